What follows belongs to an exercise in optimizing a design on an open flow for small area; a production flow would make more cautious choices. Only simulation tests tie the RTL to the original design; equivalence was not proved. Runs are listed by start time; runs that overlapped did not see each other's results, and the first one shown may already differ from the original design. Not every run is shown, and edits may drop behaviour that the tests do not exercise. Power and IR drop assume default switching activity. No driver is modelled on the clock port, so clocking that relies on it looks cheaper here than on a real chip.

**design.v**
```verilog
package img_pkg;
  localparam int PIXEL_W    = 4;
  localparam int KERNEL_DIM = 3;
  localparam int WINDOW_W   = KERNEL_DIM * KERNEL_DIM * PIXEL_W;
  function automatic int slot_offset(input int k, input int pw);
    slot_offset = k * pw;
  endfunction
endpackage
module line_buffer #(
  parameter int DEPTH = 256,
  parameter int WIDTH = 4
) (
  input  logic                     clk,
  input  logic                     en,
  input  logic [$clog2(DEPTH)-1:0] addr,
  input  logic [WIDTH-1:0]         din,
  output logic [WIDTH-1:0]         dout
);
  logic [WIDTH-1:0] mem [DEPTH];
  always_ff @(posedge clk) begin
    if (en) mem[addr] <= din;
  end
  assign dout = mem[addr];
endmodule
module window_generator_3x3 #(
  parameter int PIXEL_W    = img_pkg::PIXEL_W,
  parameter int IMG_WIDTH  = 256,
  parameter int IMG_HEIGHT = 256
) (
  input  logic                                    clk,
  input  logic                                    reset,
  input  logic [PIXEL_W-1:0]                      i_pixel,
  input  logic                                    i_pixel_valid,
  input  logic                                    i_sof,
  output logic [img_pkg::KERNEL_DIM*img_pkg::KERNEL_DIM*PIXEL_W-1:0] o_pixels,
  output logic                                    o_valid,
  output logic                                    o_frame_done
);
  localparam int NSLOT = img_pkg::KERNEL_DIM * img_pkg::KERNEL_DIM;
  localparam int CW    = $clog2(IMG_WIDTH);
  localparam int RW    = $clog2(IMG_HEIGHT);
  localparam logic [CW-1:0] COL_LAST = CW'(IMG_WIDTH - 1);
  localparam logic [RW-1:0] ROW_LAST = RW'(IMG_HEIGHT - 1);
  logic [CW-1:0]      col_cnt, eff_col;
  logic [RW-1:0]      row_cnt, eff_row;
  logic [PIXEL_W-1:0] mid_q, top_q;
  logic [PIXEL_W-1:0] win [NSLOT];
  always_comb begin
    eff_col = i_sof ? '0 : col_cnt;
    eff_row = i_sof ? '0 : row_cnt;
  end
  line_buffer #(.DEPTH(IMG_WIDTH), .WIDTH(PIXEL_W)) u_lb_mid (
    .clk  (clk),
    .en   (i_pixel_valid),
    .addr (eff_col),
    .din  (i_pixel),
    .dout (mid_q)
  );
  line_buffer #(.DEPTH(IMG_WIDTH), .WIDTH(PIXEL_W)) u_lb_top (
    .clk  (clk),
    .en   (i_pixel_valid),
    .addr (eff_col),
    .din  (mid_q),
    .dout (top_q)
  );
  always_ff @(posedge clk) begin
    if (!reset) begin
      col_cnt      <= '0;
      row_cnt      <= '0;
      o_valid      <= 1'b0;
      o_frame_done <= 1'b0;
      for (int k = 0; k < NSLOT; k++) win[k] <= '0;
    end else begin
      o_valid      <= 1'b0;
      o_frame_done <= 1'b0;
      if (i_pixel_valid) begin
        for (int r = 0; r < img_pkg::KERNEL_DIM; r++) begin
          for (int c = 0; c < img_pkg::KERNEL_DIM - 1; c++) begin
            win[r*img_pkg::KERNEL_DIM + c] <= win[r*img_pkg::KERNEL_DIM + c + 1];
          end
        end
        win[img_pkg::KERNEL_DIM-1]     <= top_q;
        win[2*img_pkg::KERNEL_DIM-1]   <= mid_q;
        win[3*img_pkg::KERNEL_DIM-1]   <= i_pixel;
        o_valid <= (eff_row >= RW'(2)) && (eff_col >= CW'(2));
        if (eff_col == COL_LAST) begin
          col_cnt <= '0;
          if (eff_row == ROW_LAST) begin
            row_cnt      <= '0;
            o_frame_done <= 1'b1;
          end else begin
            row_cnt <= eff_row + 1'b1;
          end
        end else begin
          col_cnt <= eff_col + 1'b1;
          row_cnt <= eff_row;
        end
      end
    end
  end
  always_comb begin
    o_pixels = '0;
    for (int k = 0; k < NSLOT; k++) begin
      o_pixels[img_pkg::slot_offset(k, PIXEL_W) +: PIXEL_W] = win[k];
    end
  end
endmodule
```
**constraint.sdc**
```tcl
create_clock -name core_clock -period 6.0 [get_ports {clk}]
set_input_delay 1.2000 -clock core_clock [delete_from_list [all_inputs] [get_ports {clk}]]
set_output_delay 1.2000 -clock core_clock [all_outputs]
set_load 0.01 [all_outputs]
```
**config.mk**
```make
export PLATFORM = sky130hd
export DESIGN_NAME = window_generator_3x3
export DESIGN_NICKNAME = window_generator_3x3
export VERILOG_FILES = /design/flow/design.v
export SDC_FILE = /design/flow/constraint.sdc
export NUM_CORES = 4
export LEC_CHECK = 0
export CAP_MARGIN = 20
export CORE_MARGIN = 2
export CORE_UTILIZATION = 40
export SLEW_MARGIN = 20
```
**run.sh**
```bash
#!/bin/bash
# synth_recipe.tcl (not shown) runs the flow's synth.tcl, then flattens the netlist and writes it again
# the make line also repeats each setting of config.mk as NAME=value (left out here)
make -C /OpenROAD-flow-scripts/flow DESIGN_CONFIG=/design/flow/config.mk WORK_HOME=/design/flow/orfs CLKGATE_MAP_FILE= SYNTH_SCRIPT=/design/flow/synth_recipe.tcl finish
```
==> impl.org, run 1 <==
** Run
- Max-cap viol count :: 0

** Critical path
- The worst setup path is of the flop to flop kind.
- Max stage delay on crit path :: 0.73 ns
- Data required time at the worst endpoint :: between 6 and 7 ns
- Maximum fanout encountered on the critical timing path :: 51
- Length in cells of the worst reg-to-reg path :: 11
- Critical Path Source Type :: flop
- CP top delay family :: compound AO/OA/AOI/OAI gates
- For this design, the slowest cell found on the critical path is dfxtp_1.
- By instance count, the cell type seen most on the critical path is buf_4.
- Endpoint of the worst register-to-register path :: u_lb_top.mem[14][2]
- Worst-case register-to-register setup slack :: 0.83 ns
- Cells along the critical path :: or2_2, o21ai_4, buf_4, a221o_1, a22oi_1, nor3b_1, o2111ai_1, a22oi_1, buf_4, nand2_8, buf_4
- WP data arrival :: 5.68 ns
- The critical path contains buffers and inverters numbering 3 combined.
- Startpoint of the worst-slack reg-to-reg timing path :: col_cnt[3]
- STA classifies the critical path endpoint as a flop.

** Layout
- For this run, the post-layout net count is 5824.
- Area growth syn-to-layout :: 13.5%
- Of the cells placed in the final design, the portion with a size suffix greater than 1 is 0.110.
- Number of fill cells in the layout :: 17909
- Final Cell Area :: 95000 sq um

** Power
- Static power due to leakage :: 0.0308 uW
- Power spread over the standard cell area amounts to 320 nW/um^2.
- Across the VDD grid, the largest voltage drop is 272 uV.
- After layout, the design draws a total of 30400 uW.

** Global route
- The via count of the first global-routing pass came to 48613.
- First-pass GRT wire length :: 358000 microns
- Total global routing track utilization :: 0.232
- For met1 alone, demand over resource in global routing was 0.329.
- Initial antenna violation count :: 7
- Global-route track usage on met2 :: 0.353
- Global-route track usage on met3 :: 0.0474
- GRT Max-Usage Layer :: met2
- Entering global routing, the biggest net connects approximately 160 pins.
- Global routing finished with a remaining overflow of 0.

** Timing
- Between clock sinks in the finished design, the worst skew comes to a little over 0.04 ns.
- For the pin with the worst max-slew slack, the measured transition is roughly 1.1 ns.
- Headroom to the max-slew limit came out at 0.279.
- On the final layout, the worst hold slack is 0.519 ns.
- Setup violations remaining at the end of the flow were counted as 0.
- Pins Over Slew Limit :: 0
- The number of endpoints with negative hold slack in the final report came to 0.
- Part of the cycle the worst path needs :: 0.861
- Achievable Freq :: a little under 200 MHz
- Summed over all failing endpoints, the final setup total negative slack is 0 ns.
- Setup repair after global routing left no endpoint under its margin.
- The clock period could shrink to 5.17 ns.

** Floorplan
- The initial utilization of the core area, before any placement, comes to 0.404.
- The region available for standard cell placement spans 207000 sq um.
- Overall die area :: between 200000 and 250000 sq um
- Die height :: 462 microns
- Horiz. Die Dim :: 462 microns
- Number of rows in the core area :: 167
- Top Ports :: between 40 and 50

** Clocking
- Once the clock tree was built, the resizer swapped 0 gates to a different size.
- The H-tree was split into 4 levels.
- Once the clock tree was built, the setup fixing pass inserted 0 buffers.
- Buffers inserted to repair hold after CTS numbered 0.
- Clock insertion delay at the later pin of the skew report :: 0.87 ns
- TritonCTS clock tree :: done
- Clock-pin slew was measured on the worst setup and hold paths at 0.06 ns.
- Root Driver :: clkbuf_16
- The number of clock buffers added by TritonCTS is 210.
- Clock net sink count :: roughly 2100
- Counting along the longest clock path gives a buffer depth of 3.

** Synth
- Post-synthesis cell type count :: 77
- Primary flip-flop cell chosen by synthesis mapping :: edfxtp_1
- Yosys attributes the largest share of cell area to edfxtp_1, mux2i_1, nand2_1.
- Most instantiated library cell after synthesis :: edfxtp_1
- The share of the Yosys chip area taken by registers is 0.747.
- Counting flops with an async set or reset pin after synthesis yields a share of 0.
- Synthesis produced approximately 5700 cells.
- Yosys reg bits :: 2102
- Of all cell types, the one taking the most synthesized area is edfxtp_1.
- Of the post-synthesis cell area, the dominant cell type holds 0.735.
- Number of enable flip-flop cells after synthesis :: ~2000
- The mapped netlist covers 83700 sq um.
- By count the netlist is led by edfxtp_1, nand2_1, mux2i_1, a21oi_1, nor2_1.
- A synthesized cell averages 14.6 sq um.
- For this run, the number of Yosys warnings is 3.
- Counting every net in the synthesized netlist gives 5732.

** Min path
- Worst hold path stage count :: 2
- The worst hold path belongs to the class flop to flop.
- Min-Delay Startpoint :: win[0][3]
- Hold EP :: win[0][3]

** Routing
- Dividing the detail-routed wire length by the instance count gives 28.6 microns.
- Post-route DRC :: 0
- Before antenna repair, the detailed router went through 8 iterations.
- DRC violation total after the first TritonRoute iteration :: just under 7000
- Routed wire length :: 251000 microns
- Routed via count :: 51446
- Vias per cell :: 5.86
- The detail route stage leaves a number of antenna-violating nets equal to 0.

** Placement
- Placer's final routability congestion estimate :: between 0.8 and 0.9
- After detailed placement, the total cell area comes to 88400 sq um.
- In this run the tool buffered the top-level ports with 45 buffer cells.
- DP HPWL :: 148000 microns

** Status
- Outcome :: timing/DRC/antenna clean
==> per-layer routing <==
layer  routed length (microns)  up-vias  share of wire
met5                        48        -        0.00019
met2                    114000     2714           0.45
met4                      9690        8          0.039
li1                          -    22101              -
met3                     24500      476          0.097
met1                    103000    26147           0.41
==> report_power, final <==
part / switching (uW) / total, uW / internal, uW
registers: 27.1 / 16300 / 16200
clock network: 5610 / 12800 / 7160
logic: 1010 / 1400 / 388
==> sequential cells by signal, summed over array words and instances, names as in the netlist <==
| signal | cells |
|---|---|
| win | 36 |
| u_lb_top.mem | 1024 |
| o_frame_done | 1 |
| u_lb_mid.mem | 1024 |
| col_cnt | 8 |
| row_cnt | 8 |
| o_valid | 1 |
==> placed cells by master, fill, tap and decap left out, drive strengths merged, types with 16 or more instances in the layout <==
cell type,n
edfxtp,2048
nand2,806
mux2i,384
a21oi,344
nor2,319
clkbuf,269
buf,247
nand3,183
nor2b,162
o21ai,161
a31oi,137
a211oi,137
o22ai,110
clkinv,93
a22oi,76
mux2,66
dfxtp,54
a311oi,46
clkdlybuf4s50,39
nor4,29
a221o,28
inv,17
o2bb2ai,16
==> tightest hold or removal path: stages, from the launching register on <==
cell and delay, ns:
dfxtp_1 0.32, mux2i_1 0.06, nor2b_1 0.10
==> worst max path at each step <==
stage                          start  slack (ns)                   to  cells past startpoint
after floorplan                i_sof        0.84   u_lb_top.mem[0][1]                     11
after global placement         i_sof        0.23   u_lb_top.mem[6][1]                     12
after detailed placement       i_sof        0.20  u_lb_top.mem[28][1]                     12
after CTS                 col_cnt[3]        1.02  u_lb_top.mem[29][2]                     11
after global routing      col_cnt[3]        0.86  u_lb_top.mem[26][2]                     11
final                     col_cnt[3]        0.83  u_lb_top.mem[14][2]                     11
==> cells by family (layout without fill, tap and decap cells) <==
| logic type | Yosys count | count (layout) | share of synthesized area |
|---|---|---|---|
| xor+xnor | 3 | 3 | 0.000314 |
| mux | 458 | 458 | 0.0569 |
| compound gates | 1154 | 1154 | 0.0883 |
| buf+inv | 415 | 685 | 0.0236 |
| flops | 2102 | 2102 | 0.747 |
| simple gates | 1580 | 1580 | 0.0826 |
| fa+ha+maj | 6 | 6 | 0.000897 |
| other cells | 0 | 3 | 0 |
==> metrics by stage <==
step | instances | worst slack, ns | util
after floorplan | 5718 | 0.844 | -
after global placement | 8385 | 0.226 | 0.426
after detailed placement | 8385 | 0.199 | 0.426
after CTS | 8775 | 1.02 | 0.458
after global routing | 8777 | 0.864 | 0.458
final | 8779 | 0.833 | 0.458
==> cell type report <==
cell class              count  area, sq um  area share
repair buffers            286         2890      0.0304
flip-flops and latches   2102        62600       0.659
clock inverters           121         1110      0.0117
clock buffers             269         5530      0.0582
well taps                2788         3490      0.0367
diodes                      3         7.51   0.0000790
inverters                   9         57.6    0.000606
multi-input cells        3201        19400       0.204
==> run 2: changes to the inputs <==
--- a/design.v
+++ b/design.v
@@ -8,18 +8,19 @@
 endpackage
 module line_buffer #(
-  parameter int DEPTH = 256,
+  parameter int DEPTH = 253,
   parameter int WIDTH = 4
 ) (
-  input  logic                     clk,
-  input  logic                     en,
-  input  logic [$clog2(DEPTH)-1:0] addr,
-  input  logic [WIDTH-1:0]         din,
-  output logic [WIDTH-1:0]         dout
+  input  logic             clk,
+  input  logic             en,     
+  input  logic             t,      
+  input  logic [WIDTH-1:0] din,    
+  output logic [WIDTH-1:0] dout    
 );
-  logic [WIDTH-1:0] mem [DEPTH];
+  logic [WIDTH-1:0] q [DEPTH];
   always_ff @(posedge clk) begin
-    if (en) mem[addr] <= din;
+    q[0] <= en ? ~(din ^ {WIDTH{t}}) : ~q[0];
+    for (int k = 1; k < DEPTH; k++) q[k] <= en ? ~q[k-1] : ~q[k];
   end
-  assign dout = mem[addr];
+  assign dout = q[DEPTH-1] ^ {WIDTH{t}};
 endmodule
 module window_generator_3x3 #(
@@ -37,5 +38,6 @@
   output logic                                    o_frame_done
 );
-  localparam int NSLOT = img_pkg::KERNEL_DIM * img_pkg::KERNEL_DIM;
+  localparam int KD    = img_pkg::KERNEL_DIM;
+  localparam int NSLOT = KD * KD;
   localparam int CW    = $clog2(IMG_WIDTH);
   localparam int RW    = $clog2(IMG_HEIGHT);
@@ -44,24 +46,30 @@
   logic [CW-1:0]      col_cnt, eff_col;
   logic [RW-1:0]      row_cnt, eff_row;
-  logic [PIXEL_W-1:0] mid_q, top_q;
+  logic               tgl;
   logic [PIXEL_W-1:0] win [NSLOT];
+  logic [PIXEL_W-1:0] lb_out [KD-1];
+  always_ff @(posedge clk) tgl <= ~tgl;
+  for (genvar i = 0; i < KD - 1; i++) begin : g_lb
+    line_buffer #(.DEPTH(IMG_WIDTH - KD), .WIDTH(PIXEL_W)) u_lb (
+      .clk  (clk),
+      .en   (i_pixel_valid),
+      .t    (tgl),
+      .din  (win[(i+1)*KD]),
+      .dout (lb_out[i])
+    );
+  end
+  always_ff @(posedge clk) begin
+    if (i_pixel_valid) begin
+      for (int r = 0; r < KD; r++)
+        for (int c = 0; c < KD - 1; c++)
+          win[r*KD + c] <= win[r*KD + c + 1];
+      for (int r = 0; r < KD - 1; r++) win[r*KD + KD - 1] <= lb_out[r];
+      win[NSLOT-1] <= i_pixel;
+    end
+  end
   always_comb begin
     eff_col = i_sof ? '0 : col_cnt;
     eff_row = i_sof ? '0 : row_cnt;
   end
-  line_buffer #(.DEPTH(IMG_WIDTH), .WIDTH(PIXEL_W)) u_lb_mid (
-    .clk  (clk),
-    .en   (i_pixel_valid),
-    .addr (eff_col),
-    .din  (i_pixel),
-    .dout (mid_q)
-  );
-  line_buffer #(.DEPTH(IMG_WIDTH), .WIDTH(PIXEL_W)) u_lb_top (
-    .clk  (clk),
-    .en   (i_pixel_valid),
-    .addr (eff_col),
-    .din  (mid_q),
-    .dout (top_q)
-  );
   always_ff @(posedge clk) begin
     if (!reset) begin
@@ -70,17 +78,8 @@
       o_valid      <= 1'b0;
       o_frame_done <= 1'b0;
-      for (int k = 0; k < NSLOT; k++) win[k] <= '0;
     end else begin
       o_valid      <= 1'b0;
       o_frame_done <= 1'b0;
       if (i_pixel_valid) begin
-        for (int r = 0; r < img_pkg::KERNEL_DIM; r++) begin
-          for (int c = 0; c < img_pkg::KERNEL_DIM - 1; c++) begin
-            win[r*img_pkg::KERNEL_DIM + c] <= win[r*img_pkg::KERNEL_DIM + c + 1];
-          end
-        end
-        win[img_pkg::KERNEL_DIM-1]     <= top_q;
-        win[2*img_pkg::KERNEL_DIM-1]   <= mid_q;
-        win[3*img_pkg::KERNEL_DIM-1]   <= i_pixel;
         o_valid <= (eff_row >= RW'(2)) && (eff_col >= CW'(2));
         if (eff_col == COL_LAST) begin
==> impl.org, run 2 <==
** Timing
- Slew @ Worst Pin :: 1.09 ns
- Min Clock Period, post-route :: 3.17 ns
- Hold Violations, Final :: 0
- Of the available clock period, the critical path in the final layout requires 0.528.
- Remaining max-slew budget at the tightest pin :: 0.274
- Setup repair after global routing left no endpoint under its margin.
- Final setup violation count :: 0
- Maximum clock skew at final layout :: 0.0165 ns
- Achievable Freq :: 316 MHz
- Accumulated negative setup slack :: 0 ns
- Pins Over Slew Limit :: 0
- In the post-route analysis, the smallest setup slack over all paths is 2.83 ns.

** Synth
- The share of the Yosys chip area taken by registers is 0.653.
- In this run the cell area of the synthesized design comes to 64200 sq um.
- Post-synthesis cell type count :: 51
- Yosys reg bits :: 2079
- The Yosys step of the flow raised 6 warnings.
- Yosys instantiated no cell more often than dfxtp_1.
- Primary flip-flop cell chosen by synthesis mapping :: dfxtp_1
- Largest cells by area after synthesis :: dfxtp_1, mux2i_1, edfxtp_1
- Fraction of post-synthesis cell area in the top cell type by area :: 0.637
- Asr flop ratio synth :: 0
- The synthesized design contains 36 enable-type register cells.
- Number of nets in the synthesized netlist :: around 4500
- Leading post-synthesis cells by instance count :: dfxtp_1, mux2i_1, buf_2, edfxtp_1
- Averaged over all synthesized cells, the footprint is around 14 sq um.
- The biggest area contributor in the post-synthesis netlist is dfxtp_1.
- Synthesis produced a netlist whose cell count is 4471.

** Global route
- First-pass GRT wire length :: 139000 microns
- Pin count of the biggest net entering global routing :: between 150 and 200
- Total global routing track utilization :: 0.0962
- Total global routing overflow :: 0
- The number of antenna violations at the first check in global routing is 0.
- Number of global-route vias before repair :: 30745

** Floorplan
- The floorplan step set the die height to a little over 400 microns.
- Area inside the core boundary :: 160000 sq um
- Top Ports :: 46
- Horiz. Die Dim :: 405 microns
- Starting Density :: 0.402
- Overall die area :: about 160000 sq um
- Row generation in the floorplan step produced roughly 150 rows.

** Routing
- Detailed-routed wire length on met3 :: 3380 microns
- Top layer in use :: met4
- After detailed routing, the average wire length per cell comes to 11.4 microns.
- Using the TritonRoute via totals, the vias-per-cell ratio works out to 4.53.
- Post-DRT Antenna Nets :: 0
- Routed wire length :: around 77000 microns
- Wire length on met1 :: 39300 microns
- In the detailed route, the total length drawn on met2 is about 32000 microns.
- Summing over every cut layer, the via total after detailed routing is 30704.
- Before antenna repair, the detailed router went through 4 iterations.
- For this block, the initial DRC count from the detailed router was 983.
- For this run, design rule violations remaining after detail routing come to 0.

** Critical path
- STA puts the critical path data required time at 4.80 ns.
- The worst setup path is captured at an output port.
- The worst setup path is launched from a flop.
- In this design, the stage delay of the slowest critical-path cell is 0.62 ns.
- The critical path goes through clkdlybuf4s50_1.
- Critical path class :: flop to output port
- WP data arrival :: 1.97 ns
- Maximum fanout encountered on the critical timing path :: 3
- Critical path depth in cells :: 1
- Together, buffers and inverters on the worst path number 1.
- CP top delay family :: buffers and inverters
- Among all stages on the critical path, the largest delay is contributed by clkdlybuf4s50_1.
- Length in cells of the worst reg-to-reg path :: 6

** Placement
- Placed insts :: 6401
- Placer's final routability congestion estimate :: 0.692
- The HPWL after detailed placement is 41800 microns.
- Port buffering added 45 buffers.
- OpenSTA, run right after detailed placement, puts the worst setup slack at between 2 and 2.5 ns.

** Power
- Of the total power, the share spent switching nets is 0.209.
- The analysis attributes to net switching a power of 5990 uW.
- The share of total power dissipated in the clock network is 0.438.
- Of the total power, combinational logic draws 0.039.
- The internal portion of the total power is 22600 uW.
- Largest voltage drop on the vdd net :: around 270 uV
- Dividing total power by cell area gives a power density of 390 nW/um^2.
- The share of total power dissipated in sequential elements is 0.523.
- Static power due to leakage :: 0.0332 uW

** Clocking
- Clock buffer count from CTS :: 205
- Hold Buf Count CTS :: 0
- CTS saw 2079 sinks.
- Clock-pin transition on the worst setup and hold timing paths :: 0.06 ns
- Clock insertion delay at the later pin of the skew report :: 0.80 ns
- Bufs on Longest Clock Path :: 3
- The H-tree was split into 4 levels.
- Once the clock tree was built, the setup fixing pass inserted 0 buffers.
- TritonCTS clock tree :: done
- In this run, post-CTS repair resized a total of 0 instances.
- Root Driver :: clkbuf_16

** Layout
- In the layout the commonest cells are dfxtp_1, mux2i_1, clkbuf_16.
- Of the cells placed in the final design, the portion with a size suffix greater than 1 is 0.0789.
- The final layout contains between 4000 and 5000 nets.
- Area growth syn-to-layout :: 14.2%
- Number of flip-flops in the largest register :: about 2000
- For this run, the number of standard cells in the final layout without fillers is between 6000 and 7000.
- Commonest non-fill, non-tap cell in the layout :: dfxtp_1
- Largest registers in the final layout :: g_lb.u_lb.q x2024, win x36
- Ranked by flip-flop count, first place goes to g_lb.u_lb.q.

** Run
- Max-cap viol count :: 0

** Min path
- Worst hold-check path type :: flop to flop
- Worst hold path stage count :: 1

** Status
- Outcome :: timing/DRC/antenna clean
## run 2: logic make-up after synthesis
logic type	after synthesis	share of synthesized area
DFF	2079	0.653
and+or+nand+nor	70	0.00600
AOI/OAI and AO/OA	44	0.00487
xor gates and xnor gates	16	0.00218
adders and majority gates	3	0.000584
buffers and inverters	243	0.0189
muxes	2016	0.314
## run 2: power by group through the flow
stage | Sequential, uW | Clock, uW | Combinational, uW
3_5_place_dp | 15300 | 0 | 1120
6_report | 15000 | 12600 | 1110
3_3_place_gp | 15300 | 0 | 1090
2_1_floorplan | 15200 | 0 | 956
5_1_grt | 15100 | 13600 | 1220
4_1_cts | 15000 | 13100 | 1130
## run 2: per-stage QoR
stage               hold WS [ns]  utilization  power (uW)  cell area (sq um)
floorplan                  0.410            -       16100              64200
CTS                        0.426        0.458       29200              73400
global placement           0.421        0.416       16400              66600
global route               0.436        0.458       29900              73400
detailed placement         0.423        0.416       16400              66600
finish                     0.424        0.458       28600              73400
## run 2: worst paths after layout
| check | from | end | slack [ns] |
|---|---|---|---|
| setup reg to reg | col_cnt[1] | row_cnt[5] | 3.98 |
| setup / recovery | win[1][3] | o_pixels[7] | 2.83 |
| hold reg to reg | g_lb[1].u_lb.q[250][3] | g_lb[1].u_lb.q[251][3] | 0.42 |
| hold / removal | g_lb[1].u_lb.q[250][3] | g_lb[1].u_lb.q[251][3] | 0.42 |
## run 2: area by class of cell
| class | count | area (sq um) |
|---|---|---|
| fill | 14032 | 86700 |
| sequential | 2079 | 42000 |
| multi-input combinational | 2149 | 21100 |
| clock buffer | 302 | 6070 |
| tap | 2086 | 2610 |
| timing repair buffer | 80 | 881 |
| clock inverter | 71 | 738 |
| inverter | 7 | 26.3 |
| antenna | 2 | 5.00 |
## run 2: routing by layer
metal  up-vias  global-route usage
met5         -                   0
met4         0              0.0440
met3       200              0.0268
met2       298               0.147
met1     14248               0.126
li1      15958                   -
==> run 3: changes to the inputs <==
--- a/design.v
+++ b/design.v
@@ -13,4 +13,5 @@
   input  logic             clk,
   input  logic             en,     
+  input  logic             en_n,   
   input  logic             t,      
   input  logic [WIDTH-1:0] din,    
@@ -19,6 +20,6 @@
   logic [WIDTH-1:0] q [DEPTH];
   always_ff @(posedge clk) begin
-    q[0] <= en ? ~(din ^ {WIDTH{t}}) : ~q[0];
-    for (int k = 1; k < DEPTH; k++) q[k] <= en ? ~q[k-1] : ~q[k];
+    q[0] <= ~(({WIDTH{en}} & (din ^ {WIDTH{t}})) | ({WIDTH{en_n}} & q[0]));
+    for (int k = 1; k < DEPTH; k++) q[k] <= ~(({WIDTH{en}} & q[k-1]) | ({WIDTH{en_n}} & q[k]));
   end
   assign dout = q[DEPTH-1] ^ {WIDTH{t}};
@@ -54,4 +55,5 @@
       .clk  (clk),
       .en   (i_pixel_valid),
+      .en_n (~i_pixel_valid),
       .t    (tgl),
       .din  (win[(i+1)*KD]),
--- a/config.mk
+++ b/config.mk
@@ -8,4 +8,8 @@
 export CAP_MARGIN = 20
 export CORE_MARGIN = 2
-export CORE_UTILIZATION = 40
+export CORE_UTILIZATION = 65
+export CTS_BUF_LIST = sky130_fd_sc_hd__clkbuf_16
+export CTS_CLUSTER_DIAMETER = 80
+export CTS_CLUSTER_SIZE = 25
 export SLEW_MARGIN = 20
+export SYNTH_HIERARCHICAL = 1
==> impl.org, run 3 <==
** Clocking
- TritonCTS clock tree :: done
- Clock tree synthesis inserted a total of 93 buffers.
- Hold Buf Count CTS :: 0
- Clock insertion delay at the later pin of the skew report :: 0.67 ns
- The H-tree generated during clock tree synthesis spans 3 levels.
- Number of resized instances in the post-cts repair step :: 0
- Clock-pin transition on the worst setup and hold timing paths :: 0.09 ns
- Once the clock tree was built, the setup fixing pass inserted 0 buffers.
- Bufs on Longest Clock Path :: 3
- Clock net sink count :: 2079
- Root Driver :: clkbuf_16

** Critical path
- Critical Path Source Type :: input pin
- For the worst setup path, the data arrival time is 3.99 ns.
- Among all stages on the critical path, the largest delay is contributed by clkdlybuf4s50_1.
- STA classifies the critical path endpoint as a flop.
- CP top delay family :: simple AND/OR/NAND/NOR gates
- In this design, the critical path's most frequently occurring cell is inv_1.
- Maximum fanout encountered on the critical timing path :: 18
- Critical path class :: input pin to flop
- Cells along the critical path :: clkdlybuf4s50_1, inv_1, nand2_1, inv_1, ha_1, nand3_2, or3_1, or4_1, a31oi_1
- Buffer and inverter count on the worst path :: 3
- Max stage delay on crit path :: 0.70 ns
- For the worst setup path, the data required time is 6.60 ns.

** Power
- For this design the ratio of total power to cell area is 407 nW/um^2.
- Of the total power, registers draw 0.667.
- The share of total power dissipated in combinational logic is 0.071.
- For this design the total switching power over the nets is around 5700 uW.
- For this design the static power due to leakage is 0.0250 uW.
- Part of the total power dissipated in the clock network :: 0.262
- Cell internal power was estimated by the tool at ~20000 uW.
- Of the total power, the share spent switching nets is 0.224.
- Largest voltage drop on the vdd net :: 323 uV

** Timing
- The final number of max-transition violations came to 0.
- Final setup slack of the worst path :: 2.61 ns
- Subtracting the final worst setup slack from the clock period gives 3.39 ns.
- The number of endpoints with negative hold slack in the final report was 0.
- Remaining max-slew budget at the tightest pin :: 0.273
- Accumulated negative setup slack :: 0 ns
- Setup violations remaining at the end of the flow were counted as 0.
- Based on the critical path, the design can be clocked at up to 295 MHz.
- For the pin with the worst max-slew slack, the measured transition is 1.09 ns.
- Across the routed clock network, the largest skew measured is approximately 0.017 ns.
- In the finished design, the share of the clock period the worst path needs comes to 0.564.
- Setup repair after global routing left no endpoint under its margin.

** Global route
- Across every metal layer, demand over resource in global routing totals 0.161.
- The total overflow left after global routing is 0.
- Initial antenna violation count :: 1
- Number of global-route vias before repair :: 31766
- The first global-routing pass estimated between 100000 and 150000 microns of wire.
- Entering global routing, the biggest net connects 264 pins.

** Layout
- Register with the most flip-flops :: g_lb.u_lb.q
- Commonest cells after routing, fill and taps aside :: dfxtp_1, a22oi_1, clkbuf_16
- The filler cells instantiated in the layout total 7234.
- The largest registers in the layout are g_lb.u_lb.q x2024, win x36.
- FF+latch area :: between 40000 and 50000 sq um
- The library cell used most frequently in the layout, excluding fill and tap cells, is dfxtp_1.
- Number of flip-flops in the largest register :: 2024
- Area used by multi-input combinational logic :: 16000 sq um
- The area growth from synthesis to layout is 2.04%.
- Final Core Density :: 0.666
- The final layout contains 4413 nets.
- Antenna diodes :: 0
- In the final layout, the share of cells above drive strength 1 is 0.0306.

** Floorplan
- The core region is 94600 sq um.
- The initial utilization of the core area, before any placement, comes to 0.652.
- The floorplan has 113 rows.
- The die covers 97400 sq um.
- Die height :: approximately 310 microns
- Top Ports :: between 40 and 50
- Measured along the x axis, the die boundary spans 312 microns.

** Routing
- Routed wire length :: between 80000 and 90000 microns
- Detailed-router iteration count before antenna repair :: 5
- Post-DRT Antenna Nets :: 0
- Post-route DRC :: 0
- The detailed router finished its first iteration with 2998 violations.
- The final route contains 34626 vias.
- Vias per cell :: slightly above 6
- After detailed routing, the average wire length per cell comes to 14.4 microns.

** Synth
- Synthesis produced a netlist with a net count of roughly 4700.
- Largest cells by area after synthesis :: dfxtp_1, a22oi_1, buf_6
- Counting every instance in the synthesized netlist gives 4693.
- In the synthesized netlist, the cells that appear most often are dfxtp_1, a22oi_1, buf_6, buf_2, edfxtp_1.
- Yosys synthesis warning count :: 12
- dfxtp_1 takes more of the synthesized area than any other cell.
- Post-synthesis cell type count :: 45
- Most instantiated library cell after synthesis :: dfxtp_1
- After synthesis, the share of flip-flops with an asynchronous set or reset is 0.
- Yosys reg bits :: 2079
- Fraction of post-synthesis cell area in the top cell type by area :: 0.663
- The synthesized design contains 36 enable-type register cells.
- Sequential-to-total area share from yosys stat :: 0.680
- After synthesis the cells add up to 61700 sq um.
- The average instance in the mapped netlist occupies 13.1 sq um.
- Primary flip-flop cell chosen by synthesis mapping :: dfxtp_1

** Placement
- DP HPWL :: 41500 microns
- Count of buffers inserted at the top-level ports :: between 40 and 50
- Setup Slack @ Placement :: 1.94 ns
- Routability-driven placement finished with a final weighted congestion of between 0.7 and 0.8.

** Run
- Max-cap violations in this run came to 0.

** Min path
- The worst hold path belongs to the class flop to flop.

** Status
- The run finished with no timing, DRC or antenna violations.
## run 3: cell count changes after synthesis, moves of 3 or more
| cell | before | now |
|---|---|---|
| nor2_1 | 21 | 6 |
| clkbuf_1 | 21 | 24 |
| xor2_1 | 8 | 16 |
| mux2i_1 | 2016 | 1 |
| a31oi_1 | 3 | 7 |
| buf_6 | 3 | 223 |
| buf_2 | 210 | 199 |
| xnor2_1 | 8 | 0 |
| o21ai_0 | 5 | 8 |
| nand2_1 | 10 | 15 |
| buf_4 | 0 | 13 |
| a22oi_1 | 3 | 2025 |
| a21oi_1 | 16 | 9 |
## run 3: cell families (layout without fill, tap and decap cells)
group | count (synthesis) | after routing | synth area share
mux | 1 | 1 | 0.000162
simple gates | 68 | 68 | 0.00627
buf+inv | 467 | 188 | 0.0604
fa+ha+maj | 3 | 3 | 0.000608
xor+xnor | 16 | 16 | 0.00227
flops | 2079 | 2079 | 0.680
compound gates | 2059 | 2059 | 0.250
## run 3: worst reg2reg max path, delay by kind of cell (launching register included)
kind	cells	cell delay [ns]
compound gates	1	0.16
fa+ha+maj	1	0.27
simple gates	4	1.37
flops	1	0.44
## run 3: final cells by class
| type | count | share of cell area |
|---|---|---|
| clock inverters | 12 | 0.00107 |
| clock buffers | 95 | 0.0378 |
| inverters | 6 | 0.000477 |
| multi-input cells | 2147 | 0.254 |
| well taps | 1265 | 0.0251 |
| flip-flops and latches | 2079 | 0.667 |
| repair buffers | 75 | 0.0148 |
## run 3: layer usage
metal	up-vias	wire, microns	global-route usage
met5	-	0	0
met4	0	1360	0.0428
met3	84	2440	0.0267
met2	246	35600	0.268
met1	16868	42400	0.220
li1	17428	-	-
## run 3: path summary, 6_finish.rpt
kind	startpoint	slack, ns	endpoint	cells past startpoint
setup / recovery	i_sof	2.61	row_cnt[7]	9
hold / removal	g_lb[1].u_lb.q[28][0]	0.42	g_lb[1].u_lb.q[29][0]	1
setup reg to reg	col_cnt[1]	3.71	row_cnt[7]	6
hold reg to reg	g_lb[1].u_lb.q[28][0]	0.42	g_lb[1].u_lb.q[29][0]	1
## run 3: power by group through the flow
stage / sequential (uW) / clock [uW] / combinational [uW]
2_1_floorplan: 17100 / 0 / 1740
5_1_grt: 17400 / 7500 / 2110
3_5_place_dp: 17400 / 0 / 1870
4_1_cts: 17100 / 7050 / 1870
6_report: 17100 / 6710 / 1830
3_3_place_gp: 17400 / 0 / 1770
## run 3: metrics by stage
step	total power (uW)	hold slack [ns]	std cells	cell area (sq um)
floorplan	18900	0.359	4693	61700
global route	27000	0.445	5679	63000
CTS	26000	0.421	5679	63000
finish	25600	0.422	5679	63000
global placement	19100	0.420	5572	60500
detailed placement	19300	0.423	5572	60500
==> run 4: changes to the inputs <==
--- a/design.v
+++ b/design.v
@@ -70,33 +70,25 @@
     end
   end
+  logic col_ge2, row_ge2, col_last, row_last;
   always_comb begin
-    eff_col = i_sof ? '0 : col_cnt;
-    eff_row = i_sof ? '0 : row_cnt;
+    col_ge2  = !i_sof && (col_cnt[CW-1:1] != '0);
+    row_ge2  = !i_sof && (row_cnt[RW-1:1] != '0);
+    col_last = !i_sof && (col_cnt == COL_LAST);
+    row_last = !i_sof && (row_cnt == ROW_LAST);
+    eff_col  = i_sof ? '0 : col_cnt;
+    eff_row  = i_sof ? '0 : row_cnt;
   end
   always_ff @(posedge clk) begin
     if (!reset) begin
-      col_cnt      <= '0;
-      row_cnt      <= '0;
-      o_valid      <= 1'b0;
-      o_frame_done <= 1'b0;
-    end else begin
-      o_valid      <= 1'b0;
-      o_frame_done <= 1'b0;
-      if (i_pixel_valid) begin
-        o_valid <= (eff_row >= RW'(2)) && (eff_col >= CW'(2));
-        if (eff_col == COL_LAST) begin
-          col_cnt <= '0;
-          if (eff_row == ROW_LAST) begin
-            row_cnt      <= '0;
-            o_frame_done <= 1'b1;
-          end else begin
-            row_cnt <= eff_row + 1'b1;
-          end
-        end else begin
-          col_cnt <= eff_col + 1'b1;
-          row_cnt <= eff_row;
-        end
-      end
+      col_cnt <= '0;
+      row_cnt <= '0;
+    end else if (i_pixel_valid) begin
+      col_cnt <= eff_col + 1'b1;
+      row_cnt <= eff_row + RW'(col_last);
     end
+  end
+  always_ff @(posedge clk) begin
+    o_valid      <= reset && i_pixel_valid && row_ge2 && col_ge2;
+    o_frame_done <= reset && i_pixel_valid && row_last && col_last;
   end
   always_comb begin
==> flow/run.sh (new file) <==
#!/bin/bash
set -euo pipefail
export BUFFER_PORTS_ARGS="-buffer_cell sky130_fd_sc_hd__buf_1"
export CTS_ARGS="-sink_clustering_enable -repair_clock_nets -dont_use_dummy_load -buf_list sky130_fd_sc_hd__clkbuf_16 -sink_clustering_size 30 -sink_clustering_max_diameter 90"
bash standard.sh finish > make.log 2>&1
==> standard.sh (new file) <==
#!/bin/bash
# synth_recipe.tcl (not shown) runs the flow's synth.tcl, then flattens the netlist and writes it again
# the make line also repeats each setting of config.mk as NAME=value (left out here)
make -C /OpenROAD-flow-scripts/flow DESIGN_CONFIG=/design/flow/config.mk WORK_HOME=/design/flow/orfs CLKGATE_MAP_FILE= SYNTH_SCRIPT=/design/flow/synth_recipe.tcl "${@:-finish}"
--- a/config.mk
+++ b/config.mk
@@ -10,6 +10,6 @@
 export CORE_UTILIZATION = 65
 export CTS_BUF_LIST = sky130_fd_sc_hd__clkbuf_16
-export CTS_CLUSTER_DIAMETER = 80
-export CTS_CLUSTER_SIZE = 25
+export CTS_CLUSTER_DIAMETER = 90
+export CTS_CLUSTER_SIZE = 30
 export SLEW_MARGIN = 20
 export SYNTH_HIERARCHICAL = 1
removed: run.sh
==> impl.org, run 4 <==
** Critical path
- Among all stages on the critical path, the largest delay is contributed by buf_12.
- Critical path class :: input pin to flop
- The largest single stage delay on the critical path is 0.72 ns.
- Endpoint of the worst register-to-register path :: row_cnt[4]
- The worst setup path is captured at a flop.
- For the worst flop-to-flop path, the logic depth is 7.
- Startpoint of the worst-slack reg-to-reg timing path :: col_cnt[2]
- Critical Path Source Type :: input pin
- Data arrives at the worst endpoint at 3.60 ns.
- Setup slack on the worst reg-to-reg path comes out at 3.83 ns.
- Along the worst path, the maximum fanout reaches 259.
- Data required time at the worst endpoint :: 6.48 ns
- Traced cell by cell, the critical path runs through clkbuf_4, buf_4, buf_12, a22oi_1.

** Routing
- Routed via count :: 34473
- Final routed wire length divided by cell count :: 14.5 microns
- Using the TritonRoute via totals, the vias-per-cell ratio works out to 6.13.
- The routed design has 81300 microns of wire.
- DRC violation total after the first TritonRoute iteration :: 2820
- The first TritonRoute pass finished after 5 iterations.
- The count of nets left with antenna violations once routing finished came out at 0.
- Post-route DRC :: 0

** Clocking
- Hold Buf Count CTS :: 0
- TritonCTS clock tree :: done
- # Post-CTS Setup Buffers :: 0
- Deepest level of the CTS H-tree :: 3
- Clock-pin slew was measured on the worst setup and hold paths at 0.11 ns.
- Post-CTS repair changed the size of 0 cells.
- For this design, the sink count on the clock tree is between 2000 and 2500.
- No sink is reached through more buffers than the 3 on the longest clock path.
- Clock insertion delay at the later pin of the skew report :: 0.66 ns
- Root Driver :: clkbuf_16
- Buffers inserted during clock tree synthesis total ~80.

** Synth
- After synthesis, the netlist uses 38 different library cells.
- Counting flops with an async set or reset pin after synthesis yields a share of 0.
- Yosys reg bits :: 2079
- The mapped netlist covers ~62000 sq um.
- The number of nets in the synthesized netlist is 4672.
- Leading post-synthesis cells by instance count :: dfxtp_1, a22oi_1, buf_6, buf_2, edfxtp_1
- Cells after Synth :: approximately 4700
- Most instantiated library cell after synthesis :: dfxtp_1
- In the post-synthesis netlist, the biggest area contributors are dfxtp_1, a22oi_1, buf_6.
- For this run, the number of Yosys warnings is 12.
- Fraction of post-synthesis cell area in the top cell type by area :: 0.665
- Counting flops with a built-in enable in the synthesized netlist gives 36.
- Primary flip-flop cell chosen by synthesis mapping :: dfxtp_1
- The largest total area in the synthesized netlist belongs to dfxtp_1.
- Each instance of the synthesized netlist takes up on average between 10 and 15 sq um.
- Sequential-to-total area share from yosys stat :: 0.682

** Power
- The share of total power dissipated in sequential elements is 0.683.
- The analysis attributes to cell leakage a power of 0.0246 uW.
- Of the total power, combinational logic draws 0.072.
- Switch Pwr :: 5630 uW
- Fraction of power spent switching nets :: 0.225
- The share of total power dissipated in the clock network is 0.245.
- Across the VDD grid, the largest voltage drop is 282 uV.
- Dividing total power by cell area gives a power density of 402 nW/um^2.
- Power Internal :: around 19000 uW

** Placement
- OpenSTA, run right after detailed placement, puts the worst setup slack at between 2 and 2.5 ns.
- DP HPWL :: 41800 microns
- Count of buffers inserted at the top-level ports :: 45
- Routability-driven placement finished with a final weighted congestion of 0.673.

** Layout
- Register with the most flip-flops :: g_lb.u_lb.q
- Commonest non-fill, non-tap cell in the layout :: dfxtp_1
- At the end of the flow, the number of nets in the layout was approximately 4400.
- Largest registers in the final layout :: g_lb.u_lb.q x2024, win x36
- The number of antenna diodes in the final layout is 0.
- The register with the most flip-flops in the layout has roughly 2000 of them.
- The area growth from synthesis to layout is 1.01%.
- Commonest cells after routing, fill and taps aside :: dfxtp_1, a22oi_1, clkbuf_16
- Of the cells placed in the final design, the portion with a size suffix greater than 1 is 0.0284.

** Min path
- Hold EP :: g_lb[1].u_lb.q[207][1]
- Worst hold path stage count :: 1
- Worst hold-check path type :: flop to flop
- Min-Delay Startpoint :: g_lb[1].u_lb.q[206][1]

** Run
- Max-cap viol count :: 0

** Timing
- Slew @ Worst Pin :: 1.18 ns
- The number of endpoints with negative hold slack in the final report is 0.
- Achievable Freq :: 320 MHz
- Accumulated negative setup slack :: 0 ns
- Setup slack on the critical path of the routed design comes to 2.88 ns.
- In this run the tightest slew margin relative to its limit is 0.211.
- Setup repair after global routing left no endpoint under its margin.
- Min Clock Period, post-route :: 3.12 ns
- Pins Over Slew Limit :: 0
- Maximum clock skew at final layout :: 0.0478 ns
- Dividing the final minimum period by the clock period gives 0.521.
- Final setup violation count :: 0

** Floorplan
- The die covers 97100 sq um.
- Horiz. Die Dim :: slightly above 300 microns
- Area inside the core boundary :: 93600 sq um
- Pin placement for this block handled 46 I/O pins.
- Number of rows in the core area :: 112
- From bottom edge to top edge, the die measures 312 microns.
- The initial utilization of the core area, before any placement, comes to 0.657.

** Global route
- After global routing the overflow that remains totals 0.
- The first global-routing pass estimated 143000 microns of wire.
- The via count of the first global-routing pass is 31904.
- Initial antenna violation count :: 0
- Total global routing track utilization :: 0.162
- Pin count of the biggest net entering global routing :: 274

** Status
- Outcome :: timing/DRC/antenna clean
## run 4: layout make-up
cell class / instances / area, sq um
Clock buffer: 79 / 1980
Sequential cell: 2079 / 42000
Multi-Input combinational cell: 2120 / 15900
Tap cell: 1254 / 1570
Timing Repair Buffer: 87 / 738
Fill cell: 7280 / 31500
Inverter: 3 / 18.8
## run 4: cell families after synthesis
family                   count (synthesis)  synth area share
buffers and inverters                  462            0.0599
flip-flops                            2079             0.682
adder cells (fa/ha/maj)                  3          0.000610
AO/OA/AOI/OAI                         2054             0.250
multiplexers                             4          0.000651
XOR/XNOR                                16           0.00228
AND/OR/NAND/NOR                         43           0.00415
## run 4: power by group through the flow
stage,Clock (uW),Combinational [uW],Sequential (uW)
2_1_floorplan,0,1740,17100
3_3_place_gp,0,1740,17400
3_5_place_dp,0,1850,17400
4_1_cts,6440,1850,17100
5_1_grt,6880,2090,17400
6_report,6120,1800,17100
## run 4: worst max-delay path by stage
| stage | endpoint | cells past startpoint | start |
|---|---|---|---|
| 2_1_floorplan | row_cnt[4] | 7 | i_sof |
| 3_3_place_gp | g_lb[0].u_lb.q[65][1] | 4 | i_pixel_valid |
| 3_5_place_dp | g_lb[0].u_lb.q[197][2] | 4 | i_pixel_valid |
| 4_1_cts | g_lb[0].u_lb.q[143][1] | 4 | i_pixel_valid |
| 5_1_grt | g_lb[0].u_lb.q[143][1] | 4 | i_pixel_valid |
| 6_report | g_lb[0].u_lb.q[143][1] | 4 | i_pixel_valid |
## run 4: metrics by stage
stage                util  hold slack [ns]  total power [uW]  instance area, sq um  instances
floorplan               -            0.359             18900                 61500       4661
global placement    0.643            0.419             19100                 60200       5543
detailed placement  0.643            0.424             19200                 60200       5543
CTS                 0.664            0.386             25400                 62200       5622
global route        0.664            0.399             26300                 62200       5622
finish              0.664            0.382             25000                 62200       5622
## run 4: worst max-delay path, delay by kind of cell
family                 cells  cell delay (ns)
AOI/OAI and AO/OA          1             0.18
buffers and inverters      3             1.94
## run 4: per-layer routing
| metal | wire [microns] | global-route usage | part of all wire |
|---|---|---|---|
| met3 | 2070 | 0.0262 | 0.025 |
| met2 | 35600 | 0.270 | 0.44 |
| met4 | 1560 | 0.0391 | 0.019 |
| met5 | 0 | 0 | 0 |
| met1 | 42100 | 0.222 | 0.52 |
==> run 5: changes to the inputs <==
==> run.sh (new file) <==
#!/bin/bash
# synth_recipe.tcl (not shown) runs the flow's synth.tcl, then flattens the netlist and writes it again
# the make line also repeats each setting of config.mk as NAME=value (left out here)
make -C /OpenROAD-flow-scripts/flow DESIGN_CONFIG=/design/flow/config.mk WORK_HOME=/design/flow/orfs CLKGATE_MAP_FILE= SYNTH_SCRIPT=/design/flow/synth_recipe.tcl finish
removed: flow/run.sh
removed: standard.sh
==> impl.org, run 5 <==
** Status
- The run finished with no timing, DRC or antenna violations.

** Clocking
- Bufs on Longest Clock Path :: 3
- Deepest level of the CTS H-tree :: 3
- TritonCTS clock tree :: done
- After clock tree synthesis, the clock-pin slew on the worst setup and hold paths is 0.10 ns.
- Clock buffer count from CTS :: 79
- The tree built by TritonCTS fans out to just over 2000 sinks.
- The number of gates resized after CTS was 0.
- The number of hold buffers added after CTS was 0.
- Root Driver :: clkbuf_16
- # Post-CTS Setup Buffers :: 0
- Clock insertion delay at the later pin of the skew report :: roughly 0.67 ns

** Layout
- Final Net Count :: around 4400
- Number of fill cells in the layout :: 7310
- Register with the most flip-flops :: g_lb.u_lb.q
- FF+latch area :: 42000 sq um
- Number of flip-flops in the largest register :: 2024
- In the final layout, the share of cells above drive strength 1 is 0.0268.
- Largest registers in the final layout :: g_lb.u_lb.q x2024, win x36
- Antenna diodes :: 0
- Commonest non-fill, non-tap cell in the layout :: dfxtp_1
- Area used by multi-input combinational logic :: 15900 sq um
- The area growth from synthesis to layout is 1.46%.
- Commonest cells after routing, fill and taps aside :: dfxtp_1, a22oi_1, clkbuf_16

** Synth
- Post-synthesis cell type with the largest combined area :: dfxtp_1
- Dominant combinational cell family by area after synthesis :: compound AO/OA/AOI/OAI gates
- Share of the synthesized netlist area taken by xor and xnor gates :: 0.00228
- Yosys synthesis warning count :: 12
- In the post-synthesis netlist, the biggest area contributors are dfxtp_1, a22oi_1, buf_6.
- The number of nets in the synthesized netlist is around 4700.
- Cells after Synth :: about 4700
- Most instantiated library cell after synthesis :: dfxtp_1
- Post-synthesis share of cell area spent on and, or, nand and nor gates :: 0.00415
- Ranked by instance count, the synthesized netlist is headed by dfxtp_1, a22oi_1, buf_6, buf_2, edfxtp_1.
- Mapped Avg Cell Area :: 13.2 sq um
- In the synthesized netlist the dominant register cell turns out to be dfxtp_1.
- Adder-cell share of the synthesized area :: 0.000610
- Yosys reg bits :: 2079
- Of the post-synthesis cell area, the dominant cell type holds 0.665.
- Share of synthesized area spent on multiplexers :: 0.000651
- For this run, asynchronously set or reset flops after synthesis account for 0.
- Number of enable flip-flop cells after synthesis :: 36
- Post-synthesis cell type count :: 38
- For this run, the register share of the synthesized area comes to 0.682.
- In this run the cell area of the synthesized design comes to 61500 sq um.
- Post-synthesis compound-gate area fraction :: 0.250

** Floorplan
- In this run the standard cell core region covers between 90000 and 100000 sq um.
- Pin placement for this block handled between 40 and 50 I/O pins.
- Starting Density :: 0.657
- The die is 312 microns tall.
- Horiz. Die Dim :: 312 microns
- The die covers just under 100000 sq um.
- The initialized floorplan defines 112 standard-cell rows.

** Power
- Pwr per Cell Area :: 403 nW/um^2
- Largest voltage drop on the vdd net :: 275 uV
- Static power due to leakage :: 0.0247 uW

** Routing
- Vias per cell :: 6.13
- After detailed routing, the average wire length per cell comes to 14.5 microns.
- DRC violation total after the first TritonRoute iteration :: 3028
- Routed wire length :: 81200 microns
- The count of nets left with antenna violations once routing finished came out at 0.
- The final route contains 34439 vias.
- Post-route DRC :: 0
- Detailed-router iteration count before antenna repair :: 7

** Placement
- Once detailed placement completed, the half-perimeter wirelength came to 41700 microns.
- Count of buffers inserted at the top-level ports :: 45
- Setup Slack @ Placement :: 2.36 ns
- The congestion estimate from routability-driven global placement came to a little under 0.7.

** Global route
- Total global routing track utilization :: 0.159
- Initial antenna violation count :: 0
- Number of global-route vias before repair :: 31554
- The first global-routing pass estimated 140000 microns of wire.
- Total global routing overflow :: 0
- Entering global routing, the biggest net connects 228 pins.

** Min path
- Hold EP :: g_lb[1].u_lb.q[26][2]
- Worst hold-check path type :: flop to flop
- Worst hold path stage count :: 1
- In this run the most critical hold path is launched from g_lb[1].u_lb.q[25][2].

** Critical path
- Critical-path top delay cell :: clkdlybuf4s50_1
- The cell family contributing the most delay on the critical path is simple AND/OR/NAND/NOR gates.
- Critical Path Source Type :: input pin
- Worst path most repeated cell :: ha_1
- Length in cells of the worst reg-to-reg path :: 7
- Along the worst path, the maximum fanout reaches 17.
- Worst-case register-to-register setup slack :: just under 4 ns
- The critical path is of the input pin to flop type.
- WP data arrival :: 3.61 ns
- For this run, the slowest stage of the critical path takes 0.68 ns.
- Cells along the critical path :: clkdlybuf4s50_1, nand3b_1, nor3_1, ha_1, ha_1, nand2_1, or4b_1, a21oi_1
- Endpoint of the worst register-to-register path :: row_cnt[4]
- Startpoint of the worst-slack reg-to-reg timing path :: col_cnt[2]
- Buffer and inverter count on the worst path :: 1
- CP endpoint kind :: flop
- Data required time at the worst endpoint :: 6.60 ns

** Timing
- Counting I/O delays and the setup requirement, the final critical path takes around 3 ns.
- Accumulated negative setup slack :: 0 ns
- Maximum clock skew at final layout :: 0.0242 ns
- The final number of max-transition violations is 0.
- Remaining max-slew budget at the tightest pin :: 0.318
- Part of the cycle the worst path needs :: 0.502
- Slew @ Worst Pin :: 1.02 ns
- The number of endpoints with negative hold slack in the final report was 0.
- Setup repair after global routing missed its margin :: no
- Achievable Freq :: 332 MHz
- Final setup violation count :: 0
- Final setup slack of the worst path :: around 3.0 ns

** Run
- Max-cap viol count :: 0
## run 5: cell counts after synthesis
Identical to the previous run, type by type.
## run 5: cells by family (layout without fill, tap and decap cells)
logic type	after synthesis	after routing
compound gates	2054	2054
simple gates	43	43
buf+inv	462	167
fa+ha+maj	3	3
flops	2079	2079
mux	4	4
xor+xnor	16	16
## run 5: per-stage QoR
step	hold slack, ns	utilization	area (sq um)	power, uW	std cells
after floorplan	0.359	-	61500	18900	4661
after global placement	0.419	0.645	60400	19100	5532
after CTS	0.423	0.667	62400	25500	5620
after detailed placement	0.424	0.645	60400	19300	5532
final	0.427	0.667	62400	25100	5620
after global routing	0.440	0.667	62400	26500	5620
## run 5: worst max path at each step
stage                       to  slack [ns]   from  cells past startpoint
floorplan           row_cnt[4]        3.31  i_sof                      7
global placement    row_cnt[4]        2.39  i_sof                      8
detailed placement  row_cnt[4]        2.36  i_sof                      8
CTS                 row_cnt[4]        3.08  i_sof                      8
global route        row_cnt[4]        2.85  i_sof                      8
finish              row_cnt[4]        2.99  i_sof                      8
## run 5: layout make-up
| cell class | count | area share |
|---|---|---|
| clock buffers | 81 | 0.0325 |
| multi-input cells | 2120 | 0.254 |
| repair buffers | 76 | 0.0148 |
| well taps | 1254 | 0.0251 |
| inverters | 3 | 0.000301 |
| flip-flops and latches | 2079 | 0.672 |
| clock inverters | 7 | 0.000701 |
## run 5: metal layers
metal / GRT usage / vias to the layer above / part of all wire
li1: - / 17269 / -
met1: 0.217 / 16849 / 0.51
met4: 0.0406 / 0 / 0.020
met5: 0 / - / 0
met3: 0.0262 / 101 / 0.024
met2: 0.264 / 220 / 0.44
## run 5: report_power, final
| part | internal [uW] | total (uW) | switching, uW |
|---|---|---|---|
| Sequential | 16000 | 17100 | 1100 |
| Combinational | 1020 | 1820 | 803 |
| Clock | 2450 | 6230 | 3780 |
| Total | 19500 | 25100 | 5670 |
==> run 6: changes to the inputs <==
--- a/design.v
+++ b/design.v
@@ -45,6 +45,6 @@
   localparam logic [CW-1:0] COL_LAST = CW'(IMG_WIDTH - 1);
   localparam logic [RW-1:0] ROW_LAST = RW'(IMG_HEIGHT - 1);
-  logic [CW-1:0]      col_cnt, eff_col;
-  logic [RW-1:0]      row_cnt, eff_row;
+  logic [CW-1:0]      col_cnt;
+  logic [RW-1:0]      row_cnt;
   logic               tgl;
   logic [PIXEL_W-1:0] win [NSLOT];
@@ -72,10 +72,8 @@
   logic col_ge2, row_ge2, col_last, row_last;
   always_comb begin
-    col_ge2  = !i_sof && (col_cnt[CW-1:1] != '0);
-    row_ge2  = !i_sof && (row_cnt[RW-1:1] != '0);
+    col_ge2  = !i_sof && (col_cnt >= CW'(2));
+    row_ge2  = !i_sof && (row_cnt >= RW'(2));
     col_last = !i_sof && (col_cnt == COL_LAST);
     row_last = !i_sof && (row_cnt == ROW_LAST);
-    eff_col  = i_sof ? '0 : col_cnt;
-    eff_row  = i_sof ? '0 : row_cnt;
   end
   always_ff @(posedge clk) begin
@@ -84,6 +82,6 @@
       row_cnt <= '0;
     end else if (i_pixel_valid) begin
-      col_cnt <= eff_col + 1'b1;
-      row_cnt <= eff_row + RW'(col_last);
+      col_cnt <= i_sof ? CW'(1) : col_cnt + 1'b1;
+      row_cnt <= i_sof ? '0 : row_cnt + RW'(col_last);
     end
   end
==> flow/run.sh (new file) <==
#!/bin/bash
set -euo pipefail
export BUFFER_PORTS_ARGS="-buffer_cell sky130_fd_sc_hd__buf_1"
export CTS_ARGS="-sink_clustering_enable -repair_clock_nets -dont_use_dummy_load -buf_list sky130_fd_sc_hd__clkbuf_16 -sink_clustering_size 30 -sink_clustering_max_diameter 90"
bash standard.sh finish > make.log 2>&1
==> standard.sh (new file) <==
#!/bin/bash
# synth_recipe.tcl (not shown) runs the flow's synth.tcl, then flattens the netlist and writes it again
# the make line also repeats each setting of config.mk as NAME=value (left out here)
make -C /OpenROAD-flow-scripts/flow DESIGN_CONFIG=/design/flow/config.mk WORK_HOME=/design/flow/orfs CLKGATE_MAP_FILE= SYNTH_SCRIPT=/design/flow/synth_recipe.tcl "${@:-finish}"
removed: run.sh
==> impl.org, run 6 <==
** Layout
- The number of antenna diodes in the final layout is 0.
- The layout has ~7200 filler cells.
- Share of post-route cells with drive strength above 1 :: 0.0278
- The register with the most flip-flops in the layout has 2024 of them.
- g_lb.u_lb.q holds more flip-flops than any other register.
- The top cell types in the final layout, fill and taps aside, are dfxtp_1, a22oi_1, clkbuf_16.
- Area growth syn-to-layout :: 1.03%
- Largest registers in the final layout :: g_lb.u_lb.q x2024, win x36
- Excluding fillers, the count of instances in the completed layout stands at 5609.
- The library cell used most frequently in the layout, excluding fill and tap cells, is dfxtp_1.
- Final Net Count :: 4369

** Timing
- Accumulated negative setup slack :: 0 ns
- Pins Over Slew Limit :: 0
- Dividing the final minimum period by the clock period gives 0.447.
- Setup repair after global routing missed its margin :: no
- Final hold analysis gives a worst-case slack of 0.378 ns.
- The clock arrives with 0.0464 ns of skew.
- For the pin with the worst max-slew slack, the measured transition is 1.02 ns.
- Achievable Freq :: 373 MHz
- Setup violations remaining at the end of the flow were counted as 0.
- Headroom to the max-slew limit came out at 0.321.
- The number of endpoints with negative hold slack in the final report is 0.
- Counting I/O delays and the setup requirement, the final critical path takes 2.68 ns.

** Synth
- Primary flip-flop cell chosen by synthesis mapping :: dfxtp_1
- Post-synthesis cell type with the largest combined area :: dfxtp_1
- The number of nets in the synthesized netlist is 4662.
- A synthesized cell averages 13.2 sq um.
- Cells after Synth :: 4650
- Yosys reg bits :: 2079
- The share of synthesized area in the top cell type comes to 0.666.
- Synthesis instantiated 29 different standard cells from the library.
- Leading post-synthesis cells by instance count :: dfxtp_1, a22oi_1, buf_6, buf_2, edfxtp_1
- Yosys synthesis warning count :: 12
- Cell Area, Synth :: 61500 sq um
- Sequential-to-total area share from yosys stat :: 0.683
- Yosys instantiated no cell more often than dfxtp_1.
- In the post-synthesis netlist, the biggest area contributors are dfxtp_1, a22oi_1, buf_6.
- Of all flip-flops after synthesis, the portion carrying an async set or reset was 0.
- The synthesized design contains 36 enable-type register cells.

** Critical path
- Buffer and inverter count on the worst path :: 3
- CP endpoint kind :: flop
- Data arrives at the worst endpoint at 3.19 ns.
- Critical path class :: input pin to flop
- The cell family contributing the most delay on the critical path is buffers and inverters.
- Maximum fanout encountered on the critical timing path :: 247
- The largest single stage delay on the critical path is 0.75 ns.
- Data required time at the worst endpoint :: 6.50 ns
- Cells along the critical path :: clkbuf_4, buf_4, buf_12, a22oi_1
- The largest individual stage delay along the critical path comes from the cell buf_12.
- STA classifies the critical path startpoint as an input pin.

** Routing
- Post-DRT Antenna Nets :: 0
- Before antenna repair, the detailed router went through 6 iterations.
- Final routed wire length divided by cell count :: 14.4 microns
- In the detailed route, the total length drawn on met2 is approximately 35000 microns.
- Routed wire length :: ~81000 microns
- The highest layer touched by signal routing is met5.
- Post-route DRC :: 0
- The routed design uses 2160 microns of met3 wire.
- The final route contains 34199 vias.
- For this block, the initial DRC count from the detailed router was 3072.
- Vias per cell :: slightly above 6
- After detailed routing, the wire length on met1 is between 40000 and 50000 microns.

** Clocking
- The H-tree was split into 3 levels.
- In this run the deepest clock path goes through 3 buffers.
- Clock tree synthesis found a total of 2079 sinks.
- The later pin in the worst-skew pair is clocked with a latency of 0.66 ns.
- In this run the post-CTS setup repair buffer count came out at 0.
- Root Driver :: clkbuf_16
- The number of clock buffers added by TritonCTS is 79.
- Clock-pin slew was measured on the worst setup and hold paths at 0.10 ns.
- In this run, post-CTS hold repair placed 0 buffers.
- Gates resized during post-CTS repair numbered 0.
- TritonCTS built the clock tree.

** Power
- Pwr per Cell Area :: 403 nW/um^2
- Fraction of power spent switching nets :: 0.225
- Across the VDD grid, the largest voltage drop is 325 uV.
- Relative contribution of sequential cells to total power :: 0.683
- The analysis attributes to cell leakage a power of 0.0246 uW.
- The share of total power dissipated in the clock network is 0.245.
- For this design the total switching power over the nets is approximately 5600 uW.
- Power comes to between 20000 and 30000 uW.
- Gate power share :: 0.072
- Cell internal power was estimated by the tool at 19400 uW.

** Placement
- Routability-driven placement finished with a final weighted congestion of 0.658.
- DP HPWL :: 41600 microns
- Placed insts :: around 5500
- In this run the tool buffered the top-level ports with 45 buffer cells.

** Floorplan
- The region available for standard cell placement spans 93500 sq um.
- Row generation in the floorplan step produced 112 rows.
- Horiz. Die Dim :: 311 microns
- For this configuration, the core starts out at a cell density of 0.657.
- Die height :: 311 microns
- Top Ports :: 46
- The floorplan step defined a die boundary enclosing 97000 sq um.

** Global route
- Summed over all layers, the global routing overflow is 0.
- First-pass GRT wire length :: 140000 microns
- Pin count of the biggest net entering global routing :: 248
- The number of antenna violations at the first check in global routing came to 1.
- The via count of the first global-routing pass is just over 30000.
- Total global routing track utilization :: 0.160

** Min path
- Worst hold-check path type :: flop to flop

** Run
- Max-cap viol count :: 0

** Status
- Outcome :: timing/DRC/antenna clean
## run 6: cell types whose count changed after synthesis, sizes merged, moves of 3 or more
| cell | before | now |
|---|---|---|
| nand2b | 3 | 0 |
| a22oi | 2024 | 2027 |
| mux2i | 4 | 0 |
| o311ai | 3 | 0 |
| clkbuf | 27 | 24 |
| o211ai | 4 | 0 |
| nand4 | 3 | 6 |
| xor2 | 16 | 22 |
| inv | 3 | 7 |
| nor3 | 4 | 1 |
## run 6: power groups by stage
| stage | clock network (uW) | registers [uW] | logic (uW) |
|---|---|---|---|
| CTS | 6440 | 17100 | 1840 |
| finish | 6120 | 17100 | 1800 |
| detailed placement | 0 | 17400 | 1840 |
| global placement | 0 | 17400 | 1740 |
| global route | 6880 | 17400 | 2080 |
| floorplan | 0 | 17100 | 1740 |
## run 6: metrics by stage
step           cell area, sq um  setup slack (ns)   util
4_1_cts                   62100              3.29  0.664
5_1_grt                   62100              3.21  0.664
2_1_floorplan             61500              3.53      -
3_5_place_dp              60100              2.66  0.643
3_3_place_gp              60100              2.67  0.643
6_report                  62100              3.32  0.664
## run 6: final cells by class
cell class	count	area, sq um	area share
clock buffers	79	1980	0.0318
well taps	1254	1570	0.0253
inverters	7	33.8	0.000544
flip-flops and latches	2079	42000	0.676
repair buffers	82	738	0.0119
multi-input cells	2108	15800	0.254
## run 6: worst paths after layout
kind,start,end,slack [ns],depth (start not counted)
setup reg to reg,col_cnt[1],row_cnt[6],3.95,8
setup / recovery,i_pixel_valid,g_lb[0].u_lb.q[246][3],3.32,4
hold reg to reg,g_lb[1].u_lb.q[36][2],g_lb[1].u_lb.q[37][2],0.38,1
hold / removal,g_lb[1].u_lb.q[36][2],g_lb[1].u_lb.q[37][2],0.38,1
## run 6: kinds of logic (layout without fill, tap and decap cells)
logic type	Yosys count	after routing	share of synthesized area
flip-flops	2079	2079	0.683
XOR/XNOR	22	22	0.00314
AND/OR/NAND/NOR	39	39	0.00381
adder cells (fa/ha/maj)	4	4	0.000814
AO/OA/AOI/OAI	2043	2043	0.249
buffers and inverters	463	168	0.0600
## run 6: routing by layer
| metal | GRT usage | up-vias |
|---|---|---|
| met4 | 0.0372 | 2 |
| met3 | 0.0275 | 90 |
| met5 | 0 | - |
| li1 | - | 17242 |
| met2 | 0.260 | 236 |
| met1 | 0.224 | 16629 |
## run 6: worst register-to-register path, cell delays in order (launching register included)
cell,delay (ns)
dfxtp_1,0.44
ha_1,0.24
nand4b_1,0.10
nor2_1,0.15
ha_1,0.22
ha_1,0.18
nand2_1,0.10
or3_2,0.44
a21oi_1,0.14
==> run 7: changes to the inputs <==
==> flow/run.sh (replaced) <==
#!/bin/bash
set -euo pipefail
export BUFFER_PORTS_ARGS="-buffer_cell sky130_fd_sc_hd__buf_1"
export CTS_ARGS="-sink_clustering_enable -repair_clock_nets -dont_use_dummy_load -buf_list sky130_fd_sc_hd__clkbuf_16 -sink_clustering_size 32 -sink_clustering_max_diameter 100"
bash standard.sh finish > make.log 2>&1
==> impl.org, run 7 <==
** Power
- The analysis attributes to cell leakage a power of 0.0245 uW.
- VDD sags by at most 324 uV.
- Final total power :: 24800 uW
- In this run the power density over the cells is 401 nW/um^2.

** Critical path
- Data required time at the worst endpoint :: about 6.5 ns
- Critical path class :: input pin to flop
- The number of buffers and inverters on the critical path is 3.
- Max stage delay on crit path :: 0.65 ns
- For the worst setup path, the data arrival time is 3.19 ns.
- Length in cells of the worst reg-to-reg path :: 8
- CP top delay family :: buffers and inverters
- Counting buffers and inverters, the worst setup path is 4 cells deep.
- Among all stages on the critical path, the largest delay is contributed by buf_12.
- The critical path goes through clkbuf_4, buf_4, buf_12, a22oi_1.
- Maximum fanout encountered on the critical timing path :: around 250
- The worst setup path is captured at a flop.
- The worst setup path is launched from an input pin.

** Clocking
- Clock net sink count :: 2079
- After clock tree synthesis, the clock-pin slew on the worst setup and hold paths is 0.11 ns.
- Clock insertion delay at the later pin of the skew report :: 0.67 ns
- TritonCTS built the clock tree.
- Once the clock tree was built, the setup fixing pass inserted 0 buffers.
- In this run the number of H-tree levels came out at 3.
- The number of clock buffers added by TritonCTS is 74.
- Root Driver :: clkbuf_16
- Gates resized during post-CTS repair numbered 0.
- Bufs on Longest Clock Path :: 3
- For this design, the CTS-stage hold fixing added 0 buffers.

** Routing
- Summing over every cut layer, the via total after detailed routing is 34199.
- After detailed routing, the number of vias per cell comes to between 6 and 7.
- Final routed wire length divided by cell count :: 14.4 microns
- Post-DRT Antenna Nets :: 0
- After detailed routing, the number of remaining DRC violations is 0.
- After detailed routing, the total wire length is 80800 microns.
- The pre-antenna-repair detailed-routing pass consisted of 5 iterations.
- The detailed router finished its first iteration with slightly above 3000 violations.

** Timing
- Setup repair after global routing missed its margin :: no
- The worst pin sits at a relative slew slack of 0.276.
- Final setup violation count :: 0
- In the finished design, the share of the clock period the worst path needs comes to 0.447.
- At the pin with the least slew margin, the transition time is 1.09 ns.
- The number of endpoints with negative hold slack in the final report is 0.
- Derived from the worst setup path, the maximum achievable clock frequency is 373 MHz.
- Summed over all failing endpoints, the final setup total negative slack is 0 ns.
- The final number of max-transition violations was 0.
- Between clock sinks in the finished design, the worst skew comes to about 0.034 ns.
- Min Clock Period, post-route :: 2.68 ns

** Layout
- Summing all multi-input logic gate instances after layout gives about 16000 sq um.
- The sequential cells in the finished layout cover a total of 42000 sq um.
- For this run, the share of the core covered by cells in the final layout is 0.663.
- Number of fill cells in the layout :: a little over 7000
- The area growth from synthesis to layout is 0.823%.
- Largest registers in the final layout :: g_lb.u_lb.q x2024, win x36
- Final Cell Area :: about 62000 sq um
- Share of post-route cells with drive strength above 1 :: 0.0267
- g_lb.u_lb.q holds more flip-flops than any other register.
- Antenna diodes :: 0
- Final Net Count :: 4364
- Commonest non-fill, non-tap cell in the layout :: dfxtp_1
- Number of flip-flops in the largest register :: 2024
- Commonest cells after routing, fill and taps aside :: dfxtp_1, a22oi_1, clkbuf_16

** Global route
- First-pass GRT wire length :: 140000 microns
- The via count of the first global-routing pass came to 30946.
- The number of antenna violations at the first check in global routing is 1.
- Entering global routing, the biggest net connects 248 pins.
- Global routing finished with a remaining overflow of 0.
- Across every metal layer, demand over resource in global routing totals 0.159.

** Placement
- After detailed placement, the total cell area comes to 60100 sq um.
- Buffers placed on the I/O ports in this run total 45.
- Placer's final routability congestion estimate :: approximately 0.66
- The HPWL after detailed placement is 41600 microns.

** Synth
- Largest cells by area after synthesis :: dfxtp_1, a22oi_1, buf_6
- Sequential-to-total area share from yosys stat :: 0.683
- Number of nets in the synthesized netlist :: approximately 4700
- The average instance in the mapped netlist occupies 13.2 sq um.
- Measured against the total synthesized area, the mux share comes to 0.
- By area, the combinational part of the netlist is dominated by compound AO/OA/AOI/OAI gates.
- The commonest cells after synthesis are dfxtp_1, a22oi_1, buf_6, buf_2, edfxtp_1.
- Of the total synthesized cell area, the portion taken by AND, OR, NAND and NOR gates is 0.00381.
- The largest total area in the synthesized netlist belongs to dfxtp_1.
- Fraction of post-synthesis cell area in the top cell type by area :: 0.666
- Of the total synthesized cell area, the portion taken by full adders, half adders and majority gates is 0.000814.
- Share of the synthesized netlist area taken by xor and xnor gates :: 0.00314
- Most instantiated library cell after synthesis :: dfxtp_1
- For this run, asynchronously set or reset flops after synthesis account for 0.
- Among all flip-flop cells after synthesis, the most frequent one is dfxtp_1.
- In this run the cell area of the synthesized design comes to 61500 sq um.
- Yosys reg bits :: 2079
- After technology mapping, the gate count stands at 4650.
- Post-synthesis cell type count :: 29
- The Yosys step of the flow raised 12 warnings.
- Number of enable flip-flop cells after synthesis :: 36
- Post-synthesis compound-gate area fraction :: 0.249

** Status
- The run finished with no timing, DRC or antenna violations.

** Min path
- Worst hold path stage count :: 1
- Worst hold-check path type :: flop to flop

** Floorplan
- The floorplan has ~110 rows.
- Starting Density :: 0.657
- Top Ports :: 46
- The die covers approximately 97000 sq um.
- Die height :: roughly 310 microns
- The die is 311 microns wide.
- Area inside the core boundary :: 93500 sq um

** Run
- Max-cap viol count :: 0
run 7: per-layer routing:
| metal | track usage | routed length, microns | vias up |
|---|---|---|---|
| met3 | 0.0258 | 1970 | 95 |
| li1 | - | - | 17238 |
| met1 | 0.224 | 42200 | 16632 |
| met4 | 0.0388 | 1600 | 2 |
| met5 | 0 | 11 | - |
| met2 | 0.258 | 35000 | 232 |
run 7: report_power, final:
group | total (uW) | switching, uW | internal, uW | leakage [uW]
logic | 1800 | 798 | 1000 | 0.00604
clock network | 5950 | 3700 | 2240 | 0.000912
registers | 17100 | 1090 | 16000 | 0.0176
run 7: stage by stage:
| stage | worst slack [ns] | std cells | hold slack [ns] |
|---|---|---|---|
| 6_report | 3.32 | 5604 | 0.417 |
| 5_1_grt | 3.19 | 5604 | 0.438 |
| 4_1_cts | 3.30 | 5604 | 0.414 |
| 3_5_place_dp | 2.66 | 5530 | 0.425 |
| 3_3_place_gp | 2.67 | 5530 | 0.419 |
| 2_1_floorplan | 3.53 | 4650 | 0.359 |
run 7: worst paths after layout:
kind                               start                endpoint  slack (ns)
setup reg to reg              col_cnt[1]              row_cnt[6]        3.92
hold / removal    g_lb[1].u_lb.q[216][1]  g_lb[1].u_lb.q[217][1]        0.42
hold reg to reg   g_lb[1].u_lb.q[216][1]  g_lb[1].u_lb.q[217][1]        0.42
setup / recovery           i_pixel_valid  g_lb[0].u_lb.q[246][3]        3.32
run 7: logic make-up after synthesis:
logic type / Yosys count
flip-flops: 2079
AO/OA/AOI/OAI: 2043
buffers and inverters: 463
AND/OR/NAND/NOR: 39
XOR/XNOR: 22
adder cells (fa/ha/maj): 4
run 7: layout make-up:
type                    count  area share
multi-input cells        2108       0.255
clock buffers              74      0.0299
inverters                   7    0.000545
flip-flops and latches   2079       0.678
well taps                1254      0.0253
repair buffers             82      0.0119
run 7: worst reg2reg max path, stage by stage, from the launching register on:
cell	delay, ns
dfxtp_1	0.44
ha_1	0.23
nand4b_1	0.10
nor2_1	0.15
ha_1	0.22
ha_1	0.18
nand2_1	0.10
or3_2	0.44
a21oi_1	0.14
==> run 8: changes to the inputs <==
--- a/design.v
+++ b/design.v
@@ -61,9 +61,10 @@
     );
   end
+  always_ff @(posedge clk) win[0] <= win[1];
   always_ff @(posedge clk) begin
     if (i_pixel_valid) begin
       for (int r = 0; r < KD; r++)
         for (int c = 0; c < KD - 1; c++)
-          win[r*KD + c] <= win[r*KD + c + 1];
+          if (r*KD + c != 0) win[r*KD + c] <= win[r*KD + c + 1];
       for (int r = 0; r < KD - 1; r++) win[r*KD + KD - 1] <= lb_out[r];
       win[NSLOT-1] <= i_pixel;
==> flow/run.sh (replaced) <==
#!/bin/bash
set -euo pipefail
export BUFFER_PORTS_ARGS="-buffer_cell sky130_fd_sc_hd__buf_1"
export CTS_ARGS="-sink_clustering_enable -repair_clock_nets -dont_use_dummy_load -buf_list sky130_fd_sc_hd__clkbuf_16 -sink_clustering_size 36 -sink_clustering_max_diameter 110"
export MIN_CLK_ROUTING_LAYER=met1
bash standard.sh finish > make.log 2>&1
==> impl.org, run 8 <==
** Critical path
- Length in cells of the worst reg-to-reg path :: 8
- The endpoint identified for the worst register-to-register timing path is row_cnt[6].
- Among all stages on the critical path, the largest delay is contributed by buf_12.
- For this run, the slowest stage of the critical path takes 0.64 ns.
- Worst-case register-to-register setup slack :: 3.93 ns
- Critical path class :: input pin to flop
- The critical path contains buffers and inverters numbering 3 combined.
- Startpoint of the worst-slack reg-to-reg timing path :: col_cnt[1]
- WP data arrival :: 3.51 ns
- Critical Path Source Type :: input pin
- Maximum fanout encountered on the critical timing path :: 249
- CP top delay family :: buffers and inverters
- Walking the worst path, the cells encountered are clkbuf_4, buf_4, buf_12, a22oi_1.
- Data required time at the worst endpoint :: 6.49 ns
- CP endpoint kind :: flop

** Floorplan
- 46 I/O pins were placed.
- Horiz. Die Dim :: 311 microns
- The initialized floorplan defines 112 standard-cell rows.
- In this run the vertical extent of the chip is 311 microns.
- Starting Density :: 0.657
- Overall die area :: approximately 97000 sq um
- Area inside the core boundary :: 93500 sq um

** Layout
- For this run, the post-layout net count is 4359.
- Ranked by flip-flop count, first place goes to g_lb.u_lb.q.
- Final Cell Area :: 61700 sq um
- Area growth syn-to-layout :: 0.503%
- In the final layout, the share of cells above drive strength 1 is 0.0258.
- Number of flip-flops in the largest register :: 2024
- Commonest non-fill, non-tap cell in the layout :: dfxtp_1
- Largest registers in the final layout :: g_lb.u_lb.q x2024, win x36
- The repair_antennas step left the layout with diodes totalling 0.
- In the layout the commonest cells are dfxtp_1, a22oi_1, clkbuf_16.

** Routing
- Across all layers, the routed design uses 34140 vias.
- Vias per cell :: 6.10
- For this block, the routed nets add up to 80200 microns of wire.
- Final routed wire length divided by cell count :: 14.3 microns
- Detailed-router iteration count before antenna repair :: 5
- Once detail routing completed, the nets flagged for antenna violations numbered 0.
- After the first detailed-routing iteration, the DRC count stood at 3024.
- After detailed routing, the number of remaining DRC violations is 0.

** Global route
- Initial antenna violation count :: 0
- Pin count of the biggest net entering global routing :: around 260
- First-pass GRT wire length :: 139000 microns
- Total global routing overflow :: 0
- Total global routing track utilization :: 0.157
- The via count of the first global-routing pass is between 30000 and 40000.

** Synth
- Primary flip-flop cell chosen by synthesis mapping :: dfxtp_1
- Cell Area, Synth :: 61400 sq um
- Counting every instance in the synthesized netlist gives 4650.
- Most instantiated library cell after synthesis :: dfxtp_1
- Yosys reg bits :: 2079
- Mapped Avg Cell Area :: 13.2 sq um
- Number of enable flip-flop cells after synthesis :: 32
- Asr flop ratio synth :: 0
- By count the netlist is led by dfxtp_1, a22oi_1, buf_6, buf_2, edfxtp_1.
- The synthesized netlist contains 29 unique library cells.
- The share of synthesized area in the top cell type comes to 0.667.
- Post-synthesis cell type with the largest combined area :: dfxtp_1
- Number of nets in the synthesized netlist :: 4662
- For this run, the register share of the synthesized area comes to 0.683.
- Yosys synthesis warning count :: 12
- Largest cells by area after synthesis :: dfxtp_1, a22oi_1, buf_6

** Clocking
- Bufs on Longest Clock Path :: 3
- Clock-pin transition on the worst setup and hold timing paths :: 0.12 ns
- In this run the post-CTS setup repair buffer count came out at 0.
- TritonCTS clock tree :: done
- For this design, the CTS-stage hold fixing added 0 buffers.
- Buffers inserted during clock tree synthesis total 67.
- The tree built by TritonCTS fans out to 2079 sinks.
- The H-tree was split into 3 levels.
- The cell sitting at the root of the clock tree is a clkbuf_16.
- Number of resized instances in the post-cts repair step :: 0
- Clock insertion delay at the later pin of the skew report :: 0.68 ns

** Status
- Outcome :: timing/DRC/antenna clean

** Timing
- Dividing the final minimum period by the clock period gives 0.503.
- Measured against its own limit, the worst slew margin works out to 0.260.
- Setup violations remaining at the end of the flow were counted as 0.
- Static timing analysis puts the maximum clock frequency at 331 MHz.
- Summed over all failing endpoints, the final setup total negative slack is 0 ns.
- For the final database, setup skew stands at 0.0339 ns.
- The tightest hold path in the finished design has a slack of 0.382 ns.
- Final setup slack of the worst path :: 2.98 ns
- Setup repair after global routing left no endpoint under its margin.
- Pins Over Slew Limit :: 0
- At the pin with the least slew margin, the transition time is 1.11 ns.
- The number of endpoints with negative hold slack in the final report was 0.
- Counting I/O delays and the setup requirement, the final critical path takes 3.02 ns.

** Power
- Of the total power, registers draw 0.695.
- Final total power :: 24600 uW
- Across the VDD grid, the largest voltage drop is about 350 uV.
- Switch Pwr :: between 5000 and 6000 uW
- Of the total power, combinational logic draws 0.073.
- The share of total power dissipated in the clock network is 0.232.
- Dividing total power by cell area gives a power density of 398 nW/um^2.
- Cell internal power was estimated by the tool at 19000 uW.
- The analysis attributes to cell leakage a power of 0.0244 uW.
- Fraction of power spent switching nets :: 0.225

** Min path
- For hold timing, the worst endpoint is win[0][2].
- The worst hold path passes through 0 cells.
- In this run the most critical hold path is launched from win[1][2].
- The worst hold path belongs to the class flop to flop.

** Placement
- The congestion estimate from routability-driven global placement came to approximately 0.65.
- After detailed placement, the total cell area comes to 60000 sq um.
- Count of buffers inserted at the top-level ports :: 45
- OpenSTA, run right after detailed placement, puts the worst setup slack at ~2.4 ns.
- Once detailed placement completed, the half-perimeter wirelength came to about 42000 microns.

** Run
- Max-cap viol count :: 0
run 8: routing by layer:
layer	GRT usage	vias to the layer above	wire length, microns
met5	0	-	0
met4	0.000549	0	29
li1	-	17205	-
met2	0.277	152	36600
met3	0.000466	2	847
met1	0.234	16781	42700
run 8: area by class of cell:
cell class	instances	area, sq um
inverter	7	33.8
tap	1254	1570
fill	7339	31800
multi-input combinational	2108	15800
timing repair buffer	84	716
clock buffer	67	1680
sequential	2079	41900
run 8: how the worst max path moves through the flow:
stage                        startpoint  cells past startpoint                     end
after detailed placement  i_pixel_valid                      4  g_lb[1].u_lb.q[240][3]
after global placement    i_pixel_valid                      4  g_lb[1].u_lb.q[233][3]
after CTS                 i_pixel_valid                      4  g_lb[1].u_lb.q[206][3]
after floorplan                   i_sof                      7              row_cnt[6]
final                     i_pixel_valid                      4   g_lb[0].u_lb.q[69][3]
after global routing      i_pixel_valid                      4   g_lb[0].u_lb.q[68][3]
run 8: kinds of logic after synthesis:
kind of cell | after synthesis | synth area share
AOI/OAI and AO/OA | 2043 | 0.249
DFF | 2079 | 0.683
xor gates and xnor gates | 22 | 0.00314
and+or+nand+nor | 39 | 0.00381
adders and majority gates | 4 | 0.000815
buffers and inverters | 463 | 0.0600
run 8: through the flow:
| step | util | cells |
|---|---|---|
| floorplan | - | 4650 |
| global placement | 0.642 | 5532 |
| detailed placement | 0.642 | 5532 |
| CTS | 0.660 | 5599 |
| global route | 0.660 | 5599 |
| finish | 0.660 | 5599 |
run 8: power groups by stage:
stage	Sequential, uW	Combinational [uW]	Clock [uW]
2_1_floorplan	17100	1740	0
3_3_place_gp	17400	1740	0
3_5_place_dp	17400	1840	0
4_1_cts	17100	1840	6020
5_1_grt	17400	2070	6380
6_report	17100	1790	5690
==> run 9: changes to the inputs <==
==> flow/run.sh (replaced) <==
#!/bin/bash
set -euo pipefail
export BUFFER_PORTS_ARGS="-buffer_cell sky130_fd_sc_hd__buf_1"
export CTS_ARGS="-sink_clustering_enable -repair_clock_nets -dont_use_dummy_load -buf_list sky130_fd_sc_hd__clkbuf_16 -sink_clustering_size 32 -sink_clustering_max_diameter 100"
export MIN_CLK_ROUTING_LAYER=met1
bash standard.sh finish > make.log 2>&1
==> impl.org, run 9 <==
** Status
- The run finished with no timing, DRC or antenna violations.

** Power
- Total power for the finished layout comes to 24800 uW.
- In this run the static leakage power is 0.0245 uW.
- Largest voltage drop on the vdd net :: 305 uV
- Pwr per Cell Area :: roughly 400 nW/um^2

** Floorplan
- The initial utilization of the core area, before any placement, comes to 0.657.
- During I/O placement, the number of pins put on the boundary was 46.
- From left edge to right edge, the die measures 311 microns.
- Overall die area :: 97000 sq um
- Area inside the core boundary :: 93500 sq um
- In this run the core area contains 112 standard-cell rows.
- The die is 311 microns tall.

** Synth
- Cells after Synth :: roughly 4700
- Asr flop ratio synth :: 0
- Summed over all instances, the cell type with the most area after synthesis is dfxtp_1.
- Yosys mapped the design onto 29 distinct sky130hd cell types.
- Cell Area, Synth :: about 60000 sq um
- Number of nets in the synthesized netlist :: approximately 4700
- The commonest cells after synthesis are dfxtp_1, a22oi_1, buf_6, buf_2, edfxtp_1.
- Most instantiated library cell after synthesis :: dfxtp_1
- Yosys mapped a number of flops with a built-in enable equal to 32.
- Averaged over all synthesized cells, the footprint is 13.2 sq um.
- Primary flip-flop cell chosen by synthesis mapping :: dfxtp_1
- Of the synthesized area, sequential elements account for 0.683.
- Yosys synthesis warning count :: 12
- Largest cells by area after synthesis :: dfxtp_1, a22oi_1, buf_6
- Yosys reg bits :: 2079
- Fraction of post-synthesis cell area in the top cell type by area :: 0.667

** Critical path
- In this run the worst path has a maximum fanout of 249.
- The worst register-to-register path has a depth of 8.
- In this run the critical register-to-register path is captured at row_cnt[6].
- WP data arrival :: approximately 3.5 ns
- Data required time at the worst endpoint :: 6.49 ns
- The critical path is of the input pin to flop type.
- Buffer and inverter count on the worst path :: 3
- STA classifies the critical path startpoint as an input pin.
- Startpoint of the worst-slack reg-to-reg timing path :: col_cnt[1]
- Worst-case register-to-register setup slack :: 3.91 ns
- Critical-path top delay cell :: buf_12
- CP endpoint kind :: flop
- The kind of cell with the highest combined delay along the critical path is buffers and inverters.
- Max stage delay on crit path :: 0.64 ns
- Cells along the critical path :: clkbuf_4, buf_4, buf_12, a22oi_1

** Global route
- First-pass GRT wire length :: ~140000 microns
- The global routing stage identified its most utilized layer as met2.
- For this run, the total global-route usage over all layers was measured as 0.158.
- Pin count of the biggest net entering global routing :: 256
- In the global route stage, met1 resource usage came out at 0.235.
- Number of global-route vias before repair :: 30622
- Global-route track usage on met2 :: 0.277
- For this run, global-route usage on met3 was measured as 0.000466.
- The total overflow left after global routing is 0.
- The number of antenna violations at the first check in global routing came to 0.

** Layout
- Commonest cells after routing, fill and taps aside :: dfxtp_1, a22oi_1, clkbuf_16
- Leaving out fill and tap cells, the most frequent cell in the layout is dfxtp_1.
- Ranked by flip-flop count, first place goes to g_lb.u_lb.q.
- Largest registers in the final layout :: g_lb.u_lb.q x2024, win x36
- Number of fill cells in the layout :: 7315
- Final Net Count :: roughly 4400
- Of the cells placed in the final design, the portion with a size suffix greater than 1 is 0.0273.
- The area growth from synthesis to layout is 0.789%.
- The register with the most flip-flops in the layout has 2024 of them.
- Antenna diodes :: 0

** Min path
- Along the worst hold path, the cell count comes to 0.
- Worst hold-check path type :: flop to flop
- In this run the most critical hold path is launched from win[1][1].
- Hold EP :: win[0][1]

** Routing
- DRC violation total after the first TritonRoute iteration :: slightly below 3000
- For this run, the detailed router's first-pass iteration total came to 5.
- Post-route DRC :: 0
- The detail route stage leaves a number of antenna-violating nets equal to 0.
- Across all layers, the routed design uses approximately 34000 vias.
- For this block, the routed nets add up to 80500 microns of wire.
- Using the TritonRoute via totals, the vias-per-cell ratio works out to about 6.
- After detailed routing, the average wire length per cell comes to 14.4 microns.

** Run
- Max-cap viol count :: 0

** Clocking
- Deepest level of the CTS H-tree :: 3
- Root Driver :: clkbuf_16
- The clock net in this run drives a total of about 2100 sinks.
- The later pin in the worst-skew pair is clocked with a latency of 0.66 ns.
- Hold Buf Count CTS :: 0
- The number of gates resized after CTS was 0.
- The number of clock buffers added by TritonCTS is between 70 and 80.
- Once the clock tree was built, the setup fixing pass inserted 0 buffers.
- Bufs on Longest Clock Path :: 3
- TritonCTS clock tree :: done
- Clock-pin transition on the worst setup and hold timing paths :: 0.11 ns

** Timing
- Summed over all failing endpoints, the final setup total negative slack is 0 ns.
- Setup repair after global routing left no endpoint under its margin.
- For the final database, setup skew stands at 0.0375 ns.
- Setup violations remaining at the end of the flow were counted as 0.
- Part of the cycle the worst path needs :: 0.505
- At the pin with the least slew margin, the transition time is 1.11 ns.
- Measured against its own limit, the worst slew margin works out to 0.260.
- Subtracting the final worst setup slack from the clock period gives 3.03 ns.
- Based on the critical path, the design can be clocked at up to 330 MHz.
- The final number of max-transition violations came to 0.
- After layout, the worst setup slack is roughly 3.0 ns.
- Hold Violations, Final :: 0

** Placement
- Before CTS, the worst setup slack after placement is 2.36 ns.
- Placer's final routability congestion estimate :: roughly 0.65
- Port buffering added 45 buffers.
- Detailed placement finished with a half-perimeter wire length of around 42000 microns.
run 9: cell types whose count changed in the layout (fill, tap and decap cells not counted), sizes merged:
cell / change
clkbuf: +7
run 9: metrics by stage:
| stage | area [sq um] | utilization | hold slack (ns) | cells |
|---|---|---|---|---|
| CTS | 61900 | 0.662 | 0.385 | 5606 |
| global route | 61900 | 0.662 | 0.406 | 5606 |
| floorplan | 61400 | - | 0.359 | 4650 |
| detailed placement | 60000 | 0.642 | 0.359 | 5532 |
| finish | 61900 | 0.662 | 0.381 | 5606 |
| global placement | 60000 | 0.642 | 0.350 | 5532 |
run 9: cell families after synthesis:
family | after synthesis | synth area share
DFF | 2079 | 0.683
adders and majority gates | 4 | 0.000815
xor gates and xnor gates | 22 | 0.00314
AOI/OAI and AO/OA | 2043 | 0.249
buffers and inverters | 463 | 0.0600
and+or+nand+nor | 39 | 0.00381
run 9: worst max path at each step:
stage / startpoint / to / slack, ns / depth (start not counted)
6_report: i_pixel_valid / g_lb[0].u_lb.q[47][3] / 2.97 / 4
5_1_grt: i_pixel_valid / g_lb[0].u_lb.q[68][3] / 2.84 / 4
4_1_cts: i_pixel_valid / g_lb[1].u_lb.q[208][3] / 3.09 / 4
3_5_place_dp: i_pixel_valid / g_lb[1].u_lb.q[240][3] / 2.36 / 4
3_3_place_gp: i_pixel_valid / g_lb[1].u_lb.q[233][3] / 2.38 / 4
2_1_floorplan: i_sof / row_cnt[6] / 3.53 / 7
run 9: cell type report:
cell class,instances,area [sq um],share of cell area
sequential,2079,41900,0.678
multi-input combinational,2108,15800,0.255
clock buffer,74,1850,0.0299
tap,1254,1570,0.0253
timing repair buffer,84,716,0.0116
inverter,7,33.8,0.000546
run 9: per-layer routing:
metal	up-vias	wire, microns
li1	17213	-
met1	16779	42800
met2	195	36900
met3	0	737
met4	0	0
met5	-	0
run 9: report_power, final:
part	total, uW	switching (uW)	internal [uW]
sequential	17100	1100	16000
combinational	1800	796	999
clock	5930	3690	2250
==> run 10: changes to the inputs <==
==> flow/run.sh (replaced) <==
#!/bin/bash
set -euo pipefail
export BUFFER_PORTS_ARGS="-buffer_cell sky130_fd_sc_hd__buf_1"
export CTS_ARGS="-sink_clustering_enable -repair_clock_nets -dont_use_dummy_load -buf_list sky130_fd_sc_hd__clkbuf_16 -sink_clustering_size 32 -sink_clustering_max_diameter 100"
bash standard.sh finish > make.log 2>&1
==> impl.org, run 10 <==
** Status
- Outcome :: timing/DRC/antenna clean

** Critical path
- STA classifies the critical path endpoint as a flop.
- The startpoint identified for the worst register-to-register timing path is col_cnt[1].
- The cell that appears most often on the critical path is buf_12.
- Critical-path top delay cell :: buf_12
- For the worst setup path, the data required time is ~6.5 ns.
- Critical path class :: input pin to flop
- For this run, the slowest stage of the critical path takes 0.65 ns.
- CP top delay family :: buffers and inverters
- Maximum fanout encountered on the critical timing path :: 255
- The worst setup path is launched from an input pin.
- The critical path contains buffers and inverters numbering 3 combined.
- Crit. Startpoint :: i_pixel_valid
- WP data arrival :: 3.53 ns
- Cells along the critical path :: clkbuf_4, buf_12, buf_12, a22oi_1

** Clocking
- Clock-pin transition on the worst setup and hold timing paths :: 0.11 ns
- # Post-CTS Setup Buffers :: 0
- TritonCTS built the clock tree.
- Clock buffer count from CTS :: 74
- The number of gates resized after CTS was 0.
- For this design, the sink count on the clock tree is about 2100.
- Hold repair after CTS inserted 0 buffers.
- CTS built an H-tree with a depth of 3.
- Bufs on Longest Clock Path :: 3
- Root Driver :: clkbuf_16
- For the worst-skew pair, the clock arrives at the later sink with an insertion delay of 0.66 ns.

** Run
- Max-cap viol count :: 0

** Layout
- Register with the most flip-flops :: g_lb.u_lb.q
- The library cell used most frequently in the layout, excluding fill and tap cells, is dfxtp_1.
- Antenna diodes :: 0
- The register with the most flip-flops in the layout has 2024 of them.
- Commonest cells after routing, fill and taps aside :: dfxtp_1, a22oi_1, clkbuf_16
- Share of post-route cells with drive strength above 1 :: 0.0273
- The largest registers in the layout are g_lb.u_lb.q x2024, win x36.
- Compared with the post-synthesis result, the final layout area differs by 0.789%.
- The net count of the finished layout is 4366.

** Timing
- Setup slack closes at 2.94 ns.
- Measured against its own limit, the worst slew margin works out to 0.242.
- Hold Violations, Final :: 0
- Setup repair after global routing left no endpoint under its margin.
- Part of the cycle the worst path needs :: 0.510
- Between clock sinks in the finished design, the worst skew comes to 0.0354 ns.
- For the final routed database, the setup TNS stands at 0 ns.
- The routed design could run at a clock period as short as 3.06 ns.
- Pins Over Slew Limit :: 0
- Derived from the worst setup path, the maximum achievable clock frequency is 327 MHz.
- For the pin with the worst max-slew slack, the measured transition is 1.14 ns.
- Setup violations remaining at the end of the flow were counted as 0.

** Power
- Dividing total power by cell area gives a power density of about 400 nW/um^2.
- Largest voltage drop on the vdd net :: just over 300 uV
- Static power due to leakage :: 0.0245 uW

** Global route
- Pin count of the biggest net entering global routing :: 256
- For this run the aggregate overflow at the end of global routing stands at 0.
- Initial antenna violation count :: 0
- Number of global-route vias before repair :: 30887
- First-pass GRT wire length :: 139000 microns
- For this run, the total global-route usage over all layers was measured as 0.158.

** Synth
- The share of synthesized area in the top cell type comes to 0.667.
- In this run the mean area of a mapped cell was 13.2 sq um.
- Cells after Synth :: between 4000 and 5000
- Of the total synthesized cell area, the portion taken by XOR and XNOR cells is 0.00314.
- The synthesized design contains 2079 register bits.
- Summed over all instances, the cell type with the most area after synthesis is dfxtp_1.
- Leading post-synthesis cells by instance count :: dfxtp_1, a22oi_1, buf_6, buf_2, edfxtp_1
- Cell Area, Synth :: 61400 sq um
- Post-synthesis share of cell area spent on and, or, nand and nor gates :: 0.00381
- By area the synthesized netlist is led by dfxtp_1, a22oi_1, buf_6.
- For this run, the register share of the synthesized area comes to 0.683.
- Post-synthesis compound-gate area fraction :: 0.249
- Measured against the total synthesized area, the mux share comes to 0.
- Asr flop ratio synth :: 0
- Adder-cell share of the synthesized area :: 0.000815
- The synthesized design contains 32 enable-type register cells.
- Primary flip-flop cell chosen by synthesis mapping :: dfxtp_1
- Number of nets in the synthesized netlist :: 4662
- Synthesis instantiated 29 different standard cells from the library.
- The Yosys step of the flow raised 12 warnings.
- Dominant combinational cell family by area after synthesis :: compound AO/OA/AOI/OAI gates
- Yosys instantiated no cell more often than dfxtp_1.

** Min path
- The worst hold path begins at win[1][1].
- Worst hold-check path type :: flop to flop

** Placement
- At the end of routability-driven placement, the weighted congestion stood at 0.655.
- Count of buffers inserted at the top-level ports :: 45
- DP HPWL :: 41800 microns
- OpenSTA, run right after detailed placement, puts the worst setup slack at 2.36 ns.

** Routing
- For this run, the detailed router's first-pass iteration total came to 5.
- The final layout contains routed wiring with a total length of about 80000 microns.
- The first routing iteration left 2831 violations.
- In the routed design, unresolved DRC markers number 0.
- Vias per cell :: 6.10
- Post-DRT Antenna Nets :: 0
- Routed via count :: approximately 34000
- Dividing the detail-routed wire length by the instance count gives 14.3 microns.

** Floorplan
- The initial utilization of the core area, before any placement, comes to 0.657.
- From left edge to right edge, the die measures 311 microns.
- Area inside the core boundary :: about 93000 sq um
- Number of rows in the core area :: 112
- 46 I/O pins were placed.
- The floorplan step defined a die boundary enclosing about 97000 sq um.
- Die height :: between 300 and 400 microns
-- run 10: cell type report --
type,instances,area [sq um]
fill,7315,31600
inverter,7,33.8
sequential,2079,41900
tap,1254,1570
clock buffer,74,1850
multi-input combinational,2108,15800
timing repair buffer,84,716
-- run 10: worst paths after layout --
kind | to | cells after the start | slack [ns]
worst max-delay path | g_lb[0].u_lb.q[203][3] | 4 | 2.94
worst max register to register | row_cnt[6] | 8 | 3.91
worst min-delay path | win[0][1] | 0 | 0.38
worst min register to register | win[0][1] | 0 | 0.38
-- run 10: metrics by stage --
| stage | util | power, uW | hold WS [ns] | instance area, sq um | cells |
|---|---|---|---|---|---|
| finish | 0.662 | 24800 | 0.381 | 61900 | 5606 |
| global route | 0.662 | 26100 | 0.406 | 61900 | 5606 |
| CTS | 0.662 | 25200 | 0.385 | 61900 | 5606 |
| detailed placement | 0.642 | 19200 | 0.359 | 60000 | 5532 |
| global placement | 0.642 | 19100 | 0.350 | 60000 | 5532 |
| floorplan | - | 18800 | 0.359 | 61400 | 4650 |
-- run 10: cell families after synthesis --
logic type                 after synthesis
DFF                                   2079
and+or+nand+nor                         39
adders and majority gates                4
buffers and inverters                  463
xor gates and xnor gates                22
AOI/OAI and AO/OA                     2043
-- run 10: layer usage --
layer  global-route usage  wire, microns  vias up
met2                0.259          35100      229
met1                0.222          41700    16671
met5                    0              0        -
li1                     -              -    17207
met3               0.0215           1850       96
met4               0.0414           1610        0
-- run 10: where the power goes --
group          internal (uW)  switching [uW]  total (uW)
registers              16000            1090       17100
clock network           2240            3700        5950
logic                    999             795        1790
==> run 11: changes to the inputs <==
==> flow/run.sh (replaced) <==
#!/bin/bash
set -euo pipefail
export BUFFER_PORTS_ARGS="-buffer_cell sky130_fd_sc_hd__buf_1"
export CTS_ARGS="-sink_clustering_enable -repair_clock_nets -dont_use_dummy_load -buf_list sky130_fd_sc_hd__clkbuf_16 -sink_clustering_size 34 -sink_clustering_max_diameter 100"
bash standard.sh finish > make.log 2>&1
--- a/config.mk
+++ b/config.mk
@@ -8,8 +8,9 @@
 export CAP_MARGIN = 20
 export CORE_MARGIN = 2
-export CORE_UTILIZATION = 65
+export CORE_UTILIZATION = 75
 export CTS_BUF_LIST = sky130_fd_sc_hd__clkbuf_16
-export CTS_CLUSTER_DIAMETER = 90
-export CTS_CLUSTER_SIZE = 30
+export CTS_CLUSTER_DIAMETER = 100
+export CTS_CLUSTER_SIZE = 34
+export PLACE_DENSITY = 0.85
 export SLEW_MARGIN = 20
 export SYNTH_HIERARCHICAL = 1
==> impl.org, run 11 <==
** Status
- Outcome :: timing/DRC/antenna clean

** Critical path
- Broken down by cell family, the worst path's largest delay share belongs to buffers and inverters.
- Together, buffers and inverters on the worst path number 3.
- Critical Path Source Type :: input pin
- Max stage delay on crit path :: ~0.65 ns
- In this run the worst path has a maximum fanout of 258.
- STA classifies the critical path endpoint as a flop.
- Counting stages on the worst path, the most repeated cell is buf_12.
- Data on the critical path is required at its endpoint by 6.47 ns.
- The signal on the critical path passes through clkbuf_4, buf_12, buf_12, a22oi_1.
- The slowest stage of the critical path is the buf_12 cell.
- WP data arrival :: 3.55 ns
- By startpoint and endpoint, the worst setup path is classified as input pin to flop.

** Layout
- The register with the most flip-flops in the layout has 2024 of them.
- Commonest non-fill, non-tap cell in the layout :: dfxtp_1
- Commonest cells after routing, fill and taps aside :: dfxtp_1, a22oi_1, clkbuf_16
- More flip-flops sit in one register than any other, and that register is g_lb.u_lb.q.
- After the last flow step, the layout net total stands at roughly 4400.
- From synthesis to final layout, the design area changed by 0.230%.
- Final Core Density :: 0.762
- The largest registers in the layout are g_lb.u_lb.q x2024, win x36.
- Share of post-route cells with drive strength above 1 :: 0.0267
- Antenna diodes :: 0

** Synth
- Largest cells by area after synthesis :: dfxtp_1, a22oi_1, buf_6
- Synthesis produced a netlist whose cell count is 4650.
- Share of the synthesized netlist area taken by xor and xnor gates :: 0.00314
- For this run, asynchronously set or reset flops after synthesis account for 0.
- Of the total synthesized cell area, the portion taken by AND, OR, NAND and NOR gates is 0.00381.
- During synthesis, Yosys emitted a total of 12 warnings.
- Of the post-synthesis cell area, the dominant cell type holds 0.667.
- Post-synthesis cell type count :: 29
- The synthesized design contains 2079 register bits.
- The mapped netlist covers 61400 sq um.
- Mapped Avg Cell Area :: ~13 sq um
- Adder-cell share of the synthesized area :: 0.000815
- Sequential-to-total area share from yosys stat :: 0.683
- The largest total area in the synthesized netlist belongs to dfxtp_1.
- After synthesis, the largest family of logic cells by area is compound AO/OA/AOI/OAI gates.
- The synthesized design contains 32 enable-type register cells.
- Most instantiated library cell after synthesis :: dfxtp_1
- The synthesized-area fraction occupied by ao, oa, aoi and oai cells is 0.249.
- Share of synthesized area spent on multiplexers :: 0
- Counting instances in the post-synthesis netlist gives the leading cell types as dfxtp_1, a22oi_1, buf_6, buf_2, edfxtp_1.
- The number of nets in the synthesized netlist is between 4000 and 5000.
- The most used flip-flop cell after synthesis is dfxtp_1.

** Floorplan
- The core region is between 80000 and 90000 sq um.
- Overall die area :: approximately 84000 sq um
- Top Ports :: 46
- Die height :: 290 microns
- The floorplan step set the die width to 290 microns.
- After floorplanning, the core was divided into between 100 and 150 placement rows.
- The initial utilization of the core area, before any placement, comes to 0.760.

** Routing
- In this run, the number of DRC markers left after iteration 0 of detailed routing was 3012.
- Detailed-routed wire length on met3 :: ~2100 microns
- The final layout contains routed wiring with a total length of 85500 microns.
- The detailed router placed 34694 vias in this run.
- Summed over all nets, wire length on met2 after detailed routing comes to 41400 microns.
- Final routed wire length divided by cell count :: 15.8 microns
- For this block, wires on met1 add up to between 40000 and 50000 microns.
- After detailed routing, no signal wire sits above met4.
- Post-route DRC :: 0
- Vias per cell :: 6.41
- Detailed-router iteration count before antenna repair :: 6
- The count of nets left with antenna violations once routing finished came out at 0.

** Placement
- Count of buffers inserted at the top-level ports :: 45
- DP HPWL :: 47000 microns
- The congestion estimate from routability-driven global placement came to roughly 0.7.
- Setup Slack @ Placement :: 2.28 ns

** Clocking
- After clock tree synthesis, the clock-pin slew on the worst setup and hold paths is between 0.1 and 0.15 ns.
- The clock drives about 2100 sinks.
- # Post-CTS Setup Buffers :: 0
- Clock buffer count from CTS :: between 70 and 80
- Deepest level of the CTS H-tree :: 3
- Root Driver :: clkbuf_16
- TritonCTS clock tree :: done
- Bufs on Longest Clock Path :: 3
- Buffers inserted to repair hold after CTS numbered 0.
- Clock insertion delay at the later pin of the skew report :: 0.64 ns
- Once the clock tree was built, the resizer swapped 0 gates to a different size.

** Global route
- First-pass GRT wire length :: 146000 microns
- Total global routing track utilization :: 0.194
- The number of antenna violations at the first check in global routing is 0.
- After global routing the overflow that remains totals 0.
- Entering global routing, the biggest net connects 272 pins.
- Number of global-route vias before repair :: 32518

** Timing
- Hold Violations, Final :: 0
- For the final database, setup skew stands at between 0.03 and 0.04 ns.
- In the post-route analysis, the smallest setup slack over all paths is 2.92 ns.
- Achievable Freq :: 325 MHz
- Accumulated negative setup slack :: 0 ns
- The clock period could shrink to 3.08 ns.
- Final setup violation count :: 0
- Setup repair after global routing left no endpoint under its margin.
- In the finished design, the share of the clock period the worst path needs comes to 0.514.
- Remaining max-slew budget at the tightest pin :: 0.179
- Slew @ Worst Pin :: between 1 and 1.5 ns
- The final number of max-transition violations was 0.
- Hold is met by 0.387 ns.

** Power
- The internal portion of the total power is 19200 uW.
- Static power due to leakage :: 0.0245 uW
- Pwr per Cell Area :: 403 nW/um^2
- Of the total power, registers draw 0.692.
- Of the total power, the share spent switching nets is 0.227.
- Of the total power, the clock network draws 0.234.
- Largest voltage drop on the vdd net :: ~340 uV
- The analysis attributes to net switching a power of around 5600 uW.
- Gate power share :: 0.074

** Min path
- The tightest min-delay check is of the flop to flop type.

** Run
- Max-cap violations in this run came to 0.
==> run 11: cell counts after synthesis <==
No cell type changed its count.
==> run 11: layer usage <==
metal | vias to the layer above | GRT usage
met5 | - | 0
met2 | 261 | 0.341
met1 | 17130 | 0.258
met3 | 76 | 0.0232
li1 | 17227 | -
met4 | 0 | 0.0437
==> run 11: cells by family (layout without fill, tap and decap cells) <==
logic type	Yosys count	count (layout)
compound gates	2043	2043
xor+xnor	22	22
fa+ha+maj	4	4
buf+inv	463	162
flops	2079	2079
simple gates	39	39
==> run 11: through the flow <==
stage	cell area [sq um]	instances	total power, uW
CTS	61600	5409	25000
global placement	59800	5338	19100
detailed placement	59800	5338	19300
floorplan	61400	4650	18800
global route	61600	5409	26000
finish	61600	5409	24800
==> run 11: final cells by class <==
type                            count  area (sq um)
Timing Repair Buffer               84           691
Multi-Input combinational cell   2108         15800
Clock buffer                       71          1780
Sequential cell                  2079         41900
Inverter                            7          33.8
Tap cell                         1060          1330
Fill cell                        5051         19300
==> run 11: power groups by stage <==
stage / sequential [uW] / combinational (uW) / clock, uW
global route: 17400 / 2110 / 6430
detailed placement: 17400 / 1860 / 0
CTS: 17200 / 1870 / 5990
floorplan: 17100 / 1740 / 0
global placement: 17300 / 1720 / 0
finish: 17200 / 1830 / 5790
==> run 11: final timing paths <==
check,from,to,slack (ns),cells past startpoint
min,win[1][1],win[0][1],0.39,0
max reg2reg,col_cnt[1],row_cnt[6],3.97,8
max,i_pixel_valid,g_lb[0].u_lb.q[210][3],2.92,4
min reg2reg,win[1][1],win[0][1],0.39,0
==> run 12: changes to the inputs <==
--- a/design.v
+++ b/design.v
@@ -50,5 +50,5 @@
   logic [PIXEL_W-1:0] win [NSLOT];
   logic [PIXEL_W-1:0] lb_out [KD-1];
-  always_ff @(posedge clk) tgl <= ~tgl;
+  always_ff @(posedge clk) tgl <= reset && !tgl;
   for (genvar i = 0; i < KD - 1; i++) begin : g_lb
     line_buffer #(.DEPTH(IMG_WIDTH - KD), .WIDTH(PIXEL_W)) u_lb (
==> impl.org, run 12 <==
** Synth
- Sorting the synthesized cells by area gives the leading types as dfxtp_1, a22oi_1, buf_6.
- Cells after Synth :: 4650
- Cell Area, Synth :: 61400 sq um
- Mapped Avg Cell Area :: ~13 sq um
- dfxtp_1 takes more of the synthesized area than any other cell.
- Post-synthesis cell type count :: 29
- In this run, synthesis produced a sequential element count of 2079.
- Counting flops with a built-in enable in the synthesized netlist gives 32.
- During synthesis, Yosys emitted a total of 12 warnings.
- Sequential-to-total area share from yosys stat :: 0.683
- Most instantiated library cell after synthesis :: dfxtp_1
- Counting flops with an async set or reset pin after synthesis yields a share of 0.
- Number of nets in the synthesized netlist :: 4662
- Leading post-synthesis cells by instance count :: dfxtp_1, a22oi_1, buf_6, buf_2, edfxtp_1
- Primary flip-flop cell chosen by synthesis mapping :: dfxtp_1
- Fraction of post-synthesis cell area in the top cell type by area :: 0.667

** Routing
- The routed design has 86700 microns of wire.
- Summing over every cut layer, the via total after detailed routing is 34524.
- The detailed router finished its first iteration with approximately 2900 violations.
- After detailed routing, the number of vias per cell comes to 6.39.
- Post-route DRC :: 0
- The first detailed-routing pass ran for 7 iterations.
- Dividing the detail-routed wire length by the instance count gives 16.0 microns.
- Once detail routing completed, the nets flagged for antenna violations numbered 0.

** Power
- Pwr per Cell Area :: 404 nW/um^2
- In this run the static leakage power is 0.0245 uW.
- Across the VDD grid, the largest voltage drop is 312 uV.

** Status
- The flow ran to the end and the layout has no timing, DRC or antenna violations.

** Layout
- Number of flip-flops in the largest register :: a little over 2000
- Counting flops per register, the top entry is g_lb.u_lb.q.
- The repair_antennas step left the layout with diodes totalling 0.
- Share of post-route cells with drive strength above 1 :: 0.0253
- In the final layout, the registers with the most flip-flops are g_lb.u_lb.q x2024, win x36.
- Final Net Count :: 4358
- Area growth syn-to-layout :: 0.249%
- In the layout the commonest cells are dfxtp_1, a22oi_1, clkbuf_16.
- Counting the fill cells in the layout gives 5090.
- The library cell used most frequently in the layout, excluding fill and tap cells, is dfxtp_1.

** Timing
- Setup repair after global routing left no endpoint under its margin.
- Achievable Freq :: 338 MHz
- The worst pin sits at a relative slew slack of 0.260.
- Dividing the final minimum period by the clock period gives 0.494.
- In the final timing run, aggregate negative setup slack is 0 ns.
- At the pin with the least slew margin, the transition time is 1.11 ns.
- Setup violations remaining at the end of the flow were counted as 0.
- Min Clock Period, post-route :: 2.96 ns
- The final number of max-transition violations was 0.
- Across the routed clock network, the largest skew measured is 0.0483 ns.
- The number of endpoints with negative hold slack in the final report is 0.
- Post-Route Hold Slack :: around 0.38 ns

** Clocking
- Clock insertion delay at the later pin of the skew report :: 0.63 ns
- Clock-pin slew was measured on the worst setup and hold paths at 0.11 ns.
- Root Driver :: clkbuf_16
- In this run, post-CTS hold repair placed 0 buffers.
- Deepest level of the CTS H-tree :: 3
- Number of resized instances in the post-cts repair step :: 0
- # Post-CTS Setup Buffers :: 0
- Clock tree synthesis inserted a total of 71 buffers.
- Counting every sink on the clock net gives about 2100.
- Bufs on Longest Clock Path :: 3
- TritonCTS built the clock tree.

** Critical path
- For the worst setup path, the data required time is approximately 6.4 ns.
- Cells along the critical path :: clkbuf_4, buf_4, buf_12, a22oi_1
- CP endpoint kind :: flop
- Max stage delay on crit path :: approximately 0.64 ns
- WP data arrival :: approximately 3.4 ns
- The slowest stage of the critical path is the buf_12 cell.
- Critical Path Source Type :: input pin
- The critical path is of the input pin to flop type.
- Maximum fanout encountered on the critical timing path :: 236

** Floorplan
- 46 I/O pins were placed.
- The floorplan step defined a die boundary enclosing between 80000 and 90000 sq um.
- The floorplan has roughly 100 rows.
- Die height :: 290 microns
- Starting Density :: 0.760
- Area inside the core boundary :: between 80000 and 90000 sq um
- In this run the horizontal extent of the chip is 290 microns.

** Placement
- Count of buffers inserted at the top-level ports :: 45
- DP HPWL :: 47600 microns
- At the end of routability-driven placement, the weighted congestion stood at around 0.70.

** Global route
- Initial antenna violation count :: 0
- Entering global routing, the biggest net connects 254 pins.
- In the global route stage, overall resource usage came out at 0.197.
- The via count of the first global-routing pass is between 30000 and 40000.
- First-pass GRT wire length :: around 150000 microns
- The total overflow left after global routing is 0.

** Run
- The tool flagged a number of max-cap violations equal to 0.

** Min path
- The tightest min-delay check is of the flop to flop type.
==> run 12: cell types whose count changed after synthesis <==
| cell | previous run | this run |
|---|---|---|
| inv_1 | 7 | 6 |
| nor2b_1 | 4 | 5 |
==> run 12: final timing paths <==
path | start | slack [ns] | endpoint | cells past startpoint
max | i_pixel_valid | 3.04 | g_lb[0].u_lb.q[222][0] | 4
min | g_lb[0].u_lb.q[191][0] | 0.38 | g_lb[0].u_lb.q[192][0] | 1
max reg2reg | col_cnt[1] | 3.99 | row_cnt[6] | 8
min reg2reg | g_lb[0].u_lb.q[191][0] | 0.38 | g_lb[0].u_lb.q[192][0] | 1
==> run 12: critical path: cells and delay by family <==
kind | cells | cell delay, ns
buffers and inverters | 3 | 1.77
AOI/OAI and AO/OA | 1 | 0.16
==> run 12: power breakdown <==
group	leakage [uW]	internal, uW	total [uW]	switching, uW
clock	0.000875	2160	5830	3670
combinational	0.00600	1000	1850	846
sequential	0.0176	16000	17200	1180
==> run 12: cells by family (layout without fill, tap and decap cells) <==
| family | Yosys count | in the layout | synth area share |
|---|---|---|---|
| fa+ha+maj | 4 | 4 | 0.000815 |
| flops | 2079 | 2079 | 0.683 |
| simple gates | 40 | 40 | 0.00391 |
| buf+inv | 462 | 156 | 0.0600 |
| xor+xnor | 22 | 22 | 0.00314 |
| compound gates | 2043 | 2043 | 0.249 |
==> run 12: stage by stage <==
stage	area, sq um	std cells	utilization	total power (uW)	worst slack (ns)
floorplan	61400	4650	-	18900	3.53
global placement	59800	5333	0.740	19100	2.50
detailed placement	59800	5333	0.740	19300	2.47
CTS	61600	5404	0.762	25100	3.14
global route	61600	5404	0.762	26000	2.88
finish	61600	5404	0.762	24900	3.04
==> run 12: per-layer routing <==
metal  track usage  vias to the layer above  share of wire
met5             0                        -              0
met4        0.0434                        0          0.014
met3        0.0241                       79          0.026
met2         0.346                      322           0.48
met1         0.261                    16931           0.48
li1              -                    17192              -
==> run 12: layout make-up <==
cell class	count	area, sq um	area share
flip-flops and latches	2079	41900	0.681
multi-input cells	2109	15800	0.256
clock buffers	71	1780	0.0289
well taps	1060	1330	0.0215
repair buffers	79	703	0.0114
inverters	6	30.0	0.000488
==> run 13: changes to the inputs <==
==> flow/run.sh (replaced) <==
#!/bin/bash
set -euo pipefail
export BUFFER_PORTS_ARGS="-buffer_cell sky130_fd_sc_hd__buf_1"
export CTS_ARGS="-sink_clustering_enable -repair_clock_nets -dont_use_dummy_load -buf_list sky130_fd_sc_hd__clkbuf_16 -sink_clustering_size 33 -sink_clustering_max_diameter 100"
bash standard.sh finish > make.log 2>&1
--- a/config.mk
+++ b/config.mk
@@ -8,9 +8,6 @@
 export CAP_MARGIN = 20
 export CORE_MARGIN = 2
-export CORE_UTILIZATION = 75
-export CTS_BUF_LIST = sky130_fd_sc_hd__clkbuf_16
-export CTS_CLUSTER_DIAMETER = 100
-export CTS_CLUSTER_SIZE = 34
-export PLACE_DENSITY = 0.85
+export CORE_UTILIZATION = 85
+export PLACE_DENSITY = 0.92
 export SLEW_MARGIN = 20
 export SYNTH_HIERARCHICAL = 1
==> impl.org, run 13 <==
** Run
- The tool flagged a number of max-cap violations equal to 0.

** Floorplan
- Overall die area :: 74400 sq um
- The die is 273 microns tall.
- Horiz. Die Dim :: 273 microns
- Number of rows in the core area :: 98
- Starting Density :: 0.859
- 46 I/O pins were placed.
- The total area inside the core boundary comes to 71500 sq um.

** Placement
- Once detailed placement completed, the half-perimeter wirelength came to roughly 53000 microns.
- Summing all placed instances gives a cell area of around 60000 sq um.
- Before CTS, the worst setup slack after placement is about 2.6 ns.
- The congestion estimate from routability-driven global placement came to approximately 0.70.
- Including well taps, the total number of placed cells is approximately 5200.
- Buffers placed on the I/O ports in this run total 45.

** Power
- Summed over all nets, the switching power comes to 6060 uW.
- Fraction of power spent switching nets :: 0.240
- The share of total power dissipated in combinational logic is 0.078.
- Summed over all cells, the static leakage comes to 0.0245 uW.
- IR analysis of the VDD net gives a maximum drop of 319 uV.
- Relative contribution of sequential cells to total power :: 0.687
- Power Internal :: 19200 uW
- The share of total power dissipated in the clock network is 0.236.
- Pwr per Cell Area :: around 410 nW/um^2

** Critical path
- At the worst endpoint, the required time is 6.47 ns.
- Crit. Startpoint :: i_pixel_valid
- The startpoint identified for the worst register-to-register timing path is col_cnt[0].
- STA classifies the critical path startpoint as an input pin.
- CP endpoint kind :: flop
- Critical path class :: input pin to flop
- For flop-to-flop paths, the worst setup slack is 3.79 ns.
- In this run the worst path has a maximum fanout of 262.
- WP data arrival :: 3.43 ns

** Timing
- Accumulated negative setup slack :: 0 ns
- Setup violations remaining at the end of the flow were counted as 0.
- Remaining max-slew budget at the tightest pin :: 0.269
- Setup repair after global routing missed its margin :: no
- Based on the critical path, the design can be clocked at up to 338 MHz.
- At the pin with the least slew margin, the transition time is 1.10 ns.
- The number of endpoints with negative hold slack in the final report came to 0.
- On the final layout, the worst clock skew is 0.0240 ns.
- The worst path needs just under 3 ns of the cycle, external delays included.
- Pins Over Slew Limit :: 0
- Final setup slack of the worst path :: about 3 ns
- In the finished design, the share of the clock period the worst path needs comes to 0.493.

** Clocking
- Post-CTS repair changed the size of 0 cells.
- Clock latency on the worst-skew pair, taken at its later pin, is approximately 0.66 ns.
- TritonCTS built the clock tree.
- Clock net sink count :: 2079
- Deepest level of the CTS H-tree :: 3
- Bufs on Longest Clock Path :: 3
- Clock-pin slew was measured on the worst setup and hold paths at 0.11 ns.
- The cell sitting at the root of the clock tree is a clkbuf_16.
- For this design, the CTS-stage hold fixing added 0 buffers.
- Clock buffer count from CTS :: 72
- Post-CTS timing repair inserted 0 buffers for setup.

** Routing
- In the routed design, unresolved DRC markers number 0.
- The first detailed-routing pass took 6 iterations.
- Vias per cell :: between 6 and 7
- Once detail routing completed, the nets flagged for antenna violations numbered 0.
- The detailed router placed ~36000 vias in this run.
- Routed wire length :: 106000 microns
- After detailed routing, the average wire length per cell comes to ~20 microns.
- DRC violation total after the first TritonRoute iteration :: 3856

** Synth
- Number of enable flip-flop cells after synthesis :: 32
- Of the post-synthesis cell area, the dominant cell type holds 0.667.
- After technology mapping, the gate count stands at 4650.
- In the synthesized netlist the dominant register cell turns out to be dfxtp_1.
- Largest cells by area after synthesis :: dfxtp_1, a22oi_1, buf_6
- Synthesis produced a netlist with a net count of 4662.
- Counting flops with an async set or reset pin after synthesis yields a share of 0.
- During synthesis, Yosys emitted a total of 12 warnings.
- Mapped Avg Cell Area :: 13.2 sq um
- For this run, the register share of the synthesized area comes to 0.683.
- Leading post-synthesis cells by instance count :: dfxtp_1, a22oi_1, buf_6, buf_2, edfxtp_1
- Cell Area, Synth :: 61400 sq um
- The most common cell in the synthesized netlist is dfxtp_1.
- Post-synthesis cell type count :: 29
- The biggest area contributor in the post-synthesis netlist is dfxtp_1.
- Yosys reg bits :: just over 2000

** Global route
- Initial antenna violation count :: 1
- Number of global-route vias before repair :: 34692
- Pin count of the biggest net entering global routing :: approximately 280
- Global routing finished with a remaining overflow of 0.
- Total global routing track utilization :: 0.275
- First-pass GRT wire length :: between 150000 and 200000 microns

** Layout
- Largest registers in the final layout :: g_lb.u_lb.q x2024, win x36
- Area used by multi-input combinational logic :: 15800 sq um
- The filler cells instantiated in the layout total approximately 3300.
- Share of post-route cells with drive strength above 1 :: 0.0258
- Summing all flip-flop and latch instances after layout gives 41900 sq um.
- In the layout the commonest cells are dfxtp_1, a22oi_1, clkbuf_16.
- The register with the most flip-flops in the final layout is g_lb.u_lb.q.
- Final Net Count :: ~4400
- From synthesis to final layout, the design area changed by 0.114%.
- Commonest non-fill, non-tap cell in the layout :: dfxtp_1
- The register with the most flip-flops in the layout has 2024 of them.
- Post-route non-filler standard cell count :: 5297
- For this run, the share of the core covered by cells in the final layout is 0.860.
- Final Cell Area :: between 60000 and 70000 sq um

** Min path
- The min-delay analysis places its worst path in the category flop to flop.
- Min-Delay Startpoint :: win[1][1]

** Status
- The flow ran to the end and the layout has no timing, DRC or antenna violations.
run 13: cell counts after synthesis:
No cell type changed its count.
run 13: cell families (layout without fill, tap and decap cells):
group,after synthesis,after routing,synth area share
flops,2079,2079,0.683
xor+xnor,22,22,0.00314
compound gates,2043,2043,0.249
simple gates,40,40,0.00391
buf+inv,462,158,0.0600
other cells,0,1,0
fa+ha+maj,4,4,0.000815
run 13: power by group through the flow:
stage | combinational (uW) | clock (uW) | sequential [uW]
3_5_place_dp | 1910 | 0 | 17500
5_1_grt | 2210 | 6500 | 17600
2_1_floorplan | 1750 | 0 | 17100
3_3_place_gp | 1740 | 0 | 17300
6_report | 1970 | 5950 | 17300
4_1_cts | 1980 | 6050 | 17300
run 13: path summary, 6_finish.rpt:
| check | endpoint | depth (start not counted) |
|---|---|---|
| min | win[0][1] | 0 |
| min reg2reg | win[0][1] | 0 |
| max reg2reg | row_cnt[6] | 8 |
| max | g_lb[1].u_lb.q[19][3] | 4 |
run 13: worst max-delay path: stages:
cell	delay, ns
clkbuf_4	0.32
buf_4	0.61
buf_12	0.73
a22oi_1	0.33
run 13: area by class of cell:
cell class	instances	area share
inverters	6	0.000488
clock buffers	72	0.0293
diodes	1	0.0000407
multi-input cells	2109	0.257
well taps	950	0.0193
repair buffers	80	0.0119
flip-flops and latches	2079	0.682
run 13: metal layers:
layer	vias up	part of all wire	wire length, microns	track usage
li1	17222	-	-	-
met1	17907	0.42	45100	0.366
met2	854	0.52	54900	0.475
met3	179	0.038	4070	0.0332
met4	0	0.022	2320	0.0852
met5	-	0	0	0
run 13: metrics by stage:
stage	hold WS, ns	power (uW)
2_1_floorplan	0.403	18900
3_3_place_gp	0.350	19100
3_5_place_dp	0.352	19400
4_1_cts	0.378	25300
5_1_grt	0.393	26300
6_report	0.377	25300

[static timing again, ports no longer ideal]
The flow's constraints put no driver on any port. The routed layouts listed below were extracted and timed again, unchanged, in two steps. Step 1 (the two cells are an assumption about what drives the block):
set clk [get_ports {clk}]
set_driving_cell -lib_cell sky130_fd_sc_hd__clkbuf_16 $clk
set_driving_cell -lib_cell sky130_fd_sc_hd__buf_2 [delete_from_list [all_inputs] $clk]
Step 2 times the ports against the registers' clock, not the clock port: input delays grow and output delays shrink by t, the midpoint of the rising clock arrivals with the driver on. a / b / c = ideal / step 1 / step 2; a / b = the first two.
run	t, ns	setup WS [ns]	slew at the worst register clock pin (ns)	worst data-port slew with drivers (ns)
run 1	0.945	0.833 / 0.833 / -0.039	0.07 / 0.07	0.15
run 2	0.863	2.834 / 2.762 / 2.104	0.06 / 0.06	0.08
run 3	0.734	2.614 / 2.664 / 1.930	0.09 / 0.09	0.08
run 4	0.712	2.877 / 2.919 / 2.208	0.11 / 0.11	0.03
run 5	0.728	2.985 / 3.036 / 2.308	0.11 / 0.11	0.08
run 6	0.710	3.316 / 3.312 / 2.602	0.11 / 0.11	0.08
run 7	0.721	3.320 / 3.319 / 2.598	0.11 / 0.11	0.07
run 8	0.717	2.980 / 3.015 / 2.298	0.12 / 0.12	0.03
run 9	0.698	2.968 / 3.000 / 2.302	0.11 / 0.11	0.03
run 10	0.703	2.942 / 2.980 / 2.277	0.11 / 0.11	0.03
run 11	0.692	2.919 / 2.927 / 2.236	0.12 / 0.12	0.05
run 12	0.675	3.038 / 3.076 / 2.400	0.12 / 0.12	0.05
run 13	0.717	3.044 / 3.076 / 2.359	0.12 / 0.12	0.08
With both steps, setup timing fails in run 1, where it was met with ideal ports. The setup slack of run 1, which loses most, moves by 0.000 ns with the drivers and by -0.872 ns with both steps.
